What follows belongs to an exercise in optimizing a design on an open flow for small area and a short achievable clock period; a production flow would make more cautious choices. At most, simulation tests tie the RTL to the original design; equivalence was not proved. Runs are listed by start time; runs that overlapped did not see each other's results, and the first one shown may already differ from the original design. Some runs may be left out. An edit can pass the tests and still lose a function that they never use. Only the layout flow was run in runs 2 to 4; the RTL was not checked for function there. The clock port is modelled as an ideal driver; clocking choices that lean on that would not hold on a real chip. Power is estimated from default activity; no workload was simulated.

### design/flow/config.mk
export PLATFORM = sky130hd
export DESIGN_NAME = edf_gateway_array
export DESIGN_NICKNAME = edf_gateway_array
export VERILOG_FILES = /design/flow/design.v
export SDC_FILE = /design/flow/constraint.sdc
export NUM_CORES = 4
export LEC_CHECK = 0
export CAP_MARGIN = 20
export CORE_MARGIN = 2
export CORE_UTILIZATION = 40
export SLEW_MARGIN = 20
### design/flow/constraint.sdc
create_clock -name core_clock -period 24.0 [get_ports {clk_i}]
set_input_delay 4.8000 -clock core_clock [delete_from_list [all_inputs] [get_ports {clk_i}]]
set_output_delay 4.8000 -clock core_clock [all_outputs]
set_load 0.01 [all_outputs]
### design/flow/design.v
package edf_ic_pkg;
    localparam logic REG_CTRL   = 1'b0;
    localparam logic REG_OFFSET = 1'b1;
    localparam int CTRL_EN_BIT   = 0;
    localparam int CTRL_MODE_BIT = 1;
    localparam int CTRL_IP_BIT   = 2;
    localparam int CTRL_BUSY_BIT = 3;
    typedef enum logic {
        MODE_LEVEL = 1'b0,
        MODE_EDGE  = 1'b1
    } trig_mode_e;
    typedef struct packed {
        logic       en;
        trig_mode_e mode;
        logic [31:0] offset;
    } channel_cfg_t;
    function automatic logic [31:0] ctrl_word(input channel_cfg_t cfg,
                                              input logic ip,
                                              input logic busy);
        logic [31:0] w;
        w                = '0;
        w[CTRL_EN_BIT]   = cfg.en;
        w[CTRL_MODE_BIT] = cfg.mode;
        w[CTRL_IP_BIT]   = ip;
        w[CTRL_BUSY_BIT] = busy;
        ctrl_word = w;
    endfunction
endpackage
module edf_gw_chan
#(
    parameter int TsWidth  = 64,
    parameter int OffWidth = 32
) (
    input  logic               clk_i,
    input  logic               rst_ni,
    input  logic               irq,
    input  logic [TsWidth-1:0] mtime,
    input  logic               claim,
    input  logic               complete,
    input  logic               ctrl_we,
    input  logic               off_we,
    input  logic [31:0]        wdata,
    output logic [TsWidth-1:0] dl,
    output logic               ip,
    output logic               busy,
    output edf_ic_pkg::channel_cfg_t cfg
);
    localparam logic [31:0] OffMask =
        (OffWidth >= 32) ? 32'hFFFF_FFFF : ((32'd1 << OffWidth) - 32'd1);
    logic               prev_irq;
    logic [TsWidth-1:0] timestamp;
    logic               req;
    logic               acc_raw;
    logic               claim_hit;
    logic               accept;
    always_comb begin
        req       = (cfg.mode == edf_ic_pkg::MODE_EDGE) ? (irq & ~prev_irq) : irq;
        acc_raw   = req & cfg.en & ~ip & ~busy;
        claim_hit = claim & (ip | acc_raw);
        accept    = acc_raw & ~claim_hit & ~complete;
    end
    always_ff @(posedge clk_i or negedge rst_ni) begin
        if (!rst_ni) prev_irq <= 1'b0;
        else         prev_irq <= irq;
    end
    always_ff @(posedge clk_i or negedge rst_ni) begin
        if (!rst_ni) begin
            cfg <= '0;
        end else begin
            if (ctrl_we) begin
                cfg.en   <= wdata[edf_ic_pkg::CTRL_EN_BIT];
                cfg.mode <= edf_ic_pkg::trig_mode_e'(wdata[edf_ic_pkg::CTRL_MODE_BIT]);
            end
            if (off_we) cfg.offset <= wdata & OffMask;
        end
    end
    always_ff @(posedge clk_i or negedge rst_ni) begin
        if (!rst_ni) begin
            ip        <= 1'b0;
            busy      <= 1'b0;
            timestamp <= '0;
        end else begin
            if (accept) begin
                ip        <= 1'b1;
                timestamp <= mtime;
            end
            if (claim_hit) begin
                ip   <= 1'b0;
                busy <= 1'b1;
            end
            if (complete) busy <= 1'b0;
            if (ctrl_we && !wdata[edf_ic_pkg::CTRL_EN_BIT]) ip <= 1'b0;
        end
    end
    assign dl = timestamp + TsWidth'(cfg.offset);
endmodule
module edf_gateway_array
#(
    parameter int NumIrq   = 8,
    parameter int TsWidth  = 64,
    parameter int OffWidth = 32,
    parameter int IdWidth  = (NumIrq > 1) ? $clog2(NumIrq) : 1
) (
    input  logic               clk_i,
    input  logic               rst_ni,
    input  logic [63:0]        mtime_i,
    input  logic [NumIrq-1:0]  irq_i,
    input  logic               claim_i,
    input  logic [IdWidth-1:0] claim_id_i,
    input  logic               complete_i,
    input  logic [IdWidth-1:0] complete_id_i,
    input  logic               cfg_req_i,
    input  logic               cfg_we_i,
    input  logic [IdWidth:0]   cfg_addr_i,
    input  logic [31:0]        cfg_wdata_i,
    output logic [31:0]        cfg_rdata_o,
    output logic               irq_o,
    output logic [IdWidth-1:0] irq_id_o,
    output logic [TsWidth-1:0] irq_dl_o,
    output logic [NumIrq-1:0]  ip_o
);
    logic [IdWidth-1:0] cfg_ch;
    logic               cfg_reg;
    logic               cfg_ch_ok;
    logic [31:0]        rd_word;
    logic [NumIrq-1:0]  ctrl_we;
    logic [NumIrq-1:0]  off_we;
    logic [NumIrq-1:0]  claim_sel;
    logic [NumIrq-1:0]  complete_sel;
    logic [NumIrq-1:0]  ip_w;
    logic [NumIrq-1:0]  busy_w;
    logic [TsWidth-1:0] dl_w  [NumIrq];
    logic [31:0]        ctrl_rd_w [NumIrq];
    logic [31:0]        off_rd_w  [NumIrq];
    logic               win_vld;
    logic [IdWidth-1:0] win_id;
    logic [TsWidth-1:0] win_dl;
    assign cfg_ch    = cfg_addr_i[IdWidth:1];
    assign cfg_reg   = cfg_addr_i[0];
    assign cfg_ch_ok = ({{(32-IdWidth){1'b0}}, cfg_ch} < 32'(NumIrq));
    for (genvar gi = 0; gi < NumIrq; gi++) begin : g_chan
        logic wr_sel;
        edf_ic_pkg::channel_cfg_t cfg_c;
        assign wr_sel           = cfg_req_i & cfg_we_i & cfg_ch_ok & (cfg_ch == IdWidth'(gi));
        assign ctrl_we[gi]      = wr_sel & (cfg_reg == edf_ic_pkg::REG_CTRL);
        assign off_we[gi]       = wr_sel & (cfg_reg == edf_ic_pkg::REG_OFFSET);
        assign claim_sel[gi]    = claim_i & (claim_id_i == IdWidth'(gi));
        assign complete_sel[gi] = complete_i & (complete_id_i == IdWidth'(gi));
        edf_gw_chan #(
            .TsWidth  (TsWidth),
            .OffWidth (OffWidth)
        ) u_chan (
            .clk_i    (clk_i),
            .rst_ni   (rst_ni),
            .irq      (irq_i[gi]),
            .mtime    (mtime_i[TsWidth-1:0]),
            .claim    (claim_sel[gi]),
            .complete (complete_sel[gi]),
            .ctrl_we  (ctrl_we[gi]),
            .off_we   (off_we[gi]),
            .wdata    (cfg_wdata_i),
            .dl       (dl_w[gi]),
            .ip       (ip_w[gi]),
            .busy     (busy_w[gi]),
            .cfg      (cfg_c)
        );
        assign ctrl_rd_w[gi] = edf_ic_pkg::ctrl_word(cfg_c, ip_w[gi], busy_w[gi]);
        assign off_rd_w[gi]  = cfg_c.offset;
    end
    always_comb begin
        rd_word = '0;
        for (int i = 0; i < NumIrq; i++) begin
            if (cfg_ch_ok && (cfg_ch == IdWidth'(i))) begin
                rd_word = (cfg_reg == edf_ic_pkg::REG_CTRL) ? ctrl_rd_w[i] : off_rd_w[i];
            end
        end
    end
    always_ff @(posedge clk_i or negedge rst_ni) begin
        if (!rst_ni)        cfg_rdata_o <= '0;
        else if (cfg_req_i) cfg_rdata_o <= rd_word;
    end
    always_comb begin
        win_vld = 1'b0;
        win_id  = '0;
        win_dl  = '0;
        for (int i = 0; i < NumIrq; i++) begin
            if (ip_w[i] && (!win_vld || (dl_w[i] < win_dl))) begin
                win_vld = 1'b1;
                win_id  = IdWidth'(i);
                win_dl  = dl_w[i];
            end
        end
    end
    always_ff @(posedge clk_i or negedge rst_ni) begin
        if (!rst_ni) begin
            irq_o    <= 1'b0;
            irq_id_o <= '0;
            irq_dl_o <= '0;
            ip_o     <= '0;
        end else begin
            irq_o    <= win_vld;
            irq_id_o <= win_id;
            irq_dl_o <= win_dl;
            ip_o     <= ip_w;
        end
    end
endmodule
### design/flow/run.sh
#!/bin/bash
# synth_recipe.tcl (not shown) runs the flow's synth.tcl, then flattens the netlist and writes it again
# the make line also repeats each setting of config.mk as NAME=value (left out here)
make -C /OpenROAD-flow-scripts/flow DESIGN_CONFIG=/design/flow/config.mk WORK_HOME=/design/flow/orfs CLKGATE_MAP_FILE= SYNTH_SCRIPT=/design/flow/synth_recipe.tcl finish
==> results of run 1 <==
cell usage in the layout, fill, tap and decap left out, drive strengths merged, types with 46 or more instances in the layout:
cell,count
xnor2,270
nand2b,85
nand2,622
nor3,93
a22oi,106
nor2,423
ha,697
nand3,178
dfrtp,916
and3,106
o21ai,251
inv,389
mux2,794
mux2i,207
clkdlybuf4s50,224
buf,250
nor2b,52
xor2,193
a21o,204
nand4,134
a211oi,75
clkbuf,148
a21oi,406
o21a,104
o21bai,46
per-stage QoR:
| stage | TNS [ns] | setup WS, ns | utilization, % |
|---|---|---|---|
| 3_5_place_dp | -35.17 | -0.595 | 43.7 |
| 2_1_floorplan | 0 | 3.08 | - |
| 4_1_cts | 0 | 0.107 | 46.0 |
| 6_report | 0 | 1.12 | 46.3 |
| 3_3_place_gp | -26.78 | -0.451 | 43.7 |
| 5_1_grt | -0.0964 | -0.0142 | 46.3 |
worst register-to-register path, delay by kind of cell (launching register included):
family	cells	cell delay [ns]
muxes	5	1.81
DFF	1	0.41
xor gates and xnor gates	1	0.24
buffers and inverters	13	2.46
AOI/OAI and AO/OA	49	10.39
and+or+nand+nor	20	4.84
adders and majority gates	8	2.56
cell usage after synthesis, types with 75 or more instances:
| cell | instances |
|---|---|
| a211oi_1 | 75 |
| ha_1 | 697 |
| nand4_1 | 134 |
| clkbuf_1 | 155 |
| a22oi_1 | 106 |
| nor3_1 | 93 |
| nand3_1 | 178 |
| nand2_1 | 622 |
| nor2_1 | 423 |
| xnor2_1 | 270 |
| inv_1 | 385 |
| and3_1 | 106 |
| mux2i_1 | 206 |
| o21ai_0 | 235 |
| a21o_1 | 204 |
| a21oi_1 | 404 |
| mux2_2 | 773 |
| dfrtp_1 | 916 |
| nand2b_1 | 85 |
| o21a_1 | 104 |
| xor2_1 | 193 |
final cells by class:
cell class	instances	area share, %
Multi-Input combinational cell	5598	55.4
Sequential cell	916	28.9
Timing Repair Buffer	475	5.54
Clock buffer	147	3.88
Tap cell	2233	3.53
Inverter	387	1.83
Clock inverter	51	0.836
Antenna cell	5	0.0158
what timing repair did:
action,4_1_cts,5_1_grt
pin swaps,1,11
gates resized for setup,9,78
setup endpoints to repair,67,67
cloned,0,2
setup buffers,2,11
metal layers:
layer | track usage, % | vias up | wire (um)
met5 | 0 | - | 41
li1 | - | 26750 | -
met3 | 4.65 | 332 | 21400
met2 | 41.5 | 2144 | 106000
met4 | 9.35 | 6 | 8690
met1 | 43.3 | 28988 | 121000
logic make-up after synthesis:
group,Yosys count
AND/OR/NAND/NOR,1899
AO/OA/AOI/OAI,1528
multiplexers,1002
flip-flops,916
adder cells (fa/ha/maj),705
buffers and inverters,619
XOR/XNOR,463
worst paths after layout:
kind | cells after the start | to | slack [ns] | from
min reg2reg | 2 | g_chan[7].u_chan.timestamp[26] | 0.48 | g_chan[7].u_chan.timestamp[26]
max reg2reg | 96 | irq_dl_o[43] | 1.12 | g_chan[0].u_chan.cfg[7]
min | 2 | g_chan[7].u_chan.timestamp[26] | 0.48 | g_chan[7].u_chan.timestamp[26]
min in group asynchronous | 1 | g_chan[1].u_chan.cfg[11] | 4.06 | rst_ni
max in group asynchronous | 4 | g_chan[6].u_chan.timestamp[62] | 16.86 | rst_ni
max | 96 | irq_dl_o[43] | 1.12 | g_chan[0].u_chan.cfg[7]
==> results.yml, run 1 <==
setup_path:
  arrival_ns: 23.48
  worstPathRequired_ns: 24.60
  slowest_delay_ns: 0.60
  critPathLaunchType: "flip-flop"
  cp_max_fo: 29
  cpMostUsedCell: "a21o_1"
  crit_type: "flip-flop to flip-flop"
  slowest_stage: "or4_4"
  endpoint_kind: "flip-flop"
  critPathTopFamily: "compound AO/OA/AOI/OAI gates"
  critical_path_buf_inv_count: 13
timing:
  setup_violations: 0
  worstMarginPinSlew_ns: 1.23
  final-hold-violation-count: 0
  max_freq_mhz: 43.7
  max_slew_margin_pct: 18.2
  drv_slew: 0
  final.min_clock_period_ns: 22.88
  fin_worst_skew_ns: 0.0346
  holdWs_ns: 0.480
  post-route-period-util_pct: 95.3
final_layout:
  nFillCells: 16193
  drive_above_1_share_pct: 17.8
  area_growth_pct: 15.3
  fin_cells: 9812
  largest_register_ffs: 512
  fin_area_mm2: 0.0792
  layout.nets: 8309
  multi_input_comb_area_mm2: 0.0439
  seq_area_mm2: 0.0229
routing:
  firstDrtPassIters: 8
  postRouteAntennaNets: 0
  post_drt_wl_per_cell_um: 26.2
  via_count: 58220
  avgViaCountPerCell: 5.93
  drt-total-wl_um: 257000
  first_iter_violations: 5303
  drc_errors: 0
synthesis:
  ys_seq_area_share_pct: 33.4
  async_reset_ff_share_pct: 100
  synth_area_leaders: "dfrtp_1 33%, ha_1 13%, mux2_2 13%"
  synth_xor_xnor_area_share_pct: 5.90
  yosysTopAreaCell: "dfrtp_1"
  syn-mean-instance-area_um2: 9.63
  synth_fa_ha_area_share_pct: 12.9
  syn_nets: 7957
  synth_comb_area_leader: "multiplexers"
  syn_inst: 7132
  synth.distinct_cells: 100
  synth-seq-cells: 916
  synth_compound_area_share_pct: 14.9
  synth_warnings: 7
  synthFlopType: "dfrtp_1"
  synth.mux.area_fraction_pct: 16.1
  synth_top_area_share_pct: 33.4
  synth-edff-count: 0
  synth_area_mm2: 0.0687
  yosys.area_share.simple_pct: 13.3
place:
  port_buffers: 227
  gp_congestion: 1.02
  dp_hpwl_um: 206000
  dp.cells: 9592
  post_dp_cell_area_mm2: 0.0749
clock_network:
  cts_buffer_depth: 3
  cts_buffers: 106
  cts_tree: "built"
  cts.sinks: 916
  hold_buffers: 0
  clk_latency_ns: 0.75
  path_clk_slew_ns: 0.06
  htree_levels: 3
  cts_root_buffer: "clkbuf_16"
floorplan:
  start_util_pct: 40.1
  die_h_um: 418
  core_area_mm2: 0.171
  die_w_um: 418
  ios: 228
  rows: 152
  die_area_mm2: 0.175
outcome:
  status: "finished clean"
worst_hold_path:
  hp-class: "flip-flop to flip-flop"
global_routing:
  grt_pass1_wl_um: 374000
  antenna_found_initial: 25
  grt_max_degree: 83
  grt_usage_pct: 28.8
  overflow: 0
  grt_pass1_vias: 55534
job:
  maxCapViolCount: 0
Power of run 1 is not shown: default switching activity piles up to over one toggle a cycle in this logic, so the estimate is an artifact.
==> inputs of run 2 (changes only) <==
==> design/flow/design.v (replaced) <==
package edf_ic_pkg;
    localparam logic REG_CTRL   = 1'b0;
    localparam logic REG_OFFSET = 1'b1;
    localparam int CTRL_EN_BIT   = 0;
    localparam int CTRL_MODE_BIT = 1;
    localparam int CTRL_IP_BIT   = 2;
    localparam int CTRL_BUSY_BIT = 3;
endpackage
module edf_gateway_array
#(
    parameter int NumIrq   = 8,
    parameter int TsWidth  = 64,
    parameter int OffWidth = 32,
    parameter int IdWidth  = (NumIrq > 1) ? $clog2(NumIrq) : 1
) (
    input  logic               clk_i,
    input  logic               rst_ni,
    input  logic [63:0]        mtime_i,
    input  logic [NumIrq-1:0]  irq_i,
    input  logic               claim_i,
    input  logic [IdWidth-1:0] claim_id_i,
    input  logic               complete_i,
    input  logic [IdWidth-1:0] complete_id_i,
    input  logic               cfg_req_i,
    input  logic               cfg_we_i,
    input  logic [IdWidth:0]   cfg_addr_i,
    input  logic [31:0]        cfg_wdata_i,
    output logic [31:0]        cfg_rdata_o,
    output logic               irq_o,
    output logic [IdWidth-1:0] irq_id_o,
    output logic [TsWidth-1:0] irq_dl_o,
    output logic [NumIrq-1:0]  ip_o
);
    logic [NumIrq-1:0]  en_q, mode_q, ip_q, busy_q, prev_q;
    logic [31:0]        off_q [NumIrq];
    logic [TsWidth-1:0] ts_q  [NumIrq];
    logic [TsWidth-1:0] dl    [NumIrq];
    logic [IdWidth-1:0] cfg_ch;
    logic               cfg_wr;
    assign cfg_ch = cfg_addr_i[IdWidth:1];
    assign cfg_wr = cfg_req_i & cfg_we_i;
    for (genvar c = 0; c < NumIrq; c++) begin : g_chan
        logic wr_sel, ctrl_we, off_we, claim_sel, complete_hit;
        logic req, acc_raw, claim_hit, accept;
        assign wr_sel       = cfg_wr & (cfg_ch == IdWidth'(c));
        assign ctrl_we      = wr_sel & ~cfg_addr_i[0];
        assign off_we       = wr_sel &  cfg_addr_i[0];
        assign claim_sel    = claim_i & (claim_id_i == IdWidth'(c));
        assign complete_hit = complete_i & (complete_id_i == IdWidth'(c));
        assign req       = mode_q[c] ? (irq_i[c] & ~prev_q[c]) : irq_i[c];
        assign acc_raw   = req & en_q[c] & ~ip_q[c] & ~busy_q[c];
        assign claim_hit = claim_sel & (ip_q[c] | acc_raw);
        assign accept    = acc_raw & ~claim_hit & ~complete_hit;
        always_ff @(posedge clk_i or negedge rst_ni) begin
            if (!rst_ni) begin
                prev_q[c] <= 1'b0;
                en_q[c]   <= 1'b0;
                mode_q[c] <= 1'b0;
                off_q[c]  <= '0;
                ip_q[c]   <= 1'b0;
                busy_q[c] <= 1'b0;
            end else begin
                prev_q[c] <= irq_i[c];
                if (ctrl_we) begin
                    en_q[c]   <= cfg_wdata_i[edf_ic_pkg::CTRL_EN_BIT];
                    mode_q[c] <= cfg_wdata_i[edf_ic_pkg::CTRL_MODE_BIT];
                end
                if (off_we) off_q[c] <= cfg_wdata_i;
                if (accept) ip_q[c] <= 1'b1;
                if (claim_hit) begin
                    ip_q[c]   <= 1'b0;
                    busy_q[c] <= 1'b1;
                end
                if (complete_hit) busy_q[c] <= 1'b0;
                if (ctrl_we && !cfg_wdata_i[edf_ic_pkg::CTRL_EN_BIT]) ip_q[c] <= 1'b0;
            end
        end
        always_ff @(posedge clk_i) begin
            if (accept) ts_q[c] <= mtime_i[TsWidth-1:0];
        end
        assign dl[c] = ts_q[c] + TsWidth'(off_q[c]);
    end
    logic [31:0] rd_word;
    always_comb begin
        if (cfg_addr_i[0]) rd_word = off_q[cfg_ch];
        else               rd_word = {28'b0, busy_q[cfg_ch], ip_q[cfg_ch],
                                      mode_q[cfg_ch], en_q[cfg_ch]};
    end
    always_ff @(posedge clk_i or negedge rst_ni) begin
        if (!rst_ni)        cfg_rdata_o <= '0;
        else if (cfg_req_i) cfg_rdata_o <= rd_word;
    end
    logic               v1 [4];
    logic [IdWidth-1:0] i1 [4];
    logic [TsWidth-1:0] d1 [4];
    logic               v2 [2];
    logic [IdWidth-1:0] i2 [2];
    logic [TsWidth-1:0] d2 [2];
    logic               v3;
    logic [IdWidth-1:0] i3;
    logic [TsWidth-1:0] d3;
    for (genvar k = 0; k < 4; k++) begin : g_l1
        logic sel;
        assign sel   = ip_q[2*k+1] & (~ip_q[2*k] | (dl[2*k+1] < dl[2*k]));
        assign v1[k] = ip_q[2*k] | ip_q[2*k+1];
        assign i1[k] = sel ? IdWidth'(2*k+1) : IdWidth'(2*k);
        assign d1[k] = sel ? dl[2*k+1] : dl[2*k];
    end
    for (genvar k = 0; k < 2; k++) begin : g_l2
        logic sel;
        assign sel   = v1[2*k+1] & (~v1[2*k] | (d1[2*k+1] < d1[2*k]));
        assign v2[k] = v1[2*k] | v1[2*k+1];
        assign i2[k] = sel ? i1[2*k+1] : i1[2*k];
        assign d2[k] = sel ? d1[2*k+1] : d1[2*k];
    end
    logic sel3;
    assign sel3 = v2[1] & (~v2[0] | (d2[1] < d2[0]));
    assign v3   = v2[0] | v2[1];
    assign i3   = sel3 ? i2[1] : i2[0];
    assign d3   = sel3 ? d2[1] : d2[0];
    always_ff @(posedge clk_i or negedge rst_ni) begin
        if (!rst_ni) begin
            irq_o    <= 1'b0;
            irq_id_o <= '0;
            irq_dl_o <= '0;
            ip_o     <= '0;
        end else begin
            irq_o    <= v3;
            irq_id_o <= i3;
            irq_dl_o <= v3 ? d3 : '0;
            ip_o     <= ip_q;
        end
    end
endmodule
==> run 2 against run 1 <==
Core utilization decreased by 0.82 points. Synthesized area down 3.9%. Worst hold slack improved by 0.029 ns. First-iteration DRC count increased by 31%. Highest routed layer unchanged. Die area down 3.8%. Cell count decreased by 8.5%. Critical path type unchanged. Non-clock buffer count down 161. Clock skew increased by 0.043 ns. Critical path depth fell by 47. Wire length increased by 5.1%.
==> results.yml, run 2 <==
worst_hold_path:
  min_path_cells: 1
  hp-class: "flip-flop to flip-flop"
  whs_endpoint: "cfg_rdata_o[0]"
  min_from: "cfg_rdata_o[0]"
timing:
  final.min_clock_period_ns: 15.92
  drv_slew: 0
  final-hold-violation-count: 0
  fin_worst_skew_ns: 0.0773
  rsz0062_at_grt: "no"
  max_slew_margin_pct: 15.1
  max_freq_mhz: 62.8
  fin_tns_setup_ns: 0
  setup_violations: 0
  post-route-period-util_pct: 66.3
  worstMarginPinSlew_ns: 1.27
setup_path:
  crit_type: "flip-flop to flip-flop"
  reg2reg_to: "irq_dl_o[60]"
  rr_worst_depth: 49
  regToRegSetupSlack_ns: 8.08
  critPathTopFamily: "compound AO/OA/AOI/OAI gates"
  arrival_ns: 16.49
  rr_startpoint: "off_q[4][0]"
  worstPathRequired_ns: 24.57
  slowest_stage: "a211oi_1"
  critPathLaunchType: "flip-flop"
  cp_max_fo: 42
  critical_path_buf_inv_count: 5
  endpoint_kind: "flip-flop"
  slowest_delay_ns: 0.92
routing:
  drt-total-wl_um: 270000
  post_drt_wl_per_cell_um: 30.1
  postRouteAntennaNets: 0
  met3WireLength_um: 32200
  top_layer: "met5"
  first_iter_violations: 6960
  via_count: 55813
  met1_length_um: 120000
  drc_errors: 0
  met2_length_um: 110000
  avgViaCountPerCell: 6.21
  firstDrtPassIters: 6
global_routing:
  antenna_found_initial: 41
  grt_max_degree: 133
  grt_usage_pct: 31.3
  overflow: 0
  grt_pass1_vias: 52710
  grt_pass1_wl_um: 380000
final_layout:
  largest_register_ffs: 512
  final_common_cell: "ha_1"
  layout.nets: 7514
  seq_area_mm2: 0.0255
  final_cell_mix: "695 x ha_1, 512 x edfxtp_1, 449 x a21oi_1, 407 x inv_1, 404 x dfrtp_1"
  area_growth_pct: 13.2
  top_register: "ts_q"
  multi_input_comb_area_mm2: 0.0384
  drive_above_1_share_pct: 10.7
  fin_util_pct: 45.5
  nFillCells: 15621
  reg.largest.list: "ts_q (512), off_q (256), irq_dl_o (64)"
synthesis:
  yosysTopAreaCell: "edfxtp_1"
  synth-seq-cells: 916
  syn_inst: 6472
  synth_warnings: 10
  synth.most_common_cell: "ha_1"
  syn-mean-instance-area_um2: 10.2
  synthFlopType: "edfxtp_1"
  synth_area_leaders: "edfxtp_1 23%, dfrtp_1 15%, ha_1 13%"
  synth_area_mm2: 0.0660
  synth_top_cells_by_count: "695 x ha_1, 512 x edfxtp_1, 450 x a21oi_1"
  synth.distinct_cells: 87
  syn_nets: 7295
  ys_seq_area_share_pct: 38.6
  synth_top_area_share_pct: 23.3
  synth-edff-count: 512
  async_reset_ff_share_pct: 44.1
floorplan:
  die_w_um: 410
  ios: 228
  rows: 149
  start_util_pct: 40.2
  die_h_um: 410
  die_area_mm2: 0.168
  core_area_mm2: 0.164
clock_network:
  htree_levels: 3
  path_clk_slew_ns: 0.06
  cts_setup_buffers: 0
  cts_root_buffer: "clkbuf_16"
  clk_latency_ns: 0.80
  cts_buffer_depth: 3
  hold_buffers: 0
  cts_tree: "built"
  cts_resized: 0
  cts.sinks: 916
  cts_buffers: 108
power:
  ir_drop_v: 0.000180
  powerDensity_mw_per_mm2: 126
  leakage_nw: 31.9
outcome:
  status: "finished clean"
place:
  gp_congestion: 0.990
  dp_hpwl_um: 211000
  port_buffers: 227
job:
  maxCapViolCount: 0
[run 2: cell count changes after synthesis, moves of 33 or more]
cell,before,now
a21oi_1,404,450
a22oi_1,106,9
buf_2,49,16
dfrtp_1,916,404
edfxtp_1,0,512
mux2_2,773,351
nand2_1,622,402
nand2b_1,85,47
nand3_1,178,115
nor2_1,423,332
o211ai_1,36,83
o21ai_0,235,294
o2bb2ai_1,1,62
[run 2: through the flow]
| step | hold slack [ns] | power, mW | instance area, um^2 | setup slack [ns] | cells |
|---|---|---|---|---|---|
| 3_3_place_gp | 0.499 | 7.51 | 71000 | 8.16 | 8769 |
| 6_report | 0.509 | 9.43 | 74700 | 8.08 | 8982 |
| 2_1_floorplan | 0.352 | 5.65 | 66000 | 12.40 | 6472 |
| 5_1_grt | 0.523 | 9.96 | 74700 | 7.94 | 8974 |
| 3_5_place_dp | 0.503 | 7.56 | 71000 | 8.12 | 8769 |
| 4_1_cts | 0.515 | 9.31 | 74700 | 7.99 | 8972 |
[run 2: per-layer routing]
metal | track usage (%) | vias up
met4 | 9.91 | 8
li1 | - | 24734
met2 | 44.4 | 2848
met5 | 0 | -
met1 | 46.2 | 27853
met3 | 7.94 | 370
[run 2: how the worst max path moves through the flow]
stage                start      endpoint  slack (ns)  cells after the start
3_3_place_gp   off_q[6][1]  irq_dl_o[60]        8.16                     48
5_1_grt        off_q[4][0]  irq_dl_o[41]        7.94                     51
2_1_floorplan  off_q[3][0]  irq_dl_o[16]       12.40                     48
3_5_place_dp   off_q[4][0]  irq_dl_o[31]        8.12                     48
6_report       off_q[4][0]  irq_dl_o[60]        8.08                     49
4_1_cts        off_q[4][0]  irq_dl_o[60]        7.99                     48
[run 2: power by group]
group | internal, mW | total [mW] | switching (mW)
Combinational | 2.08 | 5.47 | 3.39
Sequential | 1.95 | 2.24 | 0.295
Clock | 0.972 | 1.72 | 0.753
[run 2: cells by family (layout without fill, tap and decap cells)]
group / Yosys count / after routing / share of synthesized area, %
simple gates: 1492 / 1492 / 11.2
other cells: 0 / 9 / 0
xor+xnor: 469 / 469 / 6.22
compound gates: 1709 / 1709 / 17.3
mux: 569 / 569 / 9.64
flops: 916 / 916 / 38.6
fa+ha+maj: 703 / 703 / 13.4
buf+inv: 614 / 926 / 3.62
[run 2: worst reg2reg max path: cells and delay by family, from the launching register on]
kind | cells | cell delay, ns
adders and majority gates | 5 | 1.42
and+or+nand+nor | 14 | 3.78
buffers and inverters | 5 | 2.37
muxes | 1 | 0.62
AOI/OAI and AO/OA | 23 | 6.94
DFF | 1 | 0.40
xor gates and xnor gates | 1 | 0.16
[run 2: layout make-up]
| cell class | instances | area share, % |
|---|---|---|
| inverters | 409 | 2.06 |
| multi-input cells | 4942 | 51.3 |
| well taps | 2189 | 3.66 |
| diodes | 9 | 0.0301 |
| flip-flops and latches | 916 | 34.1 |
| clock inverters | 66 | 0.894 |
| clock buffers | 137 | 3.99 |
| repair buffers | 314 | 3.93 |
==> inputs of run 3 (changes only) <==
--- a/design/flow/design.v
+++ b/design/flow/design.v
@@ -7,4 +7,57 @@
     localparam int CTRL_BUSY_BIT = 3;
 endpackage
+module edf_dl_add (
+    input  logic [63:0] ts,
+    input  logic [31:0] off,
+    output logic [63:0] dl
+);
+    logic [31:0] g [6];
+    logic [31:0] p [6];
+    logic [31:0] a [6];
+    assign g[0] = ts[31:0] & off;
+    assign p[0] = ts[31:0] ^ off;
+    assign a[0] = ts[63:32];
+    for (genvar l = 0; l < 5; l++) begin : g_lvl
+        for (genvar i = 0; i < 32; i++) begin : g_bit
+            if (((i >> l) & 1) == 1) begin : g_cmb
+                localparam int J = ((i >> l) << l) - 1;
+                assign g[l+1][i] = g[l][i] | (p[l][i] & g[l][J]);
+                assign p[l+1][i] = p[l][i] & p[l][J];
+                assign a[l+1][i] = a[l][i] & a[l][J];
+            end else begin : g_pass
+                assign g[l+1][i] = g[l][i];
+                assign p[l+1][i] = p[l][i];
+                assign a[l+1][i] = a[l][i];
+            end
+        end
+    end
+    logic [31:0] c_lo;
+    logic [31:0] inc;
+    assign c_lo = {g[5][30:0], 1'b0};
+    assign inc  = {a[5][30:0], 1'b1} & {32{g[5][31]}};
+    assign dl   = {ts[63:32] ^ inc, (ts[31:0] ^ off) ^ c_lo};
+endmodule
+module edf_lt64 (
+    input  logic [63:0] x,
+    input  logic [63:0] y,
+    output logic        lt
+);
+    logic [63:0] l [7];
+    logic [63:0] e [7];
+    assign l[0] = ~x & y;
+    assign e[0] = ~(x ^ y);
+    for (genvar k = 0; k < 6; k++) begin : g_lvl
+        localparam int N = 64 >> (k + 1);
+        for (genvar i = 0; i < N; i++) begin : g_node
+            assign l[k+1][i] = l[k][2*i+1] | (e[k][2*i+1] & l[k][2*i]);
+            assign e[k+1][i] = e[k][2*i+1] & e[k][2*i];
+        end
+        for (genvar i = N; i < 64; i++) begin : g_zero
+            assign l[k+1][i] = 1'b0;
+            assign e[k+1][i] = 1'b0;
+        end
+    end
+    assign lt = l[6][0];
+endmodule
 module edf_gateway_array
 #(
@@ -32,20 +85,20 @@
     output logic [NumIrq-1:0]  ip_o
 );
-    logic [NumIrq-1:0]  en_q, mode_q, ip_q, busy_q, prev_q;
-    logic [31:0]        off_q [NumIrq];
-    logic [TsWidth-1:0] ts_q  [NumIrq];
-    logic [TsWidth-1:0] dl    [NumIrq];
-    logic [IdWidth-1:0] cfg_ch;
-    logic               cfg_wr;
-    assign cfg_ch = cfg_addr_i[IdWidth:1];
+    logic [7:0]  en_q, mode_q, ip_q, busy_q, prev_q;
+    logic [31:0] off_q [8];
+    logic [63:0] ts_q  [8];
+    logic [63:0] dl    [8];
+    logic [2:0]  cfg_ch;
+    logic        cfg_wr;
+    assign cfg_ch = cfg_addr_i[3:1];
     assign cfg_wr = cfg_req_i & cfg_we_i;
-    for (genvar c = 0; c < NumIrq; c++) begin : g_chan
+    for (genvar c = 0; c < 8; c++) begin : g_chan
         logic wr_sel, ctrl_we, off_we, claim_sel, complete_hit;
         logic req, acc_raw, claim_hit, accept;
-        assign wr_sel       = cfg_wr & (cfg_ch == IdWidth'(c));
+        assign wr_sel       = cfg_wr & (cfg_ch == 3'(c));
         assign ctrl_we      = wr_sel & ~cfg_addr_i[0];
         assign off_we       = wr_sel &  cfg_addr_i[0];
-        assign claim_sel    = claim_i & (claim_id_i == IdWidth'(c));
-        assign complete_hit = complete_i & (complete_id_i == IdWidth'(c));
+        assign claim_sel    = claim_i & (claim_id_i == 3'(c));
+        assign complete_hit = complete_i & (complete_id_i == 3'(c));
         assign req       = mode_q[c] ? (irq_i[c] & ~prev_q[c]) : irq_i[c];
         assign acc_raw   = req & en_q[c] & ~ip_q[c] & ~busy_q[c];
@@ -77,7 +130,7 @@
         end
         always_ff @(posedge clk_i) begin
-            if (accept) ts_q[c] <= mtime_i[TsWidth-1:0];
+            if (accept) ts_q[c] <= mtime_i;
         end
-        assign dl[c] = ts_q[c] + TsWidth'(off_q[c]);
+        edf_dl_add u_add (.ts(ts_q[c]), .off(off_q[c]), .dl(dl[c]));
     end
     logic [31:0] rd_word;
@@ -91,32 +144,33 @@
         else if (cfg_req_i) cfg_rdata_o <= rd_word;
     end
-    logic               v1 [4];
-    logic [IdWidth-1:0] i1 [4];
-    logic [TsWidth-1:0] d1 [4];
-    logic               v2 [2];
-    logic [IdWidth-1:0] i2 [2];
-    logic [TsWidth-1:0] d2 [2];
-    logic               v3;
-    logic [IdWidth-1:0] i3;
-    logic [TsWidth-1:0] d3;
-    for (genvar k = 0; k < 4; k++) begin : g_l1
-        logic sel;
-        assign sel   = ip_q[2*k+1] & (~ip_q[2*k] | (dl[2*k+1] < dl[2*k]));
-        assign v1[k] = ip_q[2*k] | ip_q[2*k+1];
-        assign i1[k] = sel ? IdWidth'(2*k+1) : IdWidth'(2*k);
-        assign d1[k] = sel ? dl[2*k+1] : dl[2*k];
+    logic [1:0]  gv;
+    logic [1:0]  gid [2];
+    logic [63:0] gdl [2];
+    for (genvar h = 0; h < 2; h++) begin : g_grp
+        logic [3:0] b [4];
+        logic [3:0] w;
+        for (genvar j = 0; j < 4; j++) begin : g_j
+            for (genvar i = 0; i < 4; i++) begin : g_i
+                if (j > i) begin : g_cmp
+                    logic lt;
+                    edf_lt64 u_lt (.x(dl[4*h+j]), .y(dl[4*h+i]), .lt(lt));
+                    assign b[j][i] = ip_q[4*h+j] & (~ip_q[4*h+i] | lt);
+                end else begin : g_none
+                    assign b[j][i] = 1'b0;
+                end
+            end
+        end
+        assign w[0] = ip_q[4*h+0] & ~b[1][0] & ~b[2][0] & ~b[3][0];
+        assign w[1] = b[1][0] & ~b[2][1] & ~b[3][1];
+        assign w[2] = b[2][0] & b[2][1] & ~b[3][2];
+        assign w[3] = b[3][0] & b[3][1] & b[3][2];
+        assign gv[h]     = |ip_q[4*h +: 4];
+        assign gid[h]    = {w[3] | w[2], w[3] | w[1]};
+        assign gdl[h]    = ({64{w[0]}} & dl[4*h+0]) | ({64{w[1]}} & dl[4*h+1]) |
+                           ({64{w[2]}} & dl[4*h+2]) | ({64{w[3]}} & dl[4*h+3]);
     end
-    for (genvar k = 0; k < 2; k++) begin : g_l2
-        logic sel;
-        assign sel   = v1[2*k+1] & (~v1[2*k] | (d1[2*k+1] < d1[2*k]));
-        assign v2[k] = v1[2*k] | v1[2*k+1];
-        assign i2[k] = sel ? i1[2*k+1] : i1[2*k];
-        assign d2[k] = sel ? d1[2*k+1] : d1[2*k];
-    end
-    logic sel3;
-    assign sel3 = v2[1] & (~v2[0] | (d2[1] < d2[0]));
-    assign v3   = v2[0] | v2[1];
-    assign i3   = sel3 ? i2[1] : i2[0];
-    assign d3   = sel3 ? d2[1] : d2[0];
+    logic lt_f, sel_f;
+    edf_lt64 u_lt_f (.x(gdl[1]), .y(gdl[0]), .lt(lt_f));
+    assign sel_f = gv[1] & (~gv[0] | lt_f);
     always_ff @(posedge clk_i or negedge rst_ni) begin
         if (!rst_ni) begin
@@ -126,7 +180,7 @@
             ip_o     <= '0;
         end else begin
-            irq_o    <= v3;
-            irq_id_o <= i3;
-            irq_dl_o <= v3 ? d3 : '0;
+            irq_o    <= |gv;
+            irq_id_o <= sel_f ? {1'b1, gid[1]} : {1'b0, gid[0]};
+            irq_dl_o <= sel_f ? gdl[1] : gdl[0];
             ip_o     <= ip_q;
         end
==> run 3 against run 2 <==
Combinational power down 5.5%. Sequential share of layout area down 2.0 points. Maximum frequency up 12%. Synthesized area up 5.9%. Power down 3.5%. Register-to-register slack better by 1.7 ns. Clock power up 3%. Via count up 6.5%. Critical path depth down 9. Highest routed layer unchanged.
==> results.yml, run 3 <==
clock_network:
  cts_buffer_depth: 3
  cts_tree: "built"
  cts_root_buffer: "clkbuf_16"
  clk_latency_ns: 0.79
  cts_buffers: 110
  path_clk_slew_ns: 0.06
  htree_levels: 3
  cts_setup_buffers: 0
  cts_resized: 0
  hold_buffers: 0
  cts.sinks: 916
synthesis:
  synth.distinct_cells: 88
  synth_top_area_share_pct: 22.0
  async_reset_ff_share_pct: 44.1
  yosysTopAreaCell: "edfxtp_1"
  synth_area_leaders: "edfxtp_1 22%, ha_1 19%, dfrtp_1 14%"
  synth_top_cells_by_count: "1073 x ha_1, 583 x inv_1, 512 x edfxtp_1"
  ys_seq_area_share_pct: 36.4
  synth.most_common_cell: "ha_1"
  synth-seq-cells: 916
  synth_warnings: 21
  synthFlopType: "edfxtp_1"
  synth-edff-count: 512
  synth_area_mm2: 0.0699
  syn-mean-instance-area_um2: 10.1
  syn_inst: 6904
  syn_nets: 8137
place:
  dp_hpwl_um: 237000
  dp.cells: 9416
  port_buffers: 227
  gp_congestion: 1.00
  pre_cts_ws_ns: 10.16
setup_path:
  critPathLaunchType: "flip-flop"
  rr_startpoint: "off_q[6][0]"
  crit_type: "flip-flop to flip-flop"
  regToRegSetupSlack_ns: 9.80
  endpoint_kind: "flip-flop"
  cp_max_fo: 50
  arrival_ns: 14.87
  slowest_stage: "nor4_1"
  cpMostUsedCell: "buf_4"
  reg2reg_to: "irq_dl_o[22]"
  rr_worst_depth: 40
  worstPathRequired_ns: 24.66
  slowest_delay_ns: 0.86
floorplan:
  start_util_pct: 40.2
  die_area_mm2: 0.178
  die_w_um: 422
  core_area_mm2: 0.174
  die_h_um: 422
  ios: 228
  rows: 153
final_layout:
  largest_register_ffs: 512
  reg.largest.list: "ts_q (512), off_q (256), irq_dl_o (64)"
  nFillCells: 16477
  final_cell_mix: "1073 x ha_1, 583 x inv_1, 512 x edfxtp_1, 456 x a21oi_1, 446 x nand2_1"
  layout.nets: 8436
  final_common_cell: "ha_1"
  area_growth_pct: 13.6
  seq_area_mm2: 0.0255
  fin_util_pct: 45.7
  fin_cells: 9634
  multi_input_comb_area_mm2: 0.0418
  drive_above_1_share_pct: 9.34
  top_register: "ts_q"
worst_hold_path:
  min_from: "off_q[4][1]"
  min_path_cells: 1
  whs_endpoint: "off_q[4][1]"
  hp-class: "flip-flop to flip-flop"
power:
  p_clk_share_pct: 19.5
  leakage_nw: 34.2
  internal_power_mw: 4.82
  p_switching_mw: 4.28
  seqPwrFrac_pct: 23.8
  powerDensity_mw_per_mm2: 115
  ir_drop_v: 0.0000829
  p_sw_share_pct: 47.0
  comb_power_share_pct: 56.8
routing:
  via_count: 59416
  post_drt_wl_per_cell_um: 30.8
  drt-total-wl_um: 297000
  firstDrtPassIters: 6
  first_iter_violations: 6191
  drc_errors: 0
  avgViaCountPerCell: 6.17
  postRouteAntennaNets: 0
timing:
  post-route-period-util_pct: 59.2
  fin_tns_setup_ns: 0
  setup_ws_ns: 9.80
  drv_slew: 0
  rsz0062_at_grt: "no"
  setup_violations: 0
  holdWs_ns: 0.508
  worstMarginPinSlew_ns: 1.24
  max_slew_margin_pct: 17.5
  final.min_clock_period_ns: 14.20
  final-hold-violation-count: 0
  max_freq_mhz: 70.4
  fin_worst_skew_ns: 0.0313
global_routing:
  grt_pass1_vias: 57171
  overflow: 0
  grt_pass1_wl_um: 421000
  grt_usage_pct: 32.6
  grt_max_degree: 104
  antenna_found_initial: 10
job:
  maxCapViolCount: 0
outcome:
  status: "finished clean"
-- run 3: cell types whose count changed after synthesis, moves of 55 or more --
cell and delta:
a21o_1 -83, o2bb2ai_1 -55, inv_1 +176, ha_1 +378, nand4_1 +76, mux2i_1 -130
mux2_2 -85
-- run 3: worst max-delay path by stage --
stage	startpoint	to	slack, ns	cells past startpoint
final	off_q[6][0]	irq_dl_o[22]	9.80	40
after detailed placement	off_q[6][0]	irq_dl_o[60]	10.16	39
after floorplan	irq_i[0]	ts_q[0][0]	15.31	4
after global placement	off_q[6][0]	irq_dl_o[60]	10.07	39
after global routing	off_q[6][0]	irq_dl_o[22]	9.31	40
after CTS	off_q[6][0]	irq_dl_o[60]	10.10	39
-- run 3: critical path: cells and delay by family (launching register included) --
kind / cells / cell delay, ns
XOR/XNOR: 1 / 0.33
adder cells (fa/ha/maj): 4 / 1.20
AND/OR/NAND/NOR: 9 / 3.93
buffers and inverters: 7 / 2.22
AO/OA/AOI/OAI: 18 / 5.41
multiplexers: 1 / 0.41
flip-flops: 1 / 0.39
-- run 3: power groups by stage --
stage	Sequential, mW	Combinational (mW)	Clock [mW]
floorplan	2.09	3.09	0
global placement	2.18	4.99	0
detailed placement	2.19	5.04	0
CTS	2.16	5.07	1.79
global route	2.18	5.58	1.85
finish	2.16	5.17	1.77
-- run 3: metrics by stage --
step	instance area, um^2	power [mW]
after global routing	79400	9.61
after detailed placement	75600	7.22
after floorplan	69900	5.19
final	79400	9.10
after global placement	75500	7.17
after CTS	79400	9.02
-- run 3: logic make-up (layout without fill, tap and decap cells) --
family          Yosys count  count (layout)  synth area share (%)
buf+inv                 753            1149                  4.12
flops                   916             916                  36.4
xor+xnor                421             421                  5.27
compound gates         1663            1663                  15.8
fa+ha+maj              1114            1114                  20.4
mux                     368             368                  5.98
simple gates           1669            1669                  12.1
other cells               0               9                     0
-- run 3: area by class of cell --
cell class,count,area share [%]
clock buffers,150,3.99
multi-input cells,5235,52.6
diodes,9,0.0284
clock inverters,59,0.808
inverters,583,2.75
flip-flops and latches,916,32.1
well taps,2325,3.66
repair buffers,357,4.09
-- run 3: layer usage --
metal  track usage [%]  wire length [um]  vias to the layer above
li1                  -                 -                    26543
met1              42.3            122000                    29668
met2              53.1            137000                     2618
met3              4.09             20100                      583
met4              17.0             18100                        4
met5                 0                31                        -
==> inputs of run 4 (changes only) <==
==> design/flow/flow/run.sh (new file) <==
#!/bin/bash
set -euo pipefail
bash standard.sh SETUP_SLACK_MARGIN=17 finish > standard.log 2>&1
==> design/flow/standard.sh (new file) <==
#!/bin/bash
# synth_recipe.tcl (not shown) runs the flow's synth.tcl, then flattens the netlist and writes it again
# the make line also repeats each setting of config.mk as NAME=value (left out here)
make -C /OpenROAD-flow-scripts/flow DESIGN_CONFIG=/design/flow/config.mk WORK_HOME=/design/flow/orfs CLKGATE_MAP_FILE= SYNTH_SCRIPT=/design/flow/synth_recipe.tcl "${@:-finish}"
removed: design/flow/run.sh
==> run 4 against run 3 <==
Synthesized cell count unchanged. Sequential share of layout area decreased by 2.6 points. Sequential power about the same. Synthesized area unchanged. Highest routed layer unchanged.
==> results.yml, run 4 <==
power:
  total_power_mw: 10.5
  leakage_nw: 36.9
  powerDensity_mw_per_mm2: 121
  ir_drop_v: 0.000126
synthesis:
  synthFlopType: "edfxtp_1"
  synth.most_common_cell: "ha_1"
  yosysTopAreaCell: "edfxtp_1"
  synth_top_area_share_pct: 22.0
  synth_area_mm2: 0.0699
  ys_seq_area_share_pct: 36.4
  synth.distinct_cells: 88
  synth-edff-count: 512
  synth-seq-cells: 916
  syn_inst: 6904
  syn-mean-instance-area_um2: 10.1
  syn_nets: 8137
  async_reset_ff_share_pct: 44.1
  synth_top_cells_by_count: "1073 x ha_1, 583 x inv_1, 512 x edfxtp_1"
  synth_area_leaders: "edfxtp_1 22%, ha_1 19%, dfrtp_1 14%"
  synth_warnings: 21
worst_hold_path:
  whs_endpoint: "ip_o[6]"
  min_path_cells: 0
  min_from: "ip_q[6]"
  hp-class: "flip-flop to flip-flop"
final_layout:
  nFillCells: 15860
  fin_cells: 9872
  layout.nets: 8678
  drive_above_1_share_pct: 18.6
  area_growth_pct: 23.6
  fin_util_pct: 49.7
  top_register: "ts_q"
  fin_area_mm2: 0.0864
  final_cell_mix: "1052 x ha_1, 571 x inv_1, 512 x edfxtp_1, 428 x nand2_1, 427 x a21oi_1"
  final_common_cell: "ha_1"
  largest_register_ffs: 512
  reg.largest.list: "ts_q (512), off_q (256), irq_dl_o (64)"
routing:
  drt-total-wl_um: 318000
  via_count: 61554
  drc_errors: 0
  first_iter_violations: 6738
  postRouteAntennaNets: 0
  firstDrtPassIters: 7
  post_drt_wl_per_cell_um: 32.2
  avgViaCountPerCell: 6.24
timing:
  holdWs_ns: 0.466
  setup_ws_ns: 14.64
  final-hold-violation-count: 0
  rsz0062_at_grt: "yes"
  max_slew_margin_pct: 19.1
  max_freq_mhz: 107
  post-route-period-util_pct: 39.0
  fin_tns_setup_ns: 0
  final.min_clock_period_ns: 9.36
  worstMarginPinSlew_ns: 1.21
  drv_slew: 0
  setup_violations: 0
  fin_worst_skew_ns: 0.0730
clock_network:
  cts_root_buffer: "clkbuf_16"
  cts.sinks: 916
  cts_tree: "built"
  cts_buffers: 110
  clk_latency_ns: 0.84
  path_clk_slew_ns: 0.06
  cts_buffer_depth: 3
  hold_buffers: 0
  htree_levels: 3
floorplan:
  ios: 228
  core_area_mm2: 0.174
  rows: 153
  die_area_mm2: 0.178
  die_w_um: 422
  start_util_pct: 40.2
  die_h_um: 422
global_routing:
  grt_usage_pct: 34.3
  grt_pass1_wl_um: 440000
  overflow: 0
  grt_pass1_vias: 59674
  grt_max_degree: 102
  antenna_found_initial: 9
place:
  pre_cts_ws_ns: 11.38
  dp_hpwl_um: 237000
  dp.cells: 9396
  post_dp_cell_area_mm2: 0.0759
  gp_congestion: 0.989
  port_buffers: 227
setup_path:
  endpoint_kind: "flip-flop"
  critPathLaunchType: "flip-flop"
  critPathTopFamily: "compound AO/OA/AOI/OAI gates"
  slowest_stage: "a2111oi_2"
  reg2reg_to: "irq_dl_o[0]"
  rr_startpoint: "off_q[3][0]"
  cpMostUsedCell: "ha_1"
  crit_type: "flip-flop to flip-flop"
  rr_worst_depth: 35
  critical_path_buf_inv_count: 8
  cp_max_fo: 14
  arrival_ns: 9.94
  slowest_delay_ns: 0.54
  worstPathRequired_ns: 24.58
  regToRegSetupSlack_ns: 14.64
job:
  maxCapViolCount: 0
outcome:
  status: "finished clean"
==> run 4: changes by cell type in the layout (fill, tap and decap cells not counted), moves of 23 or more <==
cell	delta
buf_4	+137
xnor2_1	-68
xor2_1	-65
xnor2_2	+58
xor2_2	+56
o21ai_0	-36
buf_6	+34
a21oi_1	-29
buf_12	+29
nor4_1	-28
a211oi_1	-25
a221oi_1	-23
==> run 4: cell type report <==
type,count,area [um^2],share of cell area [%]
Antenna cell,6,15.0,0.0174
Clock buffer,146,3040,3.52
Clock inverter,62,772,0.893
Inverter,583,2200,2.54
Multi-Input combinational cell,5245,46000,53.2
Sequential cell,916,25500,29.5
Tap cell,2325,2910,3.37
Timing Repair Buffer,589,5990,6.93
==> run 4: worst max-delay path by stage <==
stage,start,endpoint,slack [ns],cells past startpoint
2_1_floorplan,off_q[0][0],irq_dl_o[22],16.62,42
3_3_place_gp,off_q[6][0],irq_dl_o[60],10.70,34
3_5_place_dp,off_q[6][0],irq_dl_o[60],11.38,37
4_1_cts,off_q[6][0],irq_dl_o[29],14.77,42
5_1_grt,off_q[0][0],irq_dl_o[25],14.50,40
6_report,off_q[3][0],irq_dl_o[0],14.64,35
==> run 4: power breakdown <==
| group | total (mW) | switching, mW | internal, mW |
|---|---|---|---|
| clock | 1.79 | 0.762 | 1.03 |
| combinational | 6.50 | 3.90 | 2.60 |
| sequential | 2.17 | 0.252 | 1.92 |
| total | 10.5 | 4.91 | 5.55 |
==> run 4: logic make-up (layout without fill, tap and decap cells) <==
group	after synthesis	count (layout)	synth area share (%)
AND/OR/NAND/NOR	1669	1677	12.1
AO/OA/AOI/OAI	1663	1665	15.8
adder cells (fa/ha/maj)	1114	1114	20.4
flip-flops	916	916	36.4
buffers and inverters	753	1380	4.12
XOR/XNOR	421	421	5.27
multiplexers	368	368	5.98
other	0	6	0
==> run 4: routing by layer <==
layer / track usage (%) / part of all wire, % / vias up
li1: - / - / 26990
met1: 43.6 / 40 / 30743
met2: 55.5 / 45 / 3025
met3: 5.80 / 7.8 / 790
met4: 19.0 / 7.2 / 6
met5: 0 / 0.014 / -
==> run 4: timing repair <==
item | 4_1_cts | 5_1_grt
setup buffers | 133 | 98
endpoints found under the setup margin | 522 | 308
cloned | 23 | 7
pin swaps | 107 | 124
gates resized for setup | 496 | 242
==> inputs of run 5 (changes only) <==
--- a/design/flow/design.v
+++ b/design/flow/design.v
@@ -130,5 +130,5 @@
         end
         always_ff @(posedge clk_i) begin
-            if (accept) ts_q[c] <= mtime_i;
+            if (!ip_q[c]) ts_q[c] <= mtime_i;
         end
         edf_dl_add u_add (.ts(ts_q[c]), .off(off_q[c]), .dl(dl[c]));
@@ -144,33 +144,38 @@
         else if (cfg_req_i) cfg_rdata_o <= rd_word;
     end
-    logic [1:0]  gv;
-    logic [1:0]  gid [2];
-    logic [63:0] gdl [2];
-    for (genvar h = 0; h < 2; h++) begin : g_grp
-        logic [3:0] b [4];
-        logic [3:0] w;
-        for (genvar j = 0; j < 4; j++) begin : g_j
-            for (genvar i = 0; i < 4; i++) begin : g_i
-                if (j > i) begin : g_cmp
-                    logic lt;
-                    edf_lt64 u_lt (.x(dl[4*h+j]), .y(dl[4*h+i]), .lt(lt));
-                    assign b[j][i] = ip_q[4*h+j] & (~ip_q[4*h+i] | lt);
-                end else begin : g_none
-                    assign b[j][i] = 1'b0;
-                end
+    logic [3:0]  pv;
+    logic [3:0]  pid;
+    logic [63:0] pdl [4];
+    for (genvar k = 0; k < 4; k++) begin : g_pair
+        logic lt, sel;
+        edf_lt64 u_lt (.x(dl[2*k+1]), .y(dl[2*k]), .lt(lt));
+        assign sel    = ip_q[2*k+1] & (~ip_q[2*k] | lt);
+        assign pv[k]  = ip_q[2*k] | ip_q[2*k+1];
+        assign pid[k] = sel;
+        assign pdl[k] = sel ? dl[2*k+1] : dl[2*k];
+    end
+    logic [3:0] b [4];
+    logic [3:0] w;
+    for (genvar j = 0; j < 4; j++) begin : g_j
+        for (genvar i = 0; i < 4; i++) begin : g_i
+            if (j > i) begin : g_cmp
+                logic lt;
+                edf_lt64 u_lt (.x(pdl[j]), .y(pdl[i]), .lt(lt));
+                assign b[j][i] = pv[j] & (~pv[i] | lt);
+            end else begin : g_none
+                assign b[j][i] = 1'b0;
             end
         end
-        assign w[0] = ip_q[4*h+0] & ~b[1][0] & ~b[2][0] & ~b[3][0];
-        assign w[1] = b[1][0] & ~b[2][1] & ~b[3][1];
-        assign w[2] = b[2][0] & b[2][1] & ~b[3][2];
-        assign w[3] = b[3][0] & b[3][1] & b[3][2];
-        assign gv[h]     = |ip_q[4*h +: 4];
-        assign gid[h]    = {w[3] | w[2], w[3] | w[1]};
-        assign gdl[h]    = ({64{w[0]}} & dl[4*h+0]) | ({64{w[1]}} & dl[4*h+1]) |
-                           ({64{w[2]}} & dl[4*h+2]) | ({64{w[3]}} & dl[4*h+3]);
     end
-    logic lt_f, sel_f;
-    edf_lt64 u_lt_f (.x(gdl[1]), .y(gdl[0]), .lt(lt_f));
-    assign sel_f = gv[1] & (~gv[0] | lt_f);
+    assign w[0] = pv[0] & ~b[1][0] & ~b[2][0] & ~b[3][0];
+    assign w[1] = b[1][0] & ~b[2][1] & ~b[3][1];
+    assign w[2] = b[2][0] & b[2][1] & ~b[3][2];
+    assign w[3] = b[3][0] & b[3][1] & b[3][2];
+    logic [2:0]  win_id;
+    logic [63:0] win_dl;
+    assign win_id = {w[3] | w[2], w[3] | w[1],
+                     |(w & pid)};
+    assign win_dl = ({64{w[0]}} & pdl[0]) | ({64{w[1]}} & pdl[1]) |
+                    ({64{w[2]}} & pdl[2]) | ({64{w[3]}} & pdl[3]);
     always_ff @(posedge clk_i or negedge rst_ni) begin
         if (!rst_ni) begin
@@ -180,7 +185,7 @@
             ip_o     <= '0;
         end else begin
-            irq_o    <= |gv;
-            irq_id_o <= sel_f ? {1'b1, gid[1]} : {1'b0, gid[0]};
-            irq_dl_o <= sel_f ? gdl[1] : gdl[0];
+            irq_o    <= |pv;
+            irq_id_o <= win_id;
+            irq_dl_o <= win_dl;
             ip_o     <= ip_q;
         end
--- a/design/flow/config.mk
+++ b/design/flow/config.mk
@@ -8,4 +8,4 @@
 export CAP_MARGIN = 20
 export CORE_MARGIN = 2
-export CORE_UTILIZATION = 40
+export CORE_UTILIZATION = 55
 export SLEW_MARGIN = 20
==> run 5 against run 4 <==
Die area decreased by 32%. Via count decreased by 4.5%. Cell count decreased by 12%. Sequential share of layout area increased by 1.0 points. Highest routed layer unchanged.
==> results.yml, run 5 <==
timing:
  post-route-period-util_pct: 39.8
  final-hold-violation-count: 0
  worstMarginPinSlew_ns: 1.23
  final.min_clock_period_ns: 9.55
  drv_slew: 0
  max_freq_mhz: 105
  holdWs_ns: 0.451
  max_slew_margin_pct: 17.8
  fin_tns_setup_ns: 0
  fin_worst_skew_ns: 0.0442
  rsz0062_at_grt: "yes"
  setup_violations: 0
synthesis:
  yosysTopAreaCell: "edfxtp_1"
  synth_warnings: 17
  async_reset_ff_share_pct: 44.1
  ys_seq_area_share_pct: 38.9
  synth.most_common_cell: "ha_1"
  synth.distinct_cells: 98
  syn-mean-instance-area_um2: 10.2
  synth-seq-cells: 916
  synth_top_cells_by_count: "886 x ha_1, 512 x edfxtp_1, 475 x inv_1"
  synth_top_area_share_pct: 23.4
  synth-edff-count: 512
  syn_nets: 7445
  syn_inst: 6399
  synth_area_mm2: 0.0656
  synthFlopType: "edfxtp_1"
  synth_area_leaders: "edfxtp_1 23%, ha_1 17%, dfrtp_1 15%"
routing:
  via_count: 58786
  drt-total-wl_um: 280000
  avgViaCountPerCell: 6.75
  first_iter_violations: 7589
  drc_errors: 0
  firstDrtPassIters: 8
  postRouteAntennaNets: 0
  post_drt_wl_per_cell_um: 32.1
clock_network:
  hold_buffers: 0
  cts_buffers: 105
  clk_latency_ns: 0.76
  cts_tree: "built"
  cts_root_buffer: "clkbuf_16"
  cts.sinks: 916
  cts_buffer_depth: 3
  path_clk_slew_ns: 0.06
  htree_levels: 3
final_layout:
  drive_above_1_share_pct: 23.8
  largest_register_ffs: 512
  layout.nets: 8125
  final_cell_mix: "824 x ha_1, 512 x edfxtp_1, 443 x inv_1, 404 x dfrtp_1, 400 x nand2_1"
  top_register: "ts_q"
  final_common_cell: "ha_1"
  reg.largest.list: "ts_q (512), off_q (256), irq_dl_o (64)"
  area_growth_pct: 27.2
floorplan:
  die_area_mm2: 0.122
  start_util_pct: 55.5
  die_h_um: 349
  ios: 228
  core_area_mm2: 0.118
  rows: 126
  die_w_um: 349
worst_hold_path:
  hp-class: "flip-flop to flip-flop"
  min_path_cells: 0
setup_path:
  reg2reg_to: "irq_dl_o[38]"
  critPathLaunchType: "flip-flop"
  rr_worst_depth: 39
  endpoint: "irq_dl_o[38]"
  path_depth: 39
  slowest_stage: "o41a_4"
  crit_type: "flip-flop to flip-flop"
  cp_max_fo: 7
  crit_start: "off_q[6][0]"
  cpMostUsedCell: "buf_4"
  critPathTopFamily: "compound AO/OA/AOI/OAI gates"
  regToRegSetupSlack_ns: 14.45
  worstPathRequired_ns: 24.64
  critical_path_buf_inv_count: 11
  slowest_delay_ns: 0.56
  rr_startpoint: "off_q[6][0]"
  arrival_ns: 10.18
  endpoint_kind: "flip-flop"
place:
  port_buffers: 227
  gp_congestion: 1.01
  dp_hpwl_um: 195000
global_routing:
  grt_usage_pct: 44.6
  antenna_found_initial: 9
  overflow: 0
  grt_pass1_wl_um: 392000
  grt_max_degree: 143
  grt_pass1_vias: 55983
outcome:
  status: "finished clean"
job:
  maxCapViolCount: 0
## run 5: changes by cell type in the layout (fill, tap and decap cells not counted), moves of 49 or more
cell	previous run	this run
a211oi_1	78	28
a21oi_1	427	313
buf_4	268	350
ha_1	1052	824
inv_1	571	443
xor2_1	120	169
## run 5: cell type report
| class | count | area (um^2) |
|---|---|---|
| Fill cell | 8715 | 34600 |
| Timing Repair Buffer | 729 | 7760 |
| Multi-Input combinational cell | 4849 | 43000 |
| Clock buffer | 158 | 3080 |
| Clock inverter | 41 | 354 |
| Antenna cell | 4 | 10.0 |
| Tap cell | 1536 | 1920 |
| Sequential cell | 916 | 25500 |
| Inverter | 478 | 1850 |
## run 5: timing repair
action,CTS,global route
cloned,44,5
setup buffers,253,118
gates resized for setup,766,334
endpoints found under the setup margin,186,155
pin swaps,196,191
## run 5: worst min-delay path by stage
| stage | startpoint | end | slack [ns] |
|---|---|---|---|
| 6_report | ip_q[0] | ip_o[0] | 0.45 |
| 5_1_grt | ip_q[0] | ip_o[0] | 0.47 |
| 4_1_cts | ip_q[0] | ip_o[0] | 0.43 |
| 3_5_place_dp | ip_q[0] | ip_o[0] | 0.42 |
| 3_3_place_gp | ip_q[0] | ip_o[0] | 0.42 |
| 2_1_floorplan | ip_q[0] | ip_o[0] | 0.37 |
## run 5: kinds of logic after synthesis
group / synth area share [%]
compound gates: 15.2
simple gates: 12.0
xor+xnor: 5.68
buf+inv: 3.80
mux: 6.35
fa+ha+maj: 18.1
flops: 38.9
## run 5: metrics by stage
step | setup slack (ns) | area [um^2] | cells | util [%]
finish | 14.45 | 83400 | 8711 | 70.7
global route | 14.41 | 83400 | 8707 | 70.7
CTS | 14.96 | 80600 | 8584 | 68.2
detailed placement | 11.51 | 70300 | 8088 | 59.5
global placement | 10.86 | 70200 | 8083 | 59.5
floorplan | 16.22 | 66200 | 6399 | -
## run 5: layer usage
metal	vias up	routed length, um	GRT usage, %
met2	3862	117000	65.5
met1	28761	108000	59.2
li1	25214	-	-
met5	-	84	0
met3	939	34300	11.8
met4	10	20500	26.0
Power of run 5 is not shown: the default activity estimate is doubtful for this run.
==> inputs of run 6 (changes only) <==
==> design/flow/flow/run.sh (replaced) <==
#!/bin/bash
# Standard layout (the standard flow's config.mk and SDC, unchanged), with more timing
# repair effort: repair_timing aims for extra setup slack, sizing may change a
# cell's footprint, and the port buffers are plain buffers instead of the
# delay cells buffer_ports picks on its own.
set -euo pipefail
bash standard.sh SETUP_SLACK_MARGIN=17 MATCH_CELL_FOOTPRINT=0 \
  "BUFFER_PORTS_ARGS=-buffer_cell sky130_fd_sc_hd__buf_2" finish > standard.log 2>&1
==> run 6 against run 5 <==
Still clean on timing, DRC and antenna. Worst hold slack worse by 0.011 ns. Clock-buffer cell count fell by 11. Non-clock buffer count decreased by 17. Synthesized cell count unchanged. Synthesized area unchanged. Highest routed layer unchanged.
==> results.yml, run 6 <==
final_layout:
  reg.largest.list: "ts_q (512), off_q (256), irq_dl_o (64)"
  drive_above_1_share_pct: 25.9
  largest_register_ffs: 512
  fin_area_mm2: 0.0819
  top_register: "ts_q"
  layout.nets: 8107
  area_growth_pct: 25.0
  fin_util_pct: 69.4
  final_common_cell: "ha_1"
  nFillCells: 8904
  final_cell_mix: "836 x ha_1, 512 x edfxtp_1, 445 x inv_1, 404 x dfrtp_1, 395 x nand2_1"
floorplan:
  die_w_um: 349
  core_area_mm2: 0.118
  die_h_um: 349
  ios: 228
  rows: 126
  start_util_pct: 55.5
  die_area_mm2: 0.122
routing:
  avgViaCountPerCell: 6.75
  first_iter_violations: 7389
  drt-total-wl_um: 282000
  drc_errors: 0
  via_count: 58660
  post_drt_wl_per_cell_um: 32.5
  postRouteAntennaNets: 0
  firstDrtPassIters: 7
timing:
  setup_ws_ns: 14.52
  rsz0062_at_grt: "yes"
  max_slew_margin_pct: 26.0
  setup_violations: 0
  fin_worst_skew_ns: 0.0434
  final.min_clock_period_ns: 9.48
  drv_slew: 0
  post-route-period-util_pct: 39.5
  fin_tns_setup_ns: 0
  final-hold-violation-count: 0
  worstMarginPinSlew_ns: 1.10
  max_freq_mhz: 105
synthesis:
  synth.distinct_cells: 98
  yosysTopAreaCell: "edfxtp_1"
  synth_area_leaders: "edfxtp_1 23%, ha_1 17%, dfrtp_1 15%"
  ys_seq_area_share_pct: 38.9
  synth_area_mm2: 0.0656
  synth_top_area_share_pct: 23.4
  synth.most_common_cell: "ha_1"
  syn_inst: 6399
  syn-mean-instance-area_um2: 10.2
  synth_warnings: 17
  async_reset_ff_share_pct: 44.1
  synthFlopType: "edfxtp_1"
  synth_top_cells_by_count: "886 x ha_1, 512 x edfxtp_1, 475 x inv_1"
  synth-edff-count: 512
  synth-seq-cells: 916
  syn_nets: 7445
setup_path:
  endpoint_kind: "flip-flop"
  endpoint: "irq_dl_o[54]"
  crit_start: "off_q[4][0]"
  crit_type: "flip-flop to flip-flop"
  arrival_ns: 10.15
  rr_worst_depth: 39
  rr_startpoint: "off_q[4][0]"
  worstPathRequired_ns: 24.67
  slowest_delay_ns: 0.57
  regToRegSetupSlack_ns: 14.52
  cp_max_fo: 6
  critPathLaunchType: "flip-flop"
  slowest_stage: "a211oi_4"
  reg2reg_to: "irq_dl_o[54]"
global_routing:
  overflow: 0
  grt_usage_pct: 44.3
  grt_pass1_wl_um: 388000
  antenna_found_initial: 16
  grt_max_degree: 96
  grt_pass1_vias: 54640
clock_network:
  cts_root_buffer: "clkbuf_16"
  clk_latency_ns: 0.78
  path_clk_slew_ns: 0.07
  cts_tree: "built"
  cts_buffers: 103
  cts_buffer_depth: 3
  cts.sinks: 916
  htree_levels: 3
place:
  gp_congestion: 1.01
  pre_cts_ws_ns: 11.09
  port_buffers: 227
  post_dp_cell_area_mm2: 0.0694
  dp_hpwl_um: 197000
outcome:
  status: "finished clean"
job:
  maxCapViolCount: 0
worst_hold_path:
  hp-class: "flip-flop to flip-flop"
[run 6: cell counts after synthesis]
Identical to the previous run, type by type.
[run 6: cell type report]
type                    count  area (um^2)  share of cell area [%]
diodes                      9         22.5                  0.0275
clock inverters            46          579                   0.707
repair buffers            712         6450                    7.87
repair inverters            2         32.5                  0.0397
inverters                 478         1850                    2.25
clock buffers             147         3040                    3.71
multi-input cells        4848        42600                    51.9
flip-flops and latches    916        25500                    31.1
well taps                1536         1920                    2.35
[run 6: logic make-up (layout without fill, tap and decap cells)]
family	count (synthesis)	count (layout)	share of synthesized area, %
compound gates	1526	1528	15.2
simple gates	1589	1599	12.0
mux	370	370	6.35
buf+inv	647	1385	3.80
fa+ha+maj	926	926	18.1
other cells	0	9	0
xor+xnor	425	425	5.68
flops	916	916	38.9
[run 6: worst min path at each step]
stage             from  endpoint  slack (ns)  cells past startpoint
2_1_floorplan  ip_q[0]   ip_o[0]        0.37                      0
3_3_place_gp   ip_q[0]   ip_o[0]        0.41                      0
5_1_grt        ip_q[0]   ip_o[0]        0.45                      0
4_1_cts        ip_q[0]   ip_o[0]        0.44                      0
6_report       ip_q[0]   ip_o[0]        0.44                      0
3_5_place_dp   ip_q[0]   ip_o[0]        0.42                      0
[run 6: metal layers]
metal  track usage (%)  routed length, um  vias to the layer above
met5                 0                 80                        -
met4              26.4              21600                       10
met3              11.8              35100                      960
met2              64.6             117000                     3724
met1              58.9             108000                    28765
li1                  -                  -                    25201
[run 6: stage by stage]
stage | hold slack, ns | std cells
global placement | 0.409 | 8090
finish | 0.439 | 8694
detailed placement | 0.422 | 8092
floorplan | 0.374 | 6399
CTS | 0.439 | 8550
global route | 0.451 | 8686
[run 6: critical path, delay by kind of cell (launching register included)]
| kind | cells | cell delay [ns] |
|---|---|---|
| compound gates | 19 | 4.17 |
| mux | 1 | 0.47 |
| xor+xnor | 1 | 0.16 |
| buf+inv | 9 | 1.34 |
| flops | 1 | 0.36 |
| simple gates | 5 | 1.63 |
| fa+ha+maj | 4 | 1.23 |
[run 6: repair_timing]
action,4_1_cts,5_1_grt
endpoints found under the setup margin,285,236
setup buffers,224,121
hold buffers,0,0
cloned,41,14
gates resized for setup,683,306
pin swaps,182,160
Power of run 6 is not shown: the default activity estimate is doubtful for this run.
==> inputs of run 7 (changes only) <==
==> design/flow/flow/run.sh (replaced) <==
#!/bin/bash
# Standard layout (the standard flow's config.mk and SDC, unchanged), with more timing
# repair effort: repair_timing aims for extra setup slack, sizing may change a
# cell's footprint, and the port buffers are plain buffers instead of the
# delay cells buffer_ports picks on its own. After CTS, flow/skew.tcl delays
# the clock of the arbiter result registers (internal useful skew) and then
# runs the post-CTS timing repair itself.
set -euo pipefail
export SKEW_CELLS="clkdlybuf4s50_1 clkdlybuf4s18_1 clkbuf_4"
bash standard.sh SETUP_SLACK_MARGIN=17 MATCH_CELL_FOOTPRINT=0 \
  "BUFFER_PORTS_ARGS=-buffer_cell sky130_fd_sc_hd__buf_2" \
  SKIP_CTS_REPAIR_TIMING=1 POST_CTS_TCL=$PWD/flow/skew.tcl finish > standard.log 2>&1
==> design/flow/flow/skew.tcl (new file) <==
# Sourced by ORFS's cts.tcl after clock_tree_synthesis (POST_CTS_TCL).
# The arbiter result registers (irq_dl_o, irq_id_o) end the longest
# register-to-register paths. Their clock is taken from the tree through a
# short chain of delay cells, so those internal paths get more of the cycle.
# Only these registers move later; no input-to-register path gains from it.
set skew_cells $::env(SKEW_CELLS)
set block [ord::get_db_block]
set dbu [$block getDbUnitsPerMicron]

# clock net name -> list of result-register CLK pins on it
set groups [dict create]
foreach net [get_nets clknet*] {
  foreach pin [get_pins -of_objects $net] {
    set cn [get_full_name [get_cells -of_objects $pin]]
    if { ([string match "irq_dl_o*" $cn] || [string match "irq_id_o*" $cn]) &&
         [get_property $pin lib_pin_name] eq "CLK" } {
      dict lappend groups [get_full_name $net] $pin
    }
  }
}

set g 0
dict for {netname pins} $groups {
  set sx 0; set sy 0
  foreach pin $pins {
    lassign [[sta::sta_to_db_inst [get_cells -of_objects $pin]] getLocation] x y
    set sx [expr {$sx + $x}]; set sy [expr {$sy + $y}]
  }
  set n [llength $pins]
  set loc [list [expr {double($sx) / $n / $dbu}] [expr {double($sy) / $n / $dbu}]]
  # Build the chain from the registers back towards the tree.
  set k 0
  foreach cell [lreverse $skew_cells] {
    set bname "skew_${g}_${k}"
    set buf [insert_buffer -buffer_cell sky130_fd_sc_hd__$cell -net [get_nets $netname] \
      -load_pins $pins -buffer_name $bname -location $loc]
    set pins [get_pins [get_full_name $buf]/A]
    incr k
  }
  puts "skew: group $g on $netname: $n registers, [llength $skew_cells] cells"
  incr g
}

log_cmd estimate_parasitics -placement
set result [catch { detailed_placement } msg]
if { $result != 0 } { error "Detailed placement failed after skew insertion: $msg" }
log_cmd estimate_parasitics -placement
repair_timing_helper
set result [catch { detailed_placement } msg]
if { $result != 0 } { error "Detailed placement failed after repair: $msg" }
check_placement -verbose
report_worst_slack -max
report_worst_slack -min
--- a/design/flow/config.mk
+++ b/design/flow/config.mk
@@ -10,2 +10,3 @@
 export CORE_UTILIZATION = 55
 export SLEW_MARGIN = 20
+export SYNTH_HIERARCHICAL = 1
==> run 7 against run 6 <==
Wire length increased by 8.2%. Clock skew increased by 0.89 ns. Worst hold slack got worse by 0.38 ns. Design area increased by 4.2%. Critical path depth decreased by 3. Largest cell class unchanged. Flip-flop and latch count unchanged. First-iteration DRC count increased by 5.4%. Core utilization decreased by 4.3 points. Still clean.
==> results.yml, run 7 <==
outcome:
  status: "finished clean"
floorplan:
  ios: 228
  core_area_mm2: 0.131
  die_area_mm2: 0.135
  rows: 133
  die_h_um: 367
  start_util_pct: 55.3
  die_w_um: 367
worst_hold_path:
  min_from: "ts_q[0][33]"
  hp-class: "flip-flop to flip-flop"
  min_path_cells: 4
  whs_endpoint: "irq_dl_o[33]"
job:
  maxCapViolCount: 0
synthesis:
  syn_nets: 8466
  synth.mux.area_fraction_pct: 6.44
  synth_comb_area_leader: "compound AO/OA/AOI/OAI gates"
  synth-seq-cells: 916
  synth_area_mm2: 0.0725
  synthFlopType: "edfxtp_1"
  synth_xor_xnor_area_share_pct: 4.83
  synth_compound_area_share_pct: 16.6
  ys_seq_area_share_pct: 35.2
  synth_warnings: 23
  synth.most_common_cell: "inv_1"
  yosysTopAreaCell: "edfxtp_1"
  async_reset_ff_share_pct: 44.1
  synth.distinct_cells: 88
  synth_fa_ha_area_share_pct: 16.4
  yosys.area_share.simple_pct: 13.8
  synth_top_cells_by_count: "890 x inv_1, 886 x ha_1, 512 x edfxtp_1"
  synth_area_leaders: "edfxtp_1 21%, ha_1 15%, dfrtp_1 14%"
  syn_inst: 7420
  synth_top_area_share_pct: 21.2
  synth-edff-count: 512
  syn-mean-instance-area_um2: 9.77
final_layout:
  top_register: "ts_q"
  nFillCells: 10686
  final_common_cell: "inv_1"
  final_cell_mix: "854 x inv_1, 851 x ha_1, 512 x edfxtp_1, 431 x a21oi_1, 382 x dfrtp_1"
  area_growth_pct: 17.8
  drive_above_1_share_pct: 21.3
  largest_register_ffs: 512
  layout.nets: 8857
  reg.largest.list: "ts_q (512), off_q (256), irq_dl_o (64)"
global_routing:
  overflow: 0
  grt_max_degree: 135
  grt_pass1_wl_um: 430000
  antenna_found_initial: 20
  grt_usage_pct: 44.0
  grt_pass1_vias: 62167
setup_path:
  rr_startpoint: "off_q[2][3]"
  cp_max_fo: 6
  endpoint_kind: "flip-flop"
  regToRegSetupSlack_ns: 15.80
  cpMostUsedCell: "nor2_1"
  crit_type: "flip-flop to flip-flop"
  arrival_ns: 9.65
  slowest_stage: "or4_4"
  reg2reg_to: "irq_dl_o[31]"
  worstPathRequired_ns: 25.45
  critPathLaunchType: "flip-flop"
  slowest_delay_ns: 0.63
  rr_worst_depth: 36
clock_network:
  clk_latency_ns: 1.66
  path_clk_slew_ns: 0.06
  cts_tree: "built"
  cts.sinks: 916
routing:
  avgViaCountPerCell: 6.68
  post_drt_wl_per_cell_um: 31.6
  met2_length_um: 131000
  via_count: 64533
  first_iter_violations: 7790
  met1_length_um: 114000
  met3WireLength_um: 32900
  drc_errors: 0
  top_layer: "met5"
  drt-total-wl_um: 305000
  postRouteAntennaNets: 0
  firstDrtPassIters: 6
timing:
  post-route-period-util_pct: 34.1
  fin_tns_setup_ns: 0
  rsz0062_at_grt: "yes"
  max_slew_margin_pct: 17.0
  setup_violations: 0
  max_freq_mhz: 122
  drv_slew: 0
  worstMarginPinSlew_ns: 1.24
  fin_worst_skew_ns: 0.937
  final.min_clock_period_ns: 8.20
  final-hold-violation-count: 0
place:
  gp_congestion: 1.09
  dp_hpwl_um: 221000
  port_buffers: 227
-- run 7: cell count changes after synthesis, sizes merged, moves of 93 or more --
cell	before	now
inv	477	891
a21o	158	65
nor2	362	221
xnor2	215	312
and3	74	292
o21ai	367	465
xor2	210	88
or2	19	212
o2111ai	52	170
a21boi	18	204
-- run 7: worst max path at each step --
| stage | to | cells past startpoint | slack (ns) | start |
|---|---|---|---|---|
| 3_5_place_dp | irq_dl_o[43] | 33 | 12.04 | off_q[4][0] |
| 6_report | irq_dl_o[31] | 36 | 15.80 | off_q[2][3] |
| 5_1_grt | irq_dl_o[10] | 37 | 15.83 | off_q[3][0] |
| 3_3_place_gp | irq_dl_o[62] | 34 | 12.08 | off_q[4][0] |
| 2_1_floorplan | irq_dl_o[43] | 38 | 17.00 | off_q[7][0] |
-- run 7: worst max-delay path: cells and delay by family (launching register included) --
family | cells | cell delay, ns
flip-flops | 1 | 0.42
XOR/XNOR | 1 | 0.24
buffers and inverters | 8 | 1.31
AND/OR/NAND/NOR | 5 | 1.15
multiplexers | 1 | 0.37
adder cells (fa/ha/maj) | 4 | 1.31
AO/OA/AOI/OAI | 17 | 4.05
-- run 7: cell families after synthesis --
group,count (synthesis)
compound gates,1854
xor+xnor,400
fa+ha+maj,926
buf+inv,1178
flops,916
mux,404
simple gates,1742
-- run 7: Yosys stat by module, one instance, submodules excluded --
module / cells inside / area, um^2
edf_dl_add: 288 / 2150
edf_lt64: 231 / 1600
edf_gateway_array: 2806 / 39300
-- run 7: routing by layer --
metal  vias to the layer above  global-route usage, %
met5                         -                 0.0356
met4                        18                   31.4
met1                     31815                   54.5
met3                      1011                   11.2
li1                      28025                      -
met2                      3664                   67.1
-- run 7: stage by stage --
stage               instances  hold WS, ns  setup slack (ns)  util, %  cell area (um^2)
finish                   9666       0.0560             15.80     65.1             85400
global placement         9198        0.459             12.08     57.3             75100
floorplan                7420        0.349             17.00        -             72500
global route             9662       0.0693             15.83     65.1             85300
detailed placement       9198        0.464             12.04     57.3             75100
-- run 7: final cells by class, clock buffers not listed --
class / count / area [um^2] / area share, %
clock inverters: 54 / 549 / 0.643
inverters: 891 / 3370 / 3.94
multi-input cells: 5337 / 45600 / 53.4
well taps: 1755 / 2200 / 2.57
diodes: 6 / 15.0 / 0.0176
repair buffers: 493 / 4420 / 5.17
flip-flops and latches: 916 / 25500 / 29.9
Power of run 7 is not shown: the default activity estimate is doubtful for this run.
==> inputs of run 8 (changes only) <==
==> design/flow/flow/run.sh (replaced) <==
#!/bin/bash
# Standard layout (the standard flow's config.mk and SDC, unchanged) with these changes:
# - synthesis leaves full and half adders to abc as plain gates (the adder
#   cells are added to DONT_USE_CELLS); registers are untouched;
# - repair_timing aims for extra setup slack, and sizing may change a cell's
#   footprint;
# - the port buffers are plain buffers instead of the delay cells that
#   buffer_ports picks on its own;
# - after CTS, flow/skew.tcl delays the clock of the arbiter result
#   registers (internal useful skew) and then runs the post-CTS repair.
set -euo pipefail
# The platform's own DONT_USE_CELLS (sky130hd config.mk), then the adder cells.
DU="sky130_fd_sc_hd__probe_p_8 \
sky130_fd_sc_hd__probec_p_8 \
sky130_fd_sc_hd__lpflow_bleeder_1 \
sky130_fd_sc_hd__lpflow_clkbufkapwr_1 \
sky130_fd_sc_hd__lpflow_clkbufkapwr_16 \
sky130_fd_sc_hd__lpflow_clkbufkapwr_2 \
sky130_fd_sc_hd__lpflow_clkbufkapwr_4 \
sky130_fd_sc_hd__lpflow_clkbufkapwr_8 \
sky130_fd_sc_hd__lpflow_clkinvkapwr_1 \
sky130_fd_sc_hd__lpflow_clkinvkapwr_16 \
sky130_fd_sc_hd__lpflow_clkinvkapwr_2 \
sky130_fd_sc_hd__lpflow_clkinvkapwr_4 \
sky130_fd_sc_hd__lpflow_clkinvkapwr_8 \
sky130_fd_sc_hd__lpflow_decapkapwr_12 \
sky130_fd_sc_hd__lpflow_decapkapwr_3 \
sky130_fd_sc_hd__lpflow_decapkapwr_4 \
sky130_fd_sc_hd__lpflow_decapkapwr_6 \
sky130_fd_sc_hd__lpflow_decapkapwr_8 \
sky130_fd_sc_hd__lpflow_inputiso0n_1 \
sky130_fd_sc_hd__lpflow_inputiso0p_1 \
sky130_fd_sc_hd__lpflow_inputiso1n_1 \
sky130_fd_sc_hd__lpflow_inputiso1p_1 \
sky130_fd_sc_hd__lpflow_inputisolatch_1 \
sky130_fd_sc_hd__lpflow_isobufsrc_1 \
sky130_fd_sc_hd__lpflow_isobufsrc_16 \
sky130_fd_sc_hd__lpflow_isobufsrc_2 \
sky130_fd_sc_hd__lpflow_isobufsrc_4 \
sky130_fd_sc_hd__lpflow_isobufsrc_8 \
sky130_fd_sc_hd__lpflow_isobufsrckapwr_16 \
sky130_fd_sc_hd__lpflow_lsbuf_lh_hl_isowell_tap_1 \
sky130_fd_sc_hd__lpflow_lsbuf_lh_hl_isowell_tap_2 \
sky130_fd_sc_hd__lpflow_lsbuf_lh_hl_isowell_tap_4 \
sky130_fd_sc_hd__lpflow_lsbuf_lh_isowell_4 \
sky130_fd_sc_hd__lpflow_lsbuf_lh_isowell_tap_1 \
sky130_fd_sc_hd__lpflow_lsbuf_lh_isowell_tap_2 \
sky130_fd_sc_hd__lpflow_lsbuf_lh_isowell_tap_4"
export SKEW_CELLS="dlygate4sd3_1 clkdlybuf4s50_1 clkbuf_4"
bash standard.sh SETUP_SLACK_MARGIN=17 MATCH_CELL_FOOTPRINT=0 \
  "DONT_USE_CELLS=$DU sky130_fd_sc_hd__fa_* sky130_fd_sc_hd__ha_*" \
  "BUFFER_PORTS_ARGS=-buffer_cell sky130_fd_sc_hd__buf_2" \
  SKIP_CTS_REPAIR_TIMING=1 POST_CTS_TCL=$PWD/flow/skew.tcl finish > standard.log 2>&1
==> run 8 against run 7 <==
Critical path type unchanged. Now fails the layout checks on hold timing. Worst hold slack got worse by 0.072 ns. Highest routed layer unchanged. Worst setup slack improved by 0.11 ns. First-iteration DRC count rose by 19%.
==> results.yml, run 8 <==
global_routing:
  grt_pass1_wl_um: 440000
  grt_pass1_vias: 64417
  antenna_found_initial: 30
  grt_usage_pct: 45.7
  overflow: 0
  grt_max_degree: 101
timing:
  holdWs_ns: -0.0156
  fin_tns_setup_ns: 0
  max_freq_mhz: 124
  final-hold-violation-count: 2
  rsz0062_at_grt: "yes"
  worstMarginPinSlew_ns: 1.44
  post-route-period-util_pct: 33.7
  fin_worst_skew_ns: 1.25
  final.min_clock_period_ns: 8.09
  setup_violations: 0
  max_slew_margin_pct: 3.76
  drv_slew: 0
setup_path:
  slowest_stage: "a2111oi_4"
  crit_type: "flip-flop to flip-flop"
  arrival_ns: 9.95
  worstPathRequired_ns: 25.86
  endpoint_kind: "flip-flop"
  cp_max_fo: 8
  slowest_delay_ns: 0.82
  rr_worst_depth: 38
  reg2reg_to: "irq_dl_o[8]"
  rr_startpoint: "off_q[7][6]"
  critPathLaunchType: "flip-flop"
  regToRegSetupSlack_ns: 15.91
routing:
  post_drt_wl_per_cell_um: 31.1
  avgViaCountPerCell: 6.77
  first_iter_violations: 9303
  firstDrtPassIters: 9
  drt-total-wl_um: 311000
  via_count: 67687
  drc_errors: 0
  postRouteAntennaNets: 0
floorplan:
  ios: 228
  die_area_mm2: 0.132
  die_h_um: 364
  die_w_um: 364
  core_area_mm2: 0.128
  rows: 131
  start_util_pct: 55.6
final_layout:
  layout.nets: 8357
  final_common_cell: "xnor2_1"
  fin_util_pct: 68.8
  area_growth_pct: 23.8
  final_cell_mix: "620 x xnor2_1, 521 x inv_1, 512 x edfxtp_1, 415 x nand2_1, 370 x dfrtp_1"
  reg.largest.list: "ts_q (512), off_q (256), irq_dl_o (64)"
  largest_register_ffs: 512
  drive_above_1_share_pct: 24.0
  top_register: "ts_q"
worst_hold_path:
  whs_endpoint: "irq_dl_o[26]"
  min_path_cells: 5
  min_from: "ts_q[5][26]"
  hp-class: "flip-flop to flip-flop"
clock_network:
  clk_latency_ns: 1.97
  path_clk_slew_ns: 0.06
  cts.sinks: 916
  cts_tree: "built"
outcome:
  violations: "hold timing"
  status: "complete, but fails checks"
synthesis:
  synth_warnings: 23
  synth_area_leaders: "edfxtp_1 22%, dfrtp_1 14%, xnor2_1 8.4%"
  synth.distinct_cells: 95
  syn_inst: 7426
  async_reset_ff_share_pct: 44.1
  synth_top_cells_by_count: "678 x xnor2_1, 544 x inv_1, 512 x edfxtp_1"
  synth-seq-cells: 916
  ys_seq_area_share_pct: 35.8
  syn_nets: 7546
  synthFlopType: "edfxtp_1"
  synth-edff-count: 512
  synth_top_area_share_pct: 21.6
  syn-mean-instance-area_um2: 9.57
  synth.most_common_cell: "xnor2_1"
  synth_area_mm2: 0.0711
  yosysTopAreaCell: "edfxtp_1"
place:
  port_buffers: 227
  gp_congestion: 1.04
  dp_hpwl_um: 208000
job:
  maxCapViolCount: 0
[run 8: cell count changes after synthesis, moves of 72 or more]
cell	delta
a21oi_1	-260
ha_1	-886
inv_1	-346
maj3_1	+186
nand2_1	+84
nand2b_1	+202
nand3_1	+72
nor2b_1	+142
o2111ai_1	-96
o221ai_1	+76
xnor2_1	+366
xor2_1	+286
[run 8: per-layer routing]
layer  global-route usage [%]  vias up  wire [um]
li1                         -    28802          -
met1                     58.1    32978     116000
met2                     67.4     4629     131000
met3                     13.0     1266      38300
met4                     31.2       12      25100
met5                        0        -         78
[run 8: cell type report, clock buffers not listed]
type / instances / area (um^2)
inverters: 545 / 2060
fillers: 9952 / 39800
flip-flops and latches: 916 / 25500
diodes: 16 / 40.0
well taps: 1662 / 2080
repair buffers: 877 / 8190
clock inverters: 59 / 604
multi-input cells: 5730 / 45900
[run 8: cell families after synthesis]
group	after synthesis	synth area share (%)
and+or+nand+nor	2292	18.5
AOI/OAI and AO/OA	1766	18.5
xor gates and xnor gates	1052	13.0
DFF	916	35.8
buffers and inverters	792	4.78
muxes	396	6.45
adders and majority gates	212	3.03
[run 8: per-module statistics from Yosys (local to each module, per instance)]
module             cell area (um^2)  times used  flops+latches
edf_gateway_array             39300           1            916
edf_dl_add                     2220           8              0
edf_lt64                       1410          10              0
[run 8: worst max path at each step]
stage | start | end | slack [ns]
3_5_place_dp | off_q[0][1] | irq_dl_o[38] | 12.44
6_report | off_q[7][6] | irq_dl_o[8] | 15.91
2_1_floorplan | ts_q[0][7] | irq_dl_o[43] | 17.00
3_3_place_gp | off_q[0][1] | irq_dl_o[26] | 12.49
5_1_grt | ts_q[3][1] | irq_dl_o[38] | 15.91
[run 8: stage by stage]
step	worst slack [ns]	cell area, um^2	hold slack [ns]	instances
floorplan	17.00	71100	0.349	7426
global placement	12.49	73500	0.458	9125
detailed placement	12.44	73500	0.467	9125
global route	15.91	88000	0.00544	9989
finish	15.91	88000	-0.0156	10005
[run 8: worst max-delay path, delay by kind of cell (launching register included)]
family                    cells  cell delay (ns)
DFF                           1             0.54
and+or+nand+nor               7             2.08
xor gates and xnor gates      2             0.45
buffers and inverters        10             1.64
AOI/OAI and AO/OA            19             4.39
Power of run 8 is not shown: the default activity estimate is doubtful for this run.
==> inputs of run 9 (changes only) <==
==> design/flow/flow/run.sh (replaced) <==
#!/bin/bash
# Standard layout (the standard flow's config.mk and SDC, unchanged; standard synthesis)
# with these changes:
# - repair_timing aims for extra setup slack, and sizing may change a cell's
#   footprint;
# - the port buffers are plain buffers instead of the delay cells that
#   buffer_ports picks on its own;
# - after CTS, flow/skew.tcl delays the clock of the arbiter result
#   registers (internal useful skew) and then runs the post-CTS repair.
set -euo pipefail
export SKEW_CELLS="dlygate4sd3_1 clkdlybuf4s50_1 clkbuf_4"
bash standard.sh SETUP_SLACK_MARGIN=17 MATCH_CELL_FOOTPRINT=0 \
  "BUFFER_PORTS_ARGS=-buffer_cell sky130_fd_sc_hd__buf_2" \
  SKIP_CTS_REPAIR_TIMING=1 POST_CTS_TCL=$PWD/flow/skew.tcl finish > standard.log 2>&1
--- a/design/flow/config.mk
+++ b/design/flow/config.mk
@@ -6,7 +6,7 @@
 export NUM_CORES = 4
 export LEC_CHECK = 0
+export ABC_AREA = 1
 export CAP_MARGIN = 20
 export CORE_MARGIN = 2
 export CORE_UTILIZATION = 55
 export SLEW_MARGIN = 20
-export SYNTH_HIERARCHICAL = 1
==> run 9 against run 8 <==
The layout still fails its checks (hold timing). Design area down 0.22%. Wire length down 1.7%. Maximum frequency up 7.9%. Critical path depth fell by 37. Worst hold slack worse by 0.063 ns. Critical path type is now flip-flop to output pin. Highest routed layer unchanged.
==> results.yml, run 9 <==
outcome:
  status: "complete, but fails checks"
  violations: "hold timing"
floorplan:
  core_area_mm2: 0.122
  die_h_um: 354
  die_w_um: 354
  ios: 228
  start_util_pct: 55.4
  rows: 128
  die_area_mm2: 0.125
routing:
  avgViaCountPerCell: 6.34
  met1_length_um: 110000
  met2_length_um: 127000
  top_layer: "met5"
  post_drt_wl_per_cell_um: 28.4
  firstDrtPassIters: 12
  met3WireLength_um: 41300
  first_iter_violations: 8763
  drc_errors: 0
  via_count: 68258
  postRouteAntennaNets: 0
  drt-total-wl_um: 306000
timing:
  setup_violations: 0
  fin_worst_skew_ns: 1.26
  final.min_clock_period_ns: 7.49
  max_freq_mhz: 133
  rsz0062_at_grt: "yes"
  worstMarginPinSlew_ns: 1.32
  drv_slew: 0
  holdWs_ns: -0.0783
  post-route-period-util_pct: 31.2
  fin_tns_setup_ns: 0
  final-hold-violation-count: 16
  max_slew_margin_pct: 11.2
global_routing:
  overflow: 0
  grt_pass1_wl_um: 410000
  grt_pass1_vias: 62990
  grt_usage_pct: 44.4
  antenna_found_initial: 8
  grt_max_degree: 82
setup_path:
  critPathLaunchType: "flip-flop"
  slowest_stage: "dfrtp_2"
  regToRegSetupSlack_ns: 16.69
  crit_start: "irq_dl_o[14]"
  worstPathCellList: "buf_6"
  endpoint_kind: "output pin"
  cp_max_fo: 1
  critPathTopFamily: "flip-flops"
  arrival_ns: 2.69
  reg2reg_to: "irq_dl_o[21]"
  rr_startpoint: "off_q[1][0]"
  slowest_delay_ns: 0.53
  critical_path_buf_inv_count: 1
  worstPathRequired_ns: 19.20
  crit_type: "flip-flop to output pin"
  rr_worst_depth: 50
worst_hold_path:
  min_path_cells: 5
  hp-class: "flip-flop to flip-flop"
  min_from: "ts_q[3][10]"
  whs_endpoint: "irq_dl_o[10]"
synthesis:
  ys_seq_area_share_pct: 37.8
  synth.distinct_cells: 84
  synth_area_leaders: "edfxtp_1 23%, ha_1 16%, dfrtp_1 15%"
  synth_top_area_share_pct: 22.8
  synth_area_mm2: 0.0674
  synth_top_cells_by_count: "1652 x nand2_1, 1118 x inv_1, 886 x ha_1"
  syn-mean-instance-area_um2: 8.42
  synth_warnings: 17
  syn_nets: 9048
  async_reset_ff_share_pct: 44.1
  synth-edff-count: 512
  yosysTopAreaCell: "edfxtp_1"
  synth.most_common_cell: "nand2_1"
  synthFlopType: "edfxtp_1"
  synth-seq-cells: 916
  syn_inst: 8002
clock_network:
  cts_tree: "built"
  path_clk_slew_ns: 0.11
  clk_latency_ns: 1.99
  cts.sinks: 916
place:
  dp_hpwl_um: 189000
  port_buffers: 227
  gp_congestion: 1.02
final_layout:
  seq_area_mm2: 0.0255
  top_register: "ts_q"
  nFillCells: 9246
  reg.largest.list: "ts_q (512), off_q (256), irq_dl_o (64)"
  final_cell_mix: "1556 x nand2_1, 1091 x inv_1, 850 x ha_1, 512 x edfxtp_1, 473 x dlygate4sd3_1"
  drive_above_1_share_pct: 17.0
  multi_input_comb_area_mm2: 0.0402
  largest_register_ffs: 512
  layout.nets: 10087
  area_growth_pct: 30.3
  final_common_cell: "nand2_1"
job:
  maxCapViolCount: 0
[run 9: cell types whose count changed in the layout (fill, tap and decap cells not counted), moves of 175 or more]
cell | before | now
nand2_1 | 415 | 1556
a21oi_1 | 203 | 415
ha_1 | 0 | 850
xnor2_1 | 620 | 85
mux2_2 | 234 | 0
nor2b_1 | 175 | 0
nand2b_1 | 227 | 0
a21boi_0 | 207 | 1
nand4_1 | 126 | 396
inv_1 | 521 | 1091
and3_1 | 250 | 3
[run 9: stage by stage]
| stage | util [%] | instances | area (um^2) | setup WS (ns) |
|---|---|---|---|---|
| global placement | 57.8 | 9723 | 70400 | 12.31 |
| finish | 72.2 | 10759 | 87800 | 16.51 |
| global route | 72.1 | 10754 | 87800 | 16.48 |
| detailed placement | 57.9 | 9725 | 70400 | 12.11 |
| floorplan | - | 8002 | 67400 | 17.05 |
[run 9: worst max path at each step]
stage / end / slack, ns / cells past startpoint
2_1_floorplan: irq_dl_o[14] / 17.05 / 47
3_3_place_gp: irq_dl_o[36] / 12.31 / 38
3_5_place_dp: irq_dl_o[15] / 12.11 / 38
5_1_grt: irq_dl_o[14] / 16.48 / 1
6_report: irq_dl_o[14] / 16.51 / 1
[run 9: final cells by class, clock buffers not listed]
class / instances / share of cell area (%)
sequential: 916 / 29.0
tap: 1625 / 2.32
inverter: 1151 / 5.04
multi-input combinational: 5713 / 45.8
timing repair buffer: 1108 / 13.1
antenna: 5 / 0.0142
clock inverter: 73 / 1.05
timing repair inverter: 2 / 0.0313
[run 9: worst min-delay path, cell delays in order, from the launching register on]
cell	delay, ns
edfxtp_1	0.32
ha_1	0.18
xnor2_1	0.22
o21ai_4	0.12
nand4_1	0.11
nand4_1	0.09
[run 9: per-layer routing]
metal  up-vias  global-route usage, %
met5         -                      0
met4         2                   28.8
met3      1379                   12.5
met2      4736                   67.5
met1     32380                   55.6
li1      29761                      -
[run 9: cells by family (layout without fill, tap and decap cells)]
| kind of cell | count (synthesis) | in the layout | share of synthesized area (%) |
|---|---|---|---|
| adders and majority gates | 926 | 926 | 17.6 |
| DFF | 916 | 916 | 37.8 |
| AOI/OAI and AO/OA | 1467 | 1471 | 12.7 |
| and+or+nand+nor | 3008 | 3021 | 19.9 |
| other | 0 | 5 | 0 |
| xor gates and xnor gates | 295 | 295 | 3.84 |
| buffers and inverters | 1390 | 2500 | 8.13 |
Power of run 9 is not shown: the default activity estimate is doubtful for this run.
==> inputs of run 10 (changes only) <==
==> design/flow/flow/run.sh (replaced) <==
#!/bin/bash
# Standard layout (the standard flow's config.mk and SDC, unchanged) with these changes:
# - synthesis leaves full and half adders to abc as plain gates (the adder
#   cells are added to DONT_USE_CELLS); registers are untouched;
# - repair_timing aims for extra setup slack, and sizing may change a cell's
#   footprint;
# - the port buffers are plain buffers instead of the delay cells that
#   buffer_ports picks on its own;
# - after CTS, flow/skew.tcl delays the clock of the arbiter result
#   registers (internal useful skew) and then runs the post-CTS repair.
set -euo pipefail
# The platform's own DONT_USE_CELLS (sky130hd config.mk), then the adder cells.
DU="sky130_fd_sc_hd__probe_p_8 \
sky130_fd_sc_hd__probec_p_8 \
sky130_fd_sc_hd__lpflow_bleeder_1 \
sky130_fd_sc_hd__lpflow_clkbufkapwr_1 \
sky130_fd_sc_hd__lpflow_clkbufkapwr_16 \
sky130_fd_sc_hd__lpflow_clkbufkapwr_2 \
sky130_fd_sc_hd__lpflow_clkbufkapwr_4 \
sky130_fd_sc_hd__lpflow_clkbufkapwr_8 \
sky130_fd_sc_hd__lpflow_clkinvkapwr_1 \
sky130_fd_sc_hd__lpflow_clkinvkapwr_16 \
sky130_fd_sc_hd__lpflow_clkinvkapwr_2 \
sky130_fd_sc_hd__lpflow_clkinvkapwr_4 \
sky130_fd_sc_hd__lpflow_clkinvkapwr_8 \
sky130_fd_sc_hd__lpflow_decapkapwr_12 \
sky130_fd_sc_hd__lpflow_decapkapwr_3 \
sky130_fd_sc_hd__lpflow_decapkapwr_4 \
sky130_fd_sc_hd__lpflow_decapkapwr_6 \
sky130_fd_sc_hd__lpflow_decapkapwr_8 \
sky130_fd_sc_hd__lpflow_inputiso0n_1 \
sky130_fd_sc_hd__lpflow_inputiso0p_1 \
sky130_fd_sc_hd__lpflow_inputiso1n_1 \
sky130_fd_sc_hd__lpflow_inputiso1p_1 \
sky130_fd_sc_hd__lpflow_inputisolatch_1 \
sky130_fd_sc_hd__lpflow_isobufsrc_1 \
sky130_fd_sc_hd__lpflow_isobufsrc_16 \
sky130_fd_sc_hd__lpflow_isobufsrc_2 \
sky130_fd_sc_hd__lpflow_isobufsrc_4 \
sky130_fd_sc_hd__lpflow_isobufsrc_8 \
sky130_fd_sc_hd__lpflow_isobufsrckapwr_16 \
sky130_fd_sc_hd__lpflow_lsbuf_lh_hl_isowell_tap_1 \
sky130_fd_sc_hd__lpflow_lsbuf_lh_hl_isowell_tap_2 \
sky130_fd_sc_hd__lpflow_lsbuf_lh_hl_isowell_tap_4 \
sky130_fd_sc_hd__lpflow_lsbuf_lh_isowell_4 \
sky130_fd_sc_hd__lpflow_lsbuf_lh_isowell_tap_1 \
sky130_fd_sc_hd__lpflow_lsbuf_lh_isowell_tap_2 \
sky130_fd_sc_hd__lpflow_lsbuf_lh_isowell_tap_4"
export SKEW_CELLS="clkdlybuf4s50_1 clkbuf_4"
bash standard.sh SETUP_SLACK_MARGIN=17 MATCH_CELL_FOOTPRINT=0 \
  "DONT_USE_CELLS=$DU sky130_fd_sc_hd__fa_* sky130_fd_sc_hd__ha_*" \
  "BUFFER_PORTS_ARGS=-buffer_cell sky130_fd_sc_hd__buf_2" \
  SKIP_CTS_REPAIR_TIMING=1 POST_CTS_TCL=$PWD/flow/skew.tcl finish > standard.log 2>&1
--- a/design/flow/config.mk
+++ b/design/flow/config.mk
@@ -11,2 +11,3 @@
 export CORE_UTILIZATION = 55
 export SLEW_MARGIN = 20
+export SYNTH_HIERARCHICAL = 1
==> run 10 against run 9 <==
Synthesized cell count up 61%. Critical path depth unchanged. The run now finishes clean. Via count rose by 21%. Flip-flop and latch count stayed put. Register-to-register slack better by 0.36 ns. Maximum frequency is 7.0% higher.
==> results.yml, run 10 <==
outcome:
  status: "finished clean"
global_routing:
  grt_usage_pct: 39.3
  busiest_layer: "met2"
  grt_pass1_vias: 73804
  grtUsageMet2_pct: 60.7
  grt_max_degree: 137
  overflow: 0
  gr-usage-met3_pct: 8.85
  antenna_found_initial: 26
  grt_util_met1_pct: 52.3
  grt_pass1_wl_um: 433000
timing:
  drv_slew: 0
  fin_tns_setup_ns: 0
  final.min_clock_period_ns: 7.01
  max_freq_mhz: 143
  post-route-period-util_pct: 29.2
  setup_violations: 0
  max_slew_margin_pct: 24.4
  setup_ws_ns: 16.99
  rsz0062_at_grt: "no"
  final-hold-violation-count: 0
  worstMarginPinSlew_ns: 1.13
  fin_worst_skew_ns: 0.721
synthesis:
  synth_top_area_share_pct: 22.0
  synth.most_common_cell: "nand2_1"
  async_reset_ff_share_pct: 44.1
  synth-edff-count: 512
  yosysTopAreaCell: "nand2_1"
  synth_warnings: 23
  syn_inst: 12874
  syn-mean-instance-area_um2: 6.09
  syn_nets: 12994
  ys_seq_area_share_pct: 32.5
  synth_top_cells_by_count: "4589 x nand2_1, 2385 x inv_1, 1403 x nor2_1"
  synth-seq-cells: 916
  synth_area_mm2: 0.0785
  synthFlopType: "edfxtp_1"
  synth_area_leaders: "nand2_1 22%, edfxtp_1 20%, dfrtp_1 13%"
  synth.distinct_cells: 54
setup_path:
  endpoint_kind: "output pin"
  slowest_delay_ns: 0.57
  crit_type: "flip-flop to output pin"
  slowest_stage: "dfrtp_1"
  worstPathCellList: "buf_2"
  arrival_ns: 2.21
  worstPathRequired_ns: 19.20
  cp_max_fo: 2
  critPathTopFamily: "flip-flops"
  critPathLaunchType: "flip-flop"
  critical_path_buf_inv_count: 1
final_layout:
  layout.nets: 13251
  reg.largest.list: "ts_q (512), off_q (256), irq_dl_o (64)"
  nFillCells: 13393
  final_common_cell: "nand2_1"
  largest_register_ffs: 512
  fin_cells: 15120
  final_cell_mix: "4577 x nand2_1, 2367 x inv_1, 1389 x nor2_1, 781 x nand3_1, 577 x o21ai_0"
  area_growth_pct: 10.9
  top_register: "ts_q"
  drive_above_1_share_pct: 9.28
  fin_util_pct: 61.5
clock_network:
  cts.sinks: 916
  clk_latency_ns: 1.41
  cts_tree: "built"
  path_clk_slew_ns: 0.10
routing:
  via_count: 82870
  first_iter_violations: 9964
  postRouteAntennaNets: 0
  post_drt_wl_per_cell_um: 20.2
  avgViaCountPerCell: 5.48
  firstDrtPassIters: 10
  drc_errors: 0
  drt-total-wl_um: 305000
place:
  port_buffers: 227
  pre_cts_ws_ns: 14.87
  dp_hpwl_um: 219000
  dp.cells: 14785
  gp_congestion: 0.965
job:
  maxCapViolCount: 0
worst_hold_path:
  hp-class: "flip-flop to flip-flop"
floorplan:
  start_util_pct: 55.4
  rows: 138
  core_area_mm2: 0.142
  ios: 228
  die_w_um: 382
  die_area_mm2: 0.146
  die_h_um: 382
run 10: cell types whose count changed in the layout (fill, tap and decap cells not counted), sizes merged, moves of 102 or more:
cell / delta
buf: -285
dlygate4sd3: -473
ha: -886
inv: +1362
nand2: +3083
nand3: +445
nand4: -314
nor2: +1231
o21ai: +102
xnor2: +110
xor2: -117
run 10: final cells by class, clock buffers not listed:
cell class	count	area [um^2]	area share (%)
multi-input combinational	9225	43100	49.5
tap	1890	2360	2.72
sequential	916	25500	29.3
timing repair buffer	329	2530	2.91
inverter	2499	9400	10.8
clock inverter	51	563	0.647
antenna	6	15.0	0.0172
run 10: layer usage:
| metal | up-vias | share of wire [%] | routed length [um] |
|---|---|---|---|
| met5 | - | 0.012 | 36 |
| met4 | 6 | 5.6 | 17100 |
| met3 | 807 | 12 | 37300 |
| met2 | 4347 | 43 | 130000 |
| met1 | 37739 | 39 | 120000 |
| li1 | 39971 | - | - |
run 10: final timing paths:
kind | startpoint | to | slack (ns) | cells past startpoint
min in group asynchronous | rst_ni | irq_dl_o[10] | 3.59 | 1
max | irq_dl_o[15] | irq_dl_o[15] | 16.99 | 1
min | ts_q[7][51] | irq_dl_o[51] | 0.20 | 6
min reg2reg | ts_q[7][51] | irq_dl_o[51] | 0.20 | 6
max in group asynchronous | rst_ni | irq_o | 17.61 | 3
max reg2reg | off_q[0][13] | irq_dl_o[19] | 17.05 | 44
run 10: worst register-to-register path: cells and delay by family (launching register included):
| kind | cells | cell delay (ns) |
|---|---|---|
| AOI/OAI and AO/OA | 3 | 0.96 |
| xor gates and xnor gates | 1 | 0.18 |
| buffers and inverters | 7 | 1.02 |
| DFF | 1 | 0.44 |
| and+or+nand+nor | 33 | 4.83 |
run 10: modules after synthesis (local to each module, per instance):
| module | times used | cell area, um^2 | cells inside | flip-flops and latches |
|---|---|---|---|---|
| edf_dl_add | 8 | 2790 | 594 | 0 |
| edf_lt64 | 10 | 1810 | 425 | 0 |
| edf_gateway_array | 1 | 38000 | 3872 | 916 |
run 10: per-stage QoR:
step | hold slack (ns) | instance area [um^2]
floorplan | 0.371 | 78500
global placement | 0.430 | 81000
finish | 0.195 | 87100
detailed placement | 0.419 | 81000
global route | 0.250 | 87000
run 10: cell families (layout without fill, tap and decap cells):
group	after synthesis	count (layout)	synth area share, %
compound gates	1264	1264	8.68
simple gates	7652	7673	41.7
xor+xnor	288	288	3.29
buf+inv	2754	3083	13.9
flops	916	916	32.5
other cells	0	6	0
Power of run 10 is not shown: the default activity estimate is doubtful for this run.
==> inputs of run 11 (changes only) <==
==> design/flow/flow/run.sh (replaced) <==
#!/bin/bash
# Standard layout (the standard flow's config.mk and SDC, unchanged; standard synthesis)
# with these changes:
# - repair_timing aims for extra setup slack, and sizing may change a cell's
#   footprint;
# - the port buffers are plain buffers instead of the delay cells that
#   buffer_ports picks on its own;
# - after CTS, flow/skew.tcl delays the clock of the arbiter result
#   registers (internal useful skew) and then runs the post-CTS repair.
set -euo pipefail
export SKEW_CELLS="clkdlybuf4s50_1 clkbuf_4"
bash standard.sh SETUP_SLACK_MARGIN=17 HOLD_SLACK_MARGIN=0.1 MATCH_CELL_FOOTPRINT=0 \
  "BUFFER_PORTS_ARGS=-buffer_cell sky130_fd_sc_hd__buf_2" \
  SKIP_CTS_REPAIR_TIMING=1 POST_CTS_TCL=$PWD/flow/skew.tcl finish > standard.log 2>&1
==> run 11 against run 10 <==
Worst setup slack lost 0.052 ns. Critical path depth grew 44. Largest cell class unchanged. Die area is 3.0% lower.
==> results.yml, run 11 <==
outcome:
  status: "finished clean"
final_layout:
  seq_area_mm2: 0.0255
  multi_input_comb_area_mm2: 0.0429
  drive_above_1_share_pct: 10.1
  final_cell_mix: "2970 x nand2_1, 2037 x inv_1, 880 x ha_1, 811 x nor2_1, 668 x nand3_1"
  nFillCells: 12407
  reg.largest.list: "ts_q (512), off_q (256), irq_dl_o (64)"
  fin_util_pct: 62.8
  final_common_cell: "nand2_1"
  area_growth_pct: 13.3
  largest_register_ffs: 512
  layout.nets: 11984
  top_register: "ts_q"
floorplan:
  die_w_um: 376
  die_h_um: 376
  core_area_mm2: 0.137
  rows: 136
  die_area_mm2: 0.141
  start_util_pct: 55.4
  ios: 228
setup_path:
  rr_startpoint: "ts_q[7][0]"
  critPathTopFamily: "simple AND/OR/NAND/NOR gates"
  cp_max_fo: 16
  arrival_ns: 8.26
  reg2reg_to: "irq_id_o[0]"
  critPathLaunchType: "flip-flop"
  slowest_stage: "edfxtp_1"
  cpMostUsedCell: "nand2_1"
  slowest_delay_ns: 0.38
  regToRegSetupSlack_ns: 16.94
  crit_type: "flip-flop to flip-flop"
  rr_worst_depth: 45
  endpoint_kind: "flip-flop"
  critical_path_buf_inv_count: 9
  worstPathRequired_ns: 25.20
routing:
  postRouteAntennaNets: 0
  drt-total-wl_um: 295000
  firstDrtPassIters: 6
  via_count: 72856
  post_drt_wl_per_cell_um: 23.0
  drc_errors: 0
  avgViaCountPerCell: 5.68
  first_iter_violations: 7702
timing:
  final.min_clock_period_ns: 7.06
  fin_worst_skew_ns: 0.704
  worstMarginPinSlew_ns: 1.12
  drv_slew: 0
  rsz0062_at_grt: "yes"
  fin_tns_setup_ns: 0
  max_slew_margin_pct: 24.7
  final-hold-violation-count: 0
  max_freq_mhz: 142
  setup_violations: 0
  post-route-period-util_pct: 29.4
global_routing:
  grt_pass1_wl_um: 404000
  grt_usage_pct: 38.2
  antenna_found_initial: 21
  grt_max_degree: 154
  grt_pass1_vias: 67076
  overflow: 0
synthesis:
  synth_area_leaders: "edfxtp_1 20%, nand2_1 15%, ha_1 15%"
  yosysTopAreaCell: "edfxtp_1"
  synth_area_mm2: 0.0761
  async_reset_ff_share_pct: 44.1
  syn_inst: 10618
  synth-seq-cells: 916
  synth-edff-count: 512
  synth_warnings: 23
  syn-mean-instance-area_um2: 7.17
  synth.distinct_cells: 47
  syn_nets: 11664
  synthFlopType: "edfxtp_1"
  synth_top_area_share_pct: 20.2
  ys_seq_area_share_pct: 33.5
  synth.most_common_cell: "nand2_1"
  synth_top_cells_by_count: "2997 x nand2_1, 2051 x inv_1, 886 x ha_1"
job:
  maxCapViolCount: 0
worst_hold_path:
  min_path_cells: 6
  hp-class: "flip-flop to flip-flop"
  whs_endpoint: "irq_dl_o[63]"
  min_from: "ts_q[1][63]"
clock_network:
  path_clk_slew_ns: 0.06
  cts.sinks: 916
  cts_tree: "built"
  clk_latency_ns: 1.41
place:
  gp_congestion: 0.954
  dp_hpwl_um: 203000
  port_buffers: 227
==> run 11: cell count changes after synthesis, sizes merged, moves of 160 or more <==
| cell | change |
|---|---|
| inv | -376 |
| xnor2 | -176 |
| ha | +886 |
| a21oi | +160 |
| nand2 | -1672 |
| nor2 | -694 |
==> run 11: Yosys stat by module (local to each module, per instance) <==
module | times used | flip-flops and latches | cells
edf_dl_add | 8 | 0 | 517
edf_lt64 | 10 | 0 | 261
edf_gateway_array | 1 | 916 | 3872
==> run 11: worst max-delay path by stage <==
stage / depth (start not counted) / slack (ns) / start / endpoint
detailed placement: 41 / 14.94 / off_q[4][0] / irq_dl_o[36]
global route: 44 / 16.83 / off_q[7][5] / irq_dl_o[27]
global placement: 41 / 14.99 / off_q[4][0] / irq_dl_o[36]
floorplan: 8 / 18.00 / cfg_addr_i[2] / off_q[0][10]
finish: 45 / 16.94 / ts_q[7][0] / irq_id_o[0]
==> run 11: cell type report, clock buffers not listed <==
cell class              count  share of cell area [%]
multi-input cells        7351                    49.8
inverters                2123                    9.26
clock inverters            68                   0.952
well taps                1794                    2.60
repair buffers            385                    3.81
flip-flops and latches    916                    29.6
diodes                      5                  0.0145
==> run 11: stage by stage <==
step | worst slack (ns) | hold slack [ns] | std cells | area [um^2]
after floorplan | 18.00 | 0.371 | 10618 | 76100
after global placement | 14.99 | 0.425 | 12439 | 78500
after detailed placement | 14.94 | 0.419 | 12439 | 78500
after global routing | 16.83 | 0.201 | 12828 | 86200
final | 16.94 | 0.139 | 12832 | 86200
==> run 11: cell families after synthesis <==
| kind of cell | count (synthesis) | synth area share (%) |
|---|---|---|
| simple gates | 4934 | 27.8 |
| buf+inv | 2378 | 12.5 |
| compound gates | 1360 | 9.42 |
| fa+ha+maj | 926 | 15.6 |
| flops | 916 | 33.5 |
| xor+xnor | 104 | 1.20 |
==> run 11: per-layer routing <==
layer  vias up  track usage [%]  routed length, um
met3       776             7.10              30200
met4        10             20.0              21300
li1      34387                -                  -
met5         -                0                 68
met1     34030             50.0             115000
met2      3653             60.2             128000
==> run 11: tightest hold or removal path, delay by kind of cell (launching register included) <==
family             cells  cell delay (ns)
DFF                    1             0.34
AOI/OAI and AO/OA      1             0.11
and+or+nand+nor        5             0.36
Power of run 11 is not shown: the default activity estimate is doubtful for this run.
==> inputs of run 12 (changes only) <==
--- a/design/flow/config.mk
+++ b/design/flow/config.mk
@@ -9,5 +9,5 @@
 export CAP_MARGIN = 20
 export CORE_MARGIN = 2
-export CORE_UTILIZATION = 55
+export CORE_UTILIZATION = 62
 export SLEW_MARGIN = 20
 export SYNTH_HIERARCHICAL = 1
==> run 12 against run 11 <==
Still clean. Register-to-register slack improved by 0.14 ns. Cell count shrank 1.6%. Core utilization up 7.3 points. Flip-flop and latch count did not move. Largest cell class unchanged.
==> results.yml, run 12 <==
synthesis:
  async_reset_ff_share_pct: 44.1
  synth_warnings: 23
  yosysTopAreaCell: "edfxtp_1"
  synth_top_cells_by_count: "2997 x nand2_1, 2051 x inv_1, 886 x ha_1"
  synth_area_mm2: 0.0761
  syn-mean-instance-area_um2: 7.17
  syn_inst: 10618
  ys_seq_area_share_pct: 33.5
  synth.most_common_cell: "nand2_1"
  synth_top_area_share_pct: 20.2
  synth-edff-count: 512
  synth.distinct_cells: 47
  synthFlopType: "edfxtp_1"
  synth_area_leaders: "edfxtp_1 20%, nand2_1 15%, ha_1 15%"
  synth-seq-cells: 916
  syn_nets: 11664
final_layout:
  drive_above_1_share_pct: 9.46
  seq_area_mm2: 0.0255
  nFillCells: 10082
  area_growth_pct: 12.2
  top_register: "ts_q"
  final_common_cell: "nand2_1"
  largest_register_ffs: 512
  final_cell_mix: "2969 x nand2_1, 2027 x inv_1, 886 x ha_1, 812 x nor2_1, 671 x nand3_1"
  reg.largest.list: "ts_q (512), off_q (256), irq_dl_o (64)"
  multi_input_comb_area_mm2: 0.0426
  layout.nets: 11950
routing:
  firstDrtPassIters: 12
  first_iter_violations: 8616
  drc_errors: 0
  avgViaCountPerCell: 5.80
  postRouteAntennaNets: 0
  post_drt_wl_per_cell_um: 22.0
  via_count: 73264
  drt-total-wl_um: 278000
worst_hold_path:
  min_path_cells: 6
  hp-class: "flip-flop to flip-flop"
timing:
  worstMarginPinSlew_ns: 1.09
  post-route-period-util_pct: 28.9
  fin_worst_skew_ns: 0.673
  max_slew_margin_pct: 27.3
  final-hold-violation-count: 0
  drv_slew: 0
  final.min_clock_period_ns: 6.94
  setup_violations: 0
  fin_tns_setup_ns: 0
  rsz0062_at_grt: "yes"
  max_freq_mhz: 144
floorplan:
  core_area_mm2: 0.122
  rows: 128
  ios: 228
  start_util_pct: 62.5
  die_h_um: 354
  die_w_um: 354
  die_area_mm2: 0.126
setup_path:
  arrival_ns: 7.64
  endpoint_kind: "flip-flop"
  worstPathCellList: "buf_4 > inv_2 > buf_4 > nor2_4 > buf_4 > nand2_1 > and3_1 > nand3b_1 > nand2_1 > nand2_1"
  slowest_delay_ns: 0.49
  slowest_stage: "buf_4"
  rr_worst_depth: 45
  critPathLaunchType: "input port"
  cp_max_fo: 41
  worstPathRequired_ns: 24.70
  crit_type: "input port to flip-flop"
global_routing:
  grt_usage_pct: 42.0
  antenna_found_initial: 12
  grt_max_degree: 137
  overflow: 0
  grt_pass1_vias: 68462
  grt_pass1_wl_um: 399000
place:
  port_buffers: 227
  dp_hpwl_um: 194000
  gp_congestion: 0.984
clock_network:
  cts.sinks: 916
  clk_latency_ns: 1.38
  path_clk_slew_ns: 0.06
  cts_tree: "built"
outcome:
  status: "finished clean"
job:
  maxCapViolCount: 0
[run 12: cell counts after synthesis]
Identical to the previous run, type by type.
[run 12: logic make-up after synthesis]
logic type,share of synthesized area [%]
xor gates and xnor gates,1.20
adders and majority gates,15.6
buffers and inverters,12.5
AOI/OAI and AO/OA,9.42
and+or+nand+nor,27.8
DFF,33.5
[run 12: area by class of cell, clock buffers not listed]
| cell class | instances | share of cell area, % |
|---|---|---|
| multi-input combinational | 7344 | 49.9 |
| timing repair buffer | 363 | 3.55 |
| sequential | 916 | 29.9 |
| antenna | 5 | 0.0147 |
| inverter | 2123 | 9.35 |
| clock inverter | 59 | 0.925 |
| tap | 1625 | 2.38 |
[run 12: per-module statistics from Yosys, one instance, submodules excluded]
module,flip-flops and latches,cells inside,copies in the design
edf_dl_add,0,517,8
edf_lt64,0,261,10
edf_gateway_array,916,3872,1
[run 12: worst max-delay path: cells and delay by family]
family / cells / cell delay (ns)
buf+inv: 4 / 1.59
simple gates: 6 / 1.17
[run 12: final timing paths]
check                               from              end  slack (ns)
max                        cfg_addr_i[3]  cfg_rdata_o[31]       17.06
max in group asynchronous         rst_ni          ip_q[5]       17.89
min reg2reg                  ts_q[1][39]     irq_dl_o[39]        0.20
max reg2reg                   ts_q[0][0]     irq_dl_o[44]       17.08
min                          ts_q[1][39]     irq_dl_o[39]        0.20
min in group asynchronous         rst_ni          ip_q[6]        4.03
[run 12: routing by layer]
layer / up-vias / global-route usage, % / routed length, um
met5: - / 0 / 0
met4: 0 / 25.2 / 20500
met3: 928 / 9.97 / 32600
met2: 3984 / 65.9 / 121000
met1: 34032 / 52.9 / 104000
li1: 34320 / - / -
[run 12: per-stage QoR]
stage / std cells / worst slack, ns / hold WS, ns / area [um^2] / utilization [%]
after global routing: 12621 / 16.86 / 0.239 / 85400 / 70.1
final: 12624 / 17.06 / 0.198 / 85400 / 70.1
after global placement: 12263 / 14.51 / 0.394 / 78200 / 64.3
after detailed placement: 12263 / 14.37 / 0.395 / 78200 / 64.3
after floorplan: 10618 / 18.00 / 0.371 / 76100 / -
Power of run 12 is not shown: the default activity estimate is doubtful for this run.
==> inputs of run 13 (changes only) <==
--- a/design/flow/config.mk
+++ b/design/flow/config.mk
@@ -9,5 +9,5 @@
 export CAP_MARGIN = 20
 export CORE_MARGIN = 2
-export CORE_UTILIZATION = 62
+export CORE_UTILIZATION = 68
 export SLEW_MARGIN = 20
 export SYNTH_HIERARCHICAL = 1
==> run 13 against run 12 <==
Synthesized cell count is the same. First-iteration DRC count is 6.3% higher. Critical endpoint is now irq_dl_o[10]. Worst setup slack got worse by 0.18 ns. Wire length rose by 1.8%. Critical path depth increased by 29. Worst hold slack gained 0.0067 ns. Die area is 8.7% lower. Still clean on timing, DRC and antenna. Core utilization up 6.7 points. Clock skew grew 0.0097 ns. Sequential share of layout area rose by 0.086 points. Largest cell class unchanged.
==> results.yml, run 13 <==
global_routing:
  grt_pass1_wl_um: 396000
  overflow: 0
  grt_max_degree: 120
  grt_pass1_vias: 70815
  grt_usage_pct: 45.1
  antenna_found_initial: 19
final_layout:
  top_register: "ts_q"
  reg.largest.list: "ts_q (512), off_q (256), irq_dl_o (64)"
  final_common_cell: "nand2_1"
  layout.nets: 11964
  nFillCells: 8289
  final_cell_mix: "2967 x nand2_1, 2040 x inv_1, 882 x ha_1, 821 x nor2_1, 670 x nand3_1"
  largest_register_ffs: 512
  drive_above_1_share_pct: 9.43
  area_growth_pct: 11.9
  fin_cells: 12503
synthesis:
  synth_warnings: 23
  yosysTopAreaCell: "edfxtp_1"
  syn_nets: 11664
  syn_inst: 10618
  synth.distinct_cells: 47
  ys_seq_area_share_pct: 33.5
  syn-mean-instance-area_um2: 7.17
  synth_area_mm2: 0.0761
  synth_area_leaders: "edfxtp_1 20%, nand2_1 15%, ha_1 15%"
  synth_top_cells_by_count: "2997 x nand2_1, 2051 x inv_1, 886 x ha_1"
  synth_top_area_share_pct: 20.2
  synth.most_common_cell: "nand2_1"
  synthFlopType: "edfxtp_1"
  synth-edff-count: 512
  synth-seq-cells: 916
  async_reset_ff_share_pct: 44.1
timing:
  fin_tns_setup_ns: 0
  final.min_clock_period_ns: 7.12
  worstMarginPinSlew_ns: 1.25
  post-route-period-util_pct: 29.7
  max_freq_mhz: 140
  final-hold-violation-count: 0
  fin_worst_skew_ns: 0.683
  max_slew_margin_pct: 16.5
  drv_slew: 0
  rsz0062_at_grt: "no"
  setup_violations: 0
setup_path:
  slowest_delay_ns: 0.41
  rr_startpoint: "off_q[7][0]"
  cpMostUsedCell: "nand2_1"
  critPathLaunchType: "flip-flop"
  arrival_ns: 8.30
  slowest_stage: "dfrtp_1"
  worstPathRequired_ns: 25.18
  cp_max_fo: 20
  regToRegSetupSlack_ns: 16.88
  reg2reg_to: "irq_dl_o[10]"
  endpoint_kind: "flip-flop"
  rr_worst_depth: 39
  crit_type: "flip-flop to flip-flop"
outcome:
  status: "finished clean"
floorplan:
  ios: 228
  start_util_pct: 68.7
  die_w_um: 338
  die_h_um: 338
  core_area_mm2: 0.111
  die_area_mm2: 0.115
  rows: 122
routing:
  via_count: 75441
  first_iter_violations: 9160
  postRouteAntennaNets: 0
  avgViaCountPerCell: 6.03
  firstDrtPassIters: 9
  drt-total-wl_um: 283000
  post_drt_wl_per_cell_um: 22.6
  drc_errors: 0
clock_network:
  cts.sinks: 916
  clk_latency_ns: 1.37
  path_clk_slew_ns: 0.10
  cts_tree: "built"
worst_hold_path:
  min_path_cells: 6
  hp-class: "flip-flop to flip-flop"
  min_from: "ts_q[3][62]"
  whs_endpoint: "irq_dl_o[62]"
place:
  dp.cells: 12131
  dp_hpwl_um: 192000
  gp_congestion: 1.02
  port_buffers: 227
job:
  maxCapViolCount: 0
[run 13: worst max-delay path: cells and delay by family (launching register included)]
family | cells | cell delay [ns]
AND/OR/NAND/NOR | 20 | 3.07
adder cells (fa/ha/maj) | 5 | 1.54
buffers and inverters | 9 | 1.31
AO/OA/AOI/OAI | 5 | 1.15
flip-flops | 1 | 0.41
[run 13: cells by family after synthesis]
| group | Yosys count | synth area share [%] |
|---|---|---|
| simple gates | 4934 | 27.8 |
| xor+xnor | 104 | 1.20 |
| buf+inv | 2378 | 12.5 |
| fa+ha+maj | 926 | 15.6 |
| compound gates | 1360 | 9.42 |
| flops | 916 | 33.5 |
[run 13: stage by stage]
step           worst slack, ns  utilization, %  instance area [um^2]  hold WS (ns)
2_1_floorplan            18.00               -                 76100         0.371
3_5_place_dp             14.59            70.5                 78100         0.397
3_3_place_gp             14.71            70.5                 78100         0.407
5_1_grt                  16.87            76.8                 85100         0.247
6_report                 16.88            76.8                 85100         0.204
[run 13: worst max-delay path by stage]
stage | to | cells past startpoint | startpoint
after global routing | irq_dl_o[41] | 43 | off_q[7][14]
final | irq_dl_o[10] | 39 | off_q[7][0]
after detailed placement | irq_dl_o[43] | 39 | off_q[0][0]
after floorplan | off_q[0][10] | 8 | cfg_addr_i[2]
after global placement | irq_dl_o[63] | 40 | off_q[0][0]
[run 13: area by class of cell, clock buffers not listed]
type	instances	area (um^2)	share of cell area [%]
multi-input combinational	7350	42700	50.1
sequential	916	25500	29.9
inverter	2123	7980	9.37
timing repair buffer	372	2930	3.44
tap	1488	1860	2.19
clock inverter	65	878	1.03
antenna	9	22.5	0.0265
[run 13: modules after synthesis, one instance, submodules excluded]
module / cell area [um^2] / flip-flops and latches / times used / cells inside
edf_gateway_array: 38000 / 916 / 1 / 3872
edf_dl_add: 2670 / 0 / 8 / 517
edf_lt64: 1670 / 0 / 10 / 261
[run 13: metal layers]
| metal | track usage [%] | vias to the layer above | part of all wire (%) |
|---|---|---|---|
| met5 | 0 | - | 0.030 |
| met4 | 32.6 | 14 | 9.9 |
| met3 | 12.7 | 1357 | 13 |
| met2 | 69.8 | 5046 | 42 |
| met1 | 54.0 | 34673 | 34 |
| li1 | - | 34351 | - |
Power of run 13 is not shown: the default activity estimate is doubtful for this run.

==> port drivers added, routing unchanged <==
No port has a modelled driver above. Below, the same layouts with a new extraction and two added sets of constraints.
Step 1 assumes that a clkbuf_16 drives the clock port and a buf_2 every other input.
Step 2, shift: input delay + t, output delay - t, t = (earliest + latest rising clock arrival at the registers) / 2. This alone moves slack from input paths to output paths.
Slacks: ideal ports / drivers / drivers and shift; pairs: ideal ports / drivers.
run	t, ns	setup WS [ns]	hold WS [ns]	clock arrival spread, ns	pins driven straight from the clock port
run 1	0.818	1.118 / 1.118 / 1.118	0.480 / 0.480 / 0.480	0.034 / 0.034	1
run 2	0.841	8.082 / 8.082 / 8.082	0.509 / 0.509 / 0.509	0.077 / 0.078	1
run 3	0.861	9.796 / 9.796 / 9.796	0.508 / 0.508 / 0.508	0.034 / 0.034	1
run 4	0.891	14.645 / 14.645 / 14.645	0.466 / 0.466 / 0.466	0.073 / 0.073	1
run 5	0.821	14.454 / 14.454 / 14.454	0.451 / 0.451 / 0.451	0.044 / 0.044	1
run 6	0.841	14.520 / 14.520 / 14.520	0.439 / 0.439 / 0.439	0.043 / 0.043	1
run 7	1.276	15.804 / 15.804 / 15.642	0.056 / 0.056 / 0.056	0.937 / 0.938	1
run 8	1.429	15.913 / 15.913 / 15.615	-0.016 / -0.016 / -0.016	1.254 / 1.253	1
run 9	1.450	16.507 / 16.420 / 15.583	-0.078 / -0.078 / -0.078	1.262 / 1.262	1
run 10	1.143	16.995 / 16.905 / 15.977	0.195 / 0.195 / 0.195	0.721 / 0.721	1
run 11	1.149	16.943 / 16.943 / 16.011	0.138 / 0.138 / 0.138	0.704 / 0.704	1
run 12	1.129	17.061 / 17.012 / 15.958	0.198 / 0.198 / 0.198	0.673 / 0.673	1
run 13	1.114	16.882 / 16.882 / 15.907	0.204 / 0.204 / 0.204	0.683 / 0.682	1
Clock arrivals are far apart in 7 of these runs, so t is only a midpoint there and step 2 fits no single register. The setup slack of run 12, which loses most, moves by -0.049 ns with the drivers and by -1.103 ns with both steps.
